Background: an optimization exercise with open tools, aiming at small area. Do not read the settings as production practice. Where RTL was checked, it was by simulation tests only, not by an equivalence proof against the original. The runs stand in the order in which they began. Some may have run side by side, so a run need not build on the results above it, and the first need not be the original design. The series may have gaps, and a smaller design here may also do less where the tests do not look. The RTL of run 3 was laid out without a check of its function. Power and IR drop assume default switching activity.

`config.mk`:
```
export PLATFORM = sky130hd
export DESIGN_NAME = regfile_decode
export DESIGN_NICKNAME = regfile_decode
export VERILOG_FILES = /design/flow/design.v
export SDC_FILE = /design/flow/constraint.sdc
export NUM_CORES = 4
export LEC_CHECK = 0
export CAP_MARGIN = 20
export CORE_MARGIN = 2
export CORE_UTILIZATION = 40
export SLEW_MARGIN = 20
```
`constraint.sdc`:
```
create_clock -name core_clock -period 5.0 [get_ports {clk}]
set_input_delay 1.0000 -clock core_clock [delete_from_list [all_inputs] [get_ports {clk}]]
set_output_delay 1.0000 -clock core_clock [all_outputs]
set_load 0.01 [all_outputs]
```
`design.v`:
```
module regfile_decode #(
    parameter int XLEN = 32,
    parameter int NREG = 32,
    parameter int AW   = 5
) (
    input  logic            clk,
    input  logic            reset,
    input  logic            in_valid,
    output logic            in_ready,
    input  logic [31:0]     ir_i,
    output logic            out_valid,
    input  logic            out_ready,
    output logic [XLEN-1:0] ra_o,
    output logic [XLEN-1:0] rb_o,
    output logic [XLEN-1:0] imm_o,
    output logic [4:0]      itype_o,
    output logic [AW-1:0]   rd_o,
    input  logic            wb_en_i,
    input  logic [AW-1:0]   wb_addr_i,
    input  logic [XLEN-1:0] wb_data_i
);
    localparam logic [6:0] OP_R = 7'b0110011;
    localparam logic [6:0] OP_I = 7'b0010011;
    localparam logic [6:0] OP_S = 7'b0100011;
    localparam logic [6:0] OP_U = 7'b0110111;
    localparam logic [4:0] IT_R   = 5'b00001;
    localparam logic [4:0] IT_I   = 5'b00010;
    localparam logic [4:0] IT_S   = 5'b00100;
    localparam logic [4:0] IT_U   = 5'b01000;
    localparam logic [4:0] IT_ILL = 5'b10000;
    logic [XLEN-1:0] regs [2**AW];
    logic            wb_hit;
    logic            accept;
    logic [AW-1:0]   rs1, rs2, rd_f;
    logic [XLEN-1:0] rs1_val, rs2_val;
    logic [XLEN-1:0] imm_i, imm_s, imm_u;
    logic            bad_rs1, bad_rs2, bad_rd;
    logic [XLEN-1:0] ra_n, rb_n, imm_n;
    logic [4:0]      itype_n;
    logic [AW-1:0]   rd_n;
    assign rs1  = ir_i[19:15];
    assign rs2  = ir_i[24:20];
    assign rd_f = ir_i[11:7];
    assign wb_hit = wb_en_i && (wb_addr_i != '0) && (int'(wb_addr_i) < NREG);
    assign in_ready = reset || !out_valid || out_ready;
    assign accept   = in_valid && in_ready;
    always_ff @(posedge clk) begin
        if (reset) begin
            for (int i = 0; i < 2**AW; i++) regs[AW'(i)] <= '0;
        end else if (wb_hit) begin
            regs[wb_addr_i] <= wb_data_i;
        end
    end
    always_comb begin
        rs1_val = '0;
        rs2_val = '0;
        if (rs1 != '0) rs1_val = (wb_hit && wb_addr_i == rs1) ? wb_data_i : regs[rs1];
        if (rs2 != '0) rs2_val = (wb_hit && wb_addr_i == rs2) ? wb_data_i : regs[rs2];
    end
    assign imm_i = {{(XLEN-12){ir_i[31]}}, ir_i[31:20]};
    assign imm_s = {{(XLEN-12){ir_i[31]}}, ir_i[31:25], ir_i[11:7]};
    assign imm_u = {{(XLEN-31){ir_i[31]}}, ir_i[30:12], 12'b0};
    assign bad_rs1 = int'(rs1)  >= NREG;
    assign bad_rs2 = int'(rs2)  >= NREG;
    assign bad_rd  = int'(rd_f) >= NREG;
    always_comb begin
        itype_n = IT_ILL;
        ra_n    = '0;
        rb_n    = '0;
        imm_n   = '0;
        rd_n    = '0;
        unique case (ir_i[6:0])
            OP_R: if (!(bad_rs1 || bad_rs2 || bad_rd)) begin
                itype_n = IT_R;
                ra_n    = rs1_val;
                rb_n    = rs2_val;
                rd_n    = rd_f;
            end
            OP_I: if (!(bad_rs1 || bad_rd)) begin
                itype_n = IT_I;
                ra_n    = rs1_val;
                rb_n    = imm_i;
                imm_n   = imm_i;
                rd_n    = rd_f;
            end
            OP_S: if (!(bad_rs1 || bad_rs2)) begin
                itype_n = IT_S;
                ra_n    = rs1_val;
                rb_n    = rs2_val;
                imm_n   = imm_s;
            end
            OP_U: if (!bad_rd) begin
                itype_n = IT_U;
                rb_n    = imm_u;
                imm_n   = imm_u;
                rd_n    = rd_f;
            end
            default: ;
        endcase
    end
    always_ff @(posedge clk) begin
        if (reset) begin
            out_valid <= 1'b0;
            ra_o      <= '0;
            rb_o      <= '0;
            imm_o     <= '0;
            itype_o   <= '0;
            rd_o      <= '0;
        end else if (accept) begin
            out_valid <= 1'b1;
            ra_o      <= ra_n;
            rb_o      <= rb_n;
            imm_o     <= imm_n;
            itype_o   <= itype_n;
            rd_o      <= rd_n;
        end else if (out_ready) begin
            out_valid <= 1'b0;
        end
    end
endmodule
```
`run.sh`:
```
#!/bin/bash
# synth_recipe.tcl (not shown) runs the flow's synth.tcl, then flattens the netlist and writes it again
# the make line also repeats each setting of config.mk as NAME=value (left out here)
make -C /OpenROAD-flow-scripts/flow DESIGN_CONFIG=/design/flow/config.mk WORK_HOME=/design/flow/orfs CLKGATE_MAP_FILE= SYNTH_SCRIPT=/design/flow/synth_recipe.tcl finish
```
==> impl_metrics.toml, run 1 <==
[floorplan]
core_area_um2 = 146000
num_io_pins = 182
die_area_um2 = 150000
fp-row-count = 140
fp.dieH_um = 387
die_w_um = 387
initial_utilization_pct = 40.3

[logic_synthesis]
synth-seq-cells = 1131
syn-instance-count = 4008
synth_area_per_cell_um2 = 14.7
synth-seq-area-share_pct = 56.0
synth_area_leader_cell = "edfxtp_1"
yosys.area.top_type_share_pct = 52.3
synth.area.top_cells = "edfxtp_1 52%, mux4_2 20%, and2_1 11%, dfxtp_1 3.6%, a22oi_1 2.3%"
ys.flop_type = "edfxtp_1"
ys_warn_count = 1
ys_types = 66
synth-edff-count = 1024
synthArstFlopShare_pct = 0
syn-cell-area_um2 = 58800

[run]
cap_violations = 0

[cts]
root_buffer = "clkbuf_16"
post_cts_buffers = 0
cts_resized = 0
cts_tree = "done"
htreeDepth = 3
cts_sinks = 1131
clock_latency_ns = 0.74
clk_pin_slew_ns = 0.07
cts.path.max_buffers = 3
cts_buffers = 120
cts_hold_buf = 0

[grt]
grt_pass1_vias = 37600
grt_use_total_pct = 26.9
gr-total-overflow = 0
antenna_found_initial = 23
grt_max_degree = 110
grt_pass1_wl_um = 288000

[routing]
routedWlPerCell_um = 33.5
vias = 38400
drtPass1Iterations = 9
viasPerCell = 6.29
drc = 0
routed_wl_um = 205000
drt-initial-drc-count = 5821
postRouteAntennaNets = 0

[power_and_ir_drop]
powerDensity_nw_per_um2 = 336
report.power.total_mw = 22.8
p_leak_nw = 22.6
peakVddDrop_uv = 310

[timing]
fin_crit_ns = 3.72
finalHoldViolations = 0
max_freq_mhz = 269
skew_ns = 0.0316
fin_tns_setup_ns = 0
rsz0062_at_grt = "false"
worstMarginPinSlew_ns = 1.15
relSlewSlack_pct = 23.0
slew_viol_final = 0
fin_crit_sh_pct = 74.4
setup_viol = 0

[layout]
drive_above_1_share_pct = 24.0
area_delta_synth_final_pct = 15.3
postLayoutCoreUtil_pct = 46.5
final_area_um2 = 67800
fillers = 12600
nets = 4162
mostFrequentLayoutCells = "1024 x edfxtp_1, 1007 x and2_1, 521 x mux4_2"
final_common_cell = "edfxtp_1"

[setup_path]
critPathArrivalTime_ns = 4.30
endpoint_kind = "flop"
crit_start = "wb_addr_i[2]"
crit_required_ns = 5.58
reg2reg_slack_ns = 2.43
reg2reg_from = "out_valid$_SDFFE_PP0P_"
start_kind = "input port"
crit_type = "input port to flop"
critical_path.max_fanout = 11

[placed_design]
placed_area_um2 = 63800
gp_congestion = 0.928
portBuffers = 181
dp_hpwl_um = 127000

[status]
status = "no timing/DRC/antenna violations"

[min_path]
hold_class = "flop to flop"
holdCritStartpoint = "imm_o[30]$_SDFFE_PP0P_"
[metal layers]
| metal | wire (um) | GRT usage (%) |
|---|---|---|
| met4 | 7410 | 9.10 |
| met1 | 81600 | 37.8 |
| met2 | 89700 | 39.6 |
| met5 | 137 | 0 |
| met3 | 26100 | 8.50 |
[area by class of cell]
type	count	area [um^2]	share of cell area, %
Antenna cell	6	15.0	0.0222
Timing Repair Buffer	369	3800	5.60
Sequential cell	1131	32900	48.5
Tap cell	1917	2400	3.54
Clock inverter	77	783	1.16
Multi-Input combinational cell	2456	24700	36.4
Clock buffer	146	3190	4.70
Inverter	10	37.5	0.0554
[kinds of logic after synthesis]
group / synth area share (%)
buffers and inverters: 3.36
AND/OR/NAND/NOR: 12.8
XOR/XNOR: 0.164
other: 0.00638
multiplexers: 21.3
flip-flops: 56.0
AO/OA/AOI/OAI: 6.38
[power by group]
group | leakage [nW] | switching, mW | internal (mW) | total (mW)
combinational | 10.1 | 1.51 | 1.07 | 2.58
sequential | 10.6 | 0.256 | 10.8 | 11.0
clock | 1.92 | 3.93 | 5.21 | 9.14
total | 22.6 | 5.70 | 17.1 | 22.8
[registers in the layout, indices dropped and copies added (netlist names)]
| register | count |
|---|---|
| rd_o | 5 |
| rb_o | 32 |
| regs | 1024 |
| out_valid | 1 |
| itype_o | 5 |
| ra_o | 32 |
| imm_o | 32 |
[final timing paths]
check,end,cells past startpoint
worst max-delay path,rb_o[24]$_SDFFE_PP0P_,7
worst min-delay path,imm_o[30]$_SDFFE_PP0P_,2
worst max register to register,rb_o[5]$_SDFFE_PP0P_,8
worst min register to register,imm_o[30]$_SDFFE_PP0P_,2
[stage by stage]
| step | cells | worst slack, ns | hold WS (ns) |
|---|---|---|---|
| 2_1_floorplan | 4039 | 0.439 | 0.476 |
| 3_3_place_gp | 5879 | 0.555 | 0.441 |
| 3_5_place_dp | 5883 | 0.736 | 0.444 |
| 4_1_cts | 6106 | 1.53 | 0.453 |
| 5_1_grt | 6106 | 1.25 | 0.470 |
| 6_report | 6112 | 1.28 | 0.453 |
[cells in the mapped netlist (all sizes together) (6+ instances only)]
| cell | instances |
|---|---|
| a2111oi | 6 |
| a211oi | 37 |
| a21oi | 58 |
| a222oi | 32 |
| a22oi | 180 |
| a31oi | 7 |
| and2 | 1009 |
| and3 | 22 |
| buf | 136 |
| clkbuf | 306 |
| dfxtp | 107 |
| edfxtp | 1024 |
| inv | 10 |
| mux2i | 75 |
| mux4 | 521 |
| nand2 | 105 |
| nand3 | 12 |
| nor2 | 82 |
| nor2b | 12 |
| nor3 | 8 |
| o211ai | 14 |
| o21ai | 132 |
| o221ai | 27 |
| o22ai | 14 |
| xor2 | 9 |
[worst max-delay path: stages]
cell	delay, ns
clkdlybuf4s50_1	0.62
xor2_1	0.25
nor4_2	0.69
nand3_1	0.82
o311ai_0	0.66
buf_4	0.18
o31ai_1	0.05
==> inputs of run 2 (changes only) <==
==> design.v (replaced) <==
module regfile_decode #(
    parameter int XLEN = 32,
    parameter int NREG = 32,
    parameter int AW   = 5
) (
    input  logic            clk,
    input  logic            reset,
    input  logic            in_valid,
    output logic            in_ready,
    input  logic [31:0]     ir_i,
    output logic            out_valid,
    input  logic            out_ready,
    output logic [XLEN-1:0] ra_o,
    output logic [XLEN-1:0] rb_o,
    output logic [XLEN-1:0] imm_o,
    output logic [4:0]      itype_o,
    output logic [AW-1:0]   rd_o,
    input  logic            wb_en_i,
    input  logic [AW-1:0]   wb_addr_i,
    input  logic [XLEN-1:0] wb_data_i
);
    localparam logic [6:0] OP_R = 7'b0110011;
    localparam logic [6:0] OP_I = 7'b0010011;
    localparam logic [6:0] OP_S = 7'b0100011;
    localparam logic [6:0] OP_U = 7'b0110111;
    logic [4:0] rs1, rs2;
    assign rs1 = ir_i[19:15];
    assign rs2 = ir_i[24:20];
    logic accept, load;
    assign in_ready = reset | ~out_valid | out_ready;
    assign accept   = in_valid & in_ready & ~reset;
    assign load     = accept | reset;
    logic is_r, is_i, is_s, is_u, is_ill;
    assign is_r   = ~reset & (ir_i[6:0] == OP_R);
    assign is_i   = ~reset & (ir_i[6:0] == OP_I);
    assign is_s   = ~reset & (ir_i[6:0] == OP_S);
    assign is_u   = ~reset & (ir_i[6:0] == OP_U);
    assign is_ill = ~reset & ~(is_r | is_i | is_s | is_u);
    logic use1, use2;
    assign use1 = is_r | is_i | is_s;
    assign use2 = is_r | is_s;
    logic [31:1] we;
    logic [31:0] regs [1:31];
    logic [31:0] wdata;
    assign wdata = wb_data_i & {32{~reset}};
    for (genvar k = 1; k < 32; k++) begin : g_rf
        assign we[k] = wb_en_i & (wb_addr_i == 5'(k));
        always_ff @(posedge clk) begin
            if (we[k] | reset) regs[k] <= wdata;
        end
    end
    logic [31:1] sel1, sel2;
    logic        byp1, byp2;
    for (genvar k = 1; k < 32; k++) begin : g_sel
        assign sel1[k] = use1 & (rs1 == 5'(k)) & ~we[k];
        assign sel2[k] = use2 & (rs2 == 5'(k)) & ~we[k];
    end
    assign byp1 = use1 & (rs1 != 5'd0) & wb_en_i & (wb_addr_i == rs1);
    assign byp2 = use2 & (rs2 != 5'd0) & wb_en_i & (wb_addr_i == rs2);
    logic [31:0] imm_rb;
    assign imm_rb = ({32{is_i}} & {{20{ir_i[31]}}, ir_i[31:20]})
                  | ({32{is_u}} & {ir_i[31:12], 12'b0});
    logic [31:0] ra_n, rb_n;
    for (genvar b = 0; b < 32; b++) begin : g_rd
        logic [31:1] col;
        for (genvar k = 1; k < 32; k++) begin : g_col
            assign col[k] = regs[k][b];
        end
        regfile_decode_rdbit u_a (
            .sel({sel1, byp1, 1'b0}), .d({col, wb_data_i[b], 1'b0}), .y(ra_n[b]));
        regfile_decode_rdbit u_b (
            .sel({sel2, byp2, 1'b1}), .d({col, wb_data_i[b], imm_rb[b]}), .y(rb_n[b]));
    end
    logic [31:0] ra_q, rb_q;
    logic [4:0]  ty_q;      
    logic [4:0]  lo_q;      
    logic [6:0]  hi_q;      
    logic [4:0]  ty_n, lo_n;
    logic [6:0]  hi_n;
    assign ty_n = {is_ill, is_u, is_s, is_i, is_r};
    assign lo_n = {5{use1 | is_u}} & ir_i[11:7];
    assign hi_n = {7{is_s}} & ir_i[31:25];
    always_ff @(posedge clk) begin
        if (load) begin
            ra_q <= ra_n;
            rb_q <= rb_n;
            ty_q <= ty_n;
            lo_q <= lo_n;
            hi_q <= hi_n;
        end
    end
    always_ff @(posedge clk) begin
        if (reset)       out_valid <= 1'b0;
        else if (accept) out_valid <= 1'b1;
        else if (out_ready) out_valid <= 1'b0;
    end
    logic iu_q;
    assign iu_q = ty_q[1] | ty_q[3];
    assign ra_o    = ra_q;
    assign rb_o    = rb_q;
    assign itype_o = ty_q;
    assign rd_o    = lo_q & {5{~ty_q[2]}};
    assign imm_o   = ({32{iu_q}} & rb_q)
                   | {{20{hi_q[6]}}, hi_q, lo_q & {5{ty_q[2]}}};
endmodule
module regfile_decode_rdbit (
    input  logic [32:0] sel,
    input  logic [32:0] d,
    output logic        y
);
    assign y = |(sel & d);
endmodule
--- a/config.mk
+++ b/config.mk
@@ -9,3 +9,4 @@
 export CORE_MARGIN = 2
 export CORE_UTILIZATION = 40
 export SLEW_MARGIN = 20
+export SYNTH_HIERARCHICAL = 1
==> run 2 against run 1 <==
Against the previous run:
- critical path depth rose by 2
- synthesized area decreased by 24%
- final area decreased by 20%
- via count fell by 11%
- register-to-register slack better by 0.47 ns
- flip-flop and latch count decreased by 57
- critical endpoint is now rb_q[11]$_DFFE_PP_
- largest power group unchanged
==> impl_metrics.toml, run 2 <==
[status]
status = "no timing/DRC/antenna violations"

[logic_synthesis]
yosys-top-cells-count = "1073 x edfxtp_1, 896 x a22oi_1, 199 x nand4_1, 92 x nand2_1"
ys.flop_type = "edfxtp_1"
syn-cell-area_um2 = 44900
synth-seq-area-share_pct = 71.8
ys_warn_count = 8
syn-instance-count = 2878
synth-edff-count = 1073
yosys.area.top_type_share_pct = 71.8
yosysMostFrequentCell = "edfxtp_1"
synth_area_per_cell_um2 = 15.6
synth-seq-cells = 1074
synthArstFlopShare_pct = 0
synth_area_leader_cell = "edfxtp_1"
synth.area.top_cells = "edfxtp_1 72%, a22oi_1 15%, nand4_1 2.8%, a22oi_2 1.8%, a222oi_1 1.4%"
ys_types = 44

[grt]
gr-max-usage-layer = "met2"
grt_pass1_vias = 32300
met3_usage_pct = 10.7
antenna_found_initial = 7
grt_use_total_pct = 30.2
met2_usage_pct = 44.0
grt_max_degree = 37
met1_usage_pct = 41.7
gr-total-overflow = 0
grt_pass1_wl_um = 247000

[placed_design]
dp_hpwl_um = 114000
portBuffers = 181
gp_congestion = 0.977

[routing]
routedWlPerCell_um = 35.8
drtPass1Iterations = 9
drt-initial-drc-count = 6453
routed_wl_um = 179000
viasPerCell = 6.89
postRouteAntennaNets = 0
vias = 34300
drc = 0

[power_and_ir_drop]
report.power.total_mw = 20.2
peakVddDrop_uv = 285
p_leak_nw = 17.7
powerDensity_nw_per_um2 = 371

[setup_path]
crit_type = "input port to flop"
path_buf_inv = 2
cp.depth = 9
max_stage_delay_ns = 0.74
ff2ff_path_depth = 4
path_cells = "clkdlybuf4s50_1 > or4b_1 > nor2_1 > nor3_2 > buf_4 > a22oi_1 > nand4_1 > nor4_1 > nand2_1"
critPathArrivalTime_ns = 4.53
endpoint_kind = "flop"
cp_top_family = "simple AND/OR/NAND/NOR gates"
crit_required_ns = 5.42
start_kind = "input port"
critical_path.max_fanout = 10
crit_slowest_cell = "nor4_1"

[floorplan]
num_io_pins = 182
fp-row-count = 122
die_area_um2 = 115000
core_area_um2 = 111000
die_w_um = 339
fp.dieH_um = 339
initial_utilization_pct = 40.4

[layout]
regMostFlops = "regs"
nets = 3482
top_regs = "regs x992, ra_q x32, rb_q x32"
fillers = 9395
area_delta_synth_final_pct = 21.5
mostFrequentLayoutCells = "1073 x edfxtp_1, 896 x a22oi_1, 199 x nand4_1"
multi_input_area_um2 = 13300
regArea_um2 = 32200
final_common_cell = "edfxtp_1"
drive_above_1_share_pct = 15.4
largest_reg_flops = 992

[min_path]
hold_class = "flop to flop"
hold_depth = 2

[timing]
relSlewSlack_pct = 19.7
max_freq_mhz = 243
slew_viol_final = 0
skew_ns = 0.0496
fin_crit_sh_pct = 82.1
setup_viol = 0
fin_crit_ns = 4.11
rsz0062_at_grt = "false"
fin_tns_setup_ns = 0
finalHoldViolations = 0
worstMarginPinSlew_ns = 1.20

[cts]
cts.path.max_buffers = 3
htreeDepth = 3
cts_resized = 0
clock_latency_ns = 0.71
cts_sinks = 1074
cts_buffers = 109
post_cts_buffers = 0
clk_pin_slew_ns = 0.06
cts_tree = "done"
cts_hold_buf = 0
root_buffer = "clkbuf_16"

[run]
cap_violations = 0
[run 2: cell count changes after synthesis, sizes merged, moves of 59 or more]
cell / delta
a22oi: +780
and2: -982
buf: -125
clkbuf: -275
dfxtp: -106
mux2i: -75
mux4: -521
nand3: +59
nand4: +200
nor4: +68
o21ai: -130
[run 2: per-stage QoR]
| stage | hold slack [ns] | cells | setup WS, ns | cell area (um^2) | utilization, % |
|---|---|---|---|---|---|
| 6_report | 0.531 | 4984 | 0.893 | 54500 | 49.1 |
| 5_1_grt | 0.570 | 4982 | 0.874 | 54500 | 49.1 |
| 4_1_cts | 0.540 | 4981 | 1.09 | 54500 | 49.1 |
| 3_5_place_dp | 0.509 | 4784 | 0.405 | 51000 | 46.0 |
| 3_3_place_gp | 0.521 | 4784 | 0.284 | 51000 | 46.0 |
| 2_1_floorplan | 0.534 | 2972 | 0.0364 | 45300 | - |
[run 2: layout make-up]
| type | count | share of cell area [%] |
|---|---|---|
| inverter | 1 | 0.00688 |
| clock buffer | 149 | 5.39 |
| tap | 1488 | 3.41 |
| antenna | 2 | 0.00918 |
| sequential | 1074 | 59.1 |
| clock inverter | 48 | 0.904 |
| timing repair buffer | 367 | 6.68 |
| multi-input combinational | 1855 | 24.5 |
[run 2: cell families after synthesis]
| family | count (synthesis) | share of synthesized area, % |
|---|---|---|
| compound gates | 1083 | 19.1 |
| xor+xnor | 10 | 0.195 |
| buf+inv | 43 | 0.399 |
| flops | 1074 | 71.8 |
| other cells | 2 | 0.0167 |
| simple gates | 666 | 8.44 |
[run 2: Yosys stat by module, one instance, submodules excluded]
module / flops+latches / area [um^2]
regfile_decode_rdbit: 0 / 161
regfile_decode: 1074 / 34600
[run 2: metal layers]
metal  share of wire, %  wire, um
met5              0.016        29
met1                 38     67900
met3                 16     27800
met4                3.7      6620
met2                 43     76300
[run 2: final timing paths]
path | from | end | slack, ns
setup / recovery | wb_addr_i[3] | rb_q[11]$_DFFE_PP_ | 0.89
hold / removal | out_valid$_SDFFE_PP0P_ | out_valid$_SDFFE_PP0P_ | 0.53
setup reg to reg | regs[14][11]$_DFFE_PP_ | rb_q[11]$_DFFE_PP_ | 2.90
hold reg to reg | out_valid$_SDFFE_PP0P_ | out_valid$_SDFFE_PP0P_ | 0.53
[run 2: worst register-to-register path, delay by kind of cell, from the launching register on]
kind / cells / cell delay (ns)
DFF: 1 / 0.39
and+or+nand+nor: 3 / 1.24
AOI/OAI and AO/OA: 1 / 0.20
[run 2: power breakdown]
part,internal (mW),total (mW),switching (mW)
clock network,4.56,7.99,3.43
logic,0.332,1.05,0.715
registers,10.8,11.2,0.410
==> inputs of run 3 (changes only) <==
--- a/design.v
+++ b/design.v
@@ -57,19 +57,63 @@
     end
     assign byp1 = use1 & (rs1 != 5'd0) & wb_en_i & (wb_addr_i == rs1);
     assign byp2 = use2 & (rs2 != 5'd0) & wb_en_i & (wb_addr_i == rs2);
-    logic [31:0] imm_rb;
-    assign imm_rb = ({32{is_i}} & {{20{ir_i[31]}}, ir_i[31:20]})
-                  | ({32{is_u}} & {ir_i[31:12], 12'b0});
+    logic [31:0] imm_sel_a, imm_dat_a;    
+    logic        iu;
+    assign iu = is_i | is_u;
+    for (genvar b = 0; b < 32; b++) begin : g_imm
+        if (b < 11) begin : g_lo
+            assign imm_sel_a[b] = is_i;
+            assign imm_dat_a[b] = ir_i[20 + b];
+        end else if (b < 31) begin : g_mid
+            assign imm_sel_a[b] = is_i;
+            assign imm_dat_a[b] = ir_i[31];
+        end else begin : g_top
+            assign imm_sel_a[b] = iu;
+            assign imm_dat_a[b] = ir_i[31];
+        end
+    end
     logic [31:0] ra_n, rb_n;
     for (genvar b = 0; b < 32; b++) begin : g_rd
         logic [31:1] col;
         for (genvar k = 1; k < 32; k++) begin : g_col
             assign col[k] = regs[k][b];
         end
-        regfile_decode_rdbit u_a (
-            .sel({sel1, byp1, 1'b0}), .d({col, wb_data_i[b], 1'b0}), .y(ra_n[b]));
-        regfile_decode_rdbit u_b (
-            .sel({sel2, byp2, 1'b1}), .d({col, wb_data_i[b], imm_rb[b]}), .y(rb_n[b]));
+        logic [10:0] ga;
+        for (genvar j = 0; j < 10; j++) begin : g_a
+            regfile_decode_aoi222 u (
+                .a1(sel1[3*j+1]), .b1(col[3*j+1]),
+                .a2(sel1[3*j+2]), .b2(col[3*j+2]),
+                .a3(sel1[3*j+3]), .b3(col[3*j+3]), .y(ga[j]));
+        end
+        regfile_decode_aoi22 u_a10 (
+            .a1(sel1[31]), .b1(col[31]), .a2(byp1), .b2(wdata[b]), .y(ga[10]));
+        logic [2:0] ha;
+        regfile_decode_nand4 u_ha0 (.a(ga[0]), .b(ga[1]), .c(ga[2]), .d(ga[3]), .y(ha[0]));
+        regfile_decode_nand4 u_ha1 (.a(ga[4]), .b(ga[5]), .c(ga[6]), .d(ga[7]), .y(ha[1]));
+        regfile_decode_nand3 u_ha2 (.a(ga[8]), .b(ga[9]), .c(ga[10]), .y(ha[2]));
+        regfile_decode_or3 u_ya (.a(ha[0]), .b(ha[1]), .c(ha[2]), .y(ra_n[b]));
+        logic [10:0] gb;
+        for (genvar j = 0; j < 10; j++) begin : g_b
+            regfile_decode_aoi222 u (
+                .a1(sel2[3*j+1]), .b1(col[3*j+1]),
+                .a2(sel2[3*j+2]), .b2(col[3*j+2]),
+                .a3(sel2[3*j+3]), .b3(col[3*j+3]), .y(gb[j]));
+        end
+        regfile_decode_aoi222 u_b10 (
+            .a1(sel2[31]), .b1(col[31]), .a2(byp2), .b2(wdata[b]),
+            .a3(imm_sel_a[b]), .b3(imm_dat_a[b]), .y(gb[10]));
+        logic [2:0] hb;
+        regfile_decode_nand4 u_hb0 (.a(gb[0]), .b(gb[1]), .c(gb[2]), .d(gb[3]), .y(hb[0]));
+        if (b >= 12 && b < 31) begin : g_u
+            logic gu;
+            regfile_decode_nand2 u_gu (.a(is_u), .b(ir_i[b]), .y(gu));
+            regfile_decode_nand4 u_hb1 (.a(gb[4]), .b(gb[5]), .c(gb[6]), .d(gb[7]), .y(hb[1]));
+            regfile_decode_nand4 u_hb2 (.a(gb[8]), .b(gb[9]), .c(gb[10]), .d(gu), .y(hb[2]));
+        end else begin : g_nu
+            regfile_decode_nand4 u_hb1 (.a(gb[4]), .b(gb[5]), .c(gb[6]), .d(gb[7]), .y(hb[1]));
+            regfile_decode_nand3 u_hb2 (.a(gb[8]), .b(gb[9]), .c(gb[10]), .y(hb[2]));
+        end
+        regfile_decode_or3 u_yb (.a(hb[0]), .b(hb[1]), .c(hb[2]), .y(rb_n[b]));
     end
     logic [31:0] ra_q, rb_q;
     logic [4:0]  ty_q;      
@@ -103,10 +147,39 @@
     assign imm_o   = ({32{iu_q}} & rb_q)
                    | {{20{hi_q[6]}}, hi_q, lo_q & {5{ty_q[2]}}};
 endmodule
-module regfile_decode_rdbit (
-    input  logic [32:0] sel,
-    input  logic [32:0] d,
-    output logic        y
+module regfile_decode_aoi222 (
+    input  logic a1, b1, a2, b2, a3, b3,
+    output logic y
 );
-    assign y = |(sel & d);
+    assign y = ~((a1 & b1) | (a2 & b2) | (a3 & b3));
 endmodule
+module regfile_decode_aoi22 (
+    input  logic a1, b1, a2, b2,
+    output logic y
+);
+    assign y = ~((a1 & b1) | (a2 & b2));
+endmodule
+module regfile_decode_nand4 (
+    input  logic a, b, c, d,
+    output logic y
+);
+    assign y = ~(a & b & c & d);
+endmodule
+module regfile_decode_nand3 (
+    input  logic a, b, c,
+    output logic y
+);
+    assign y = ~(a & b & c);
+endmodule
+module regfile_decode_nand2 (
+    input  logic a, b,
+    output logic y
+);
+    assign y = ~(a & b);
+endmodule
+module regfile_decode_or3 (
+    input  logic a, b, c,
+    output logic y
+);
+    assign y = a | b | c;
+endmodule
--- a/config.mk
+++ b/config.mk
@@ -8,5 +8,6 @@
 export CAP_MARGIN = 20
 export CORE_MARGIN = 2
 export CORE_UTILIZATION = 40
+export CTS_BUF_LIST = sky130_fd_sc_hd__clkbuf_4
 export SLEW_MARGIN = 20
 export SYNTH_HIERARCHICAL = 1
==> run 3 against run 2 <==
Against the previous run:
- synthesized cell count fell by 17%
- via count fell by 3.1%
- worst hold slack improved by 0.029 ns
- critical endpoint is now imm_o[9]
- critical path depth fell by 6
- sequential power barely moved
- cell count fell by 8.7%
- die area fell by 4.3%
- global-route usage fell by 0.62 points
- largest cell class unchanged
- final area fell by 5.6%
- largest power group unchanged
- utilization fell by 0.94 points
- clock-buffer cell count rose by 256
==> impl_metrics.toml, run 3 <==
[logic_synthesis]
ys_types = 40
ys_warn_count = 8
synth.area.top_cells = "edfxtp_1 75%, a222oi_1 16%, nand4_1 2.2%, or3_1 0.96%, a22oi_2 0.93%"
synthArstFlopShare_pct = 0
yosysMostFrequentCell = "edfxtp_1"
syn-instance-count = 2375
synth_area_leader_cell = "edfxtp_1"
synth-seq-area-share_pct = 75.1
synth-seq-cells = 1074
synth-edff-count = 1073
ys.flop_type = "edfxtp_1"
yosys.area.top_type_share_pct = 75.1
yosys-top-cells-count = "1073 x edfxtp_1, 672 x a222oi_1, 148 x nand4_1, 66 x or3_1, 62 x nor3_1"
syn-cell-area_um2 = 42900
synth_area_per_cell_um2 = 18.1

[grt]
grt_pass1_vias = 32900
grt_max_degree = 37
antenna_found_initial = 8
grt_pass1_wl_um = 234000
gr-total-overflow = 0
grt_use_total_pct = 29.6

[routing]
drc = 0
vias = 33300
drtPass1Iterations = 13
routedWlPerCell_um = 37.0
postRouteAntennaNets = 0
drt-initial-drc-count = 8578
routed_wl_um = 169000
viasPerCell = 7.31

[timing]
fin_tns_setup_ns = 0
setup_viol = 0
relSlewSlack_pct = 23.7
fin_crit_ns = 3.93
max_freq_mhz = 254
slew_viol_final = 0
worstMarginPinSlew_ns = 1.14
worst_hold_slack_ns = 0.559
rsz0062_at_grt = "false"
fin_ws_ns = 1.07
skew_ns = 0.103
finalHoldViolations = 0
fin_crit_sh_pct = 78.7

[cts]
cts_hold_buf = 0
cts.path.max_buffers = 4
clk_pin_slew_ns = 0.06
post_cts_buffers = 0
cts_resized = 0
root_buffer = "clkbuf_4"
cts_tree = "done"
clock_latency_ns = 1.17
cts_buffers = 290
htreeDepth = 5
cts_sinks = 1074

[layout]
regArea_um2 = 32200
postLayoutCoreUtil_pct = 48.2
final_area_um2 = 51500
mostFrequentLayoutCells = "1073 x edfxtp_1, 672 x a222oi_1, 405 x clkbuf_4"
final_common_cell = "edfxtp_1"
regMostFlops = "regs"
fillers = 9039
nets = 3038
multi_input_area_um2 = 11000
largest_reg_flops = 992
area_delta_synth_final_pct = 19.9
fin_cells = 4551
drive_above_1_share_pct = 23.9
top_regs = "regs x992, ra_q x32, rb_q x32"

[floorplan]
die_w_um = 332
initial_utilization_pct = 40.2
fp.dieH_um = 332
die_area_um2 = 110000
fp-row-count = 120
core_area_um2 = 107000
num_io_pins = 182

[setup_path]
cp.depth = 3
start_kind = "flop"
cp_top_family = "simple AND/OR/NAND/NOR gates"
crit_slowest_cell = "or2_2"
endpoint_kind = "primary output"
critPathArrivalTime_ns = 2.93
max_stage_delay_ns = 0.70
path_cells = "or2_2 > a21o_1 > clkdlybuf4s50_1"
crit_required_ns = 4.00
ff2ff_path_depth = 3
path_buf_inv = 1
crit_type = "flop to primary output"
critical_path.max_fanout = 32

[placed_design]
place_inst = 4072
portBuffers = 181
placed_area_um2 = 48000
dp_slack_ns = 0.341
gp_congestion = 0.965
dp_hpwl_um = 99600

[power_and_ir_drop]
p_leak_nw = 17.3
pwr-share-comb_pct = 4.7
power_frac_clock_pct = 38.0
peakVddDrop_uv = 145
sequentialPowerShare_pct = 57.3
powerDensity_nw_per_um2 = 379
p_sw_mw = 4.56
switching_share_pct = 23.4
report.power.total_mw = 19.5
p_int_mw = 15.0

[run]
cap_violations = 0

[status]
status = "no timing/DRC/antenna violations"

[min_path]
hold_depth = 2
hold_class = "flop to flop"
[run 3: cell types whose count changed after synthesis, moves of 6 or more]
| cell | change |
|---|---|
| nand2_1 | -64 |
| nand4_1 | -51 |
| a22oi_2 | -32 |
| a222oi_1 | +608 |
| or3_1 | +65 |
| nand3_1 | -17 |
| nor4_1 | -69 |
| a21oi_1 | -19 |
| a22oi_1 | -896 |
| buf_2 | -6 |
| and2_1 | -14 |
[run 3: power by group through the flow]
| stage | Clock, mW | Sequential [mW] | Combinational, mW |
|---|---|---|---|
| 5_1_grt | 7.97 | 11.2 | 0.959 |
| 4_1_cts | 7.50 | 11.2 | 0.904 |
| 6_report | 7.41 | 11.2 | 0.926 |
| 2_1_floorplan | 0 | 11.2 | 0.349 |
| 3_3_place_gp | 0 | 11.3 | 0.878 |
| 3_5_place_dp | 0 | 11.3 | 0.902 |
[run 3: worst paths after layout]
path,from,end,slack (ns)
setup reg to reg,regs[1][4]$_DFFE_PP_,ra_q[4]$_DFFE_PP_,2.91
setup / recovery,ty_q[1]$_DFFE_PP_,imm_o[9],1.07
hold / removal,out_valid$_SDFFE_PP0P_,out_valid$_SDFFE_PP0P_,0.56
hold reg to reg,out_valid$_SDFFE_PP0P_,out_valid$_SDFFE_PP0P_,0.56
[run 3: per-module statistics from Yosys, one instance, submodules excluded]
module | area (um^2) | flip-flops and latches
regfile_decode_aoi222 | 10.0 | 0
regfile_decode | 34200 | 1074
regfile_decode_nand2 | 3.75 | 0
regfile_decode_nand4 | 6.26 | 0
regfile_decode_nand3 | 5.00 | 0
regfile_decode_or3 | 6.26 | 0
regfile_decode_aoi22 | 12.5 | 0
[run 3: final cells by class]
cell class,count,share of cell area [%]
antenna,6,0.0292
sequential,1074,62.7
timing repair buffer,328,5.86
inverter,1,0.00730
multi-input combinational,1269,21.4
clock inverter,65,0.720
clock buffer,405,5.91
tap,1403,3.41
[run 3: worst register-to-register path, cell delays in order (launching register included)]
cell and delay [ns]:
edfxtp_1 0.39, a222oi_1 0.38, nand4_1 0.56, or3_1 0.55
[run 3: kinds of logic (layout without fill, tap and decap cells)]
group | count (synthesis) | in the layout | synth area share, %
flip-flops | 1074 | 1074 | 75.1
AND/OR/NAND/NOR | 514 | 514 | 7.01
buffers and inverters | 32 | 799 | 0.294
other | 0 | 6 | 0
AO/OA/AOI/OAI | 746 | 746 | 17.4
XOR/XNOR | 9 | 9 | 0.184
[run 3: metal layers]
metal | share of wire [%] | vias up | track usage [%]
li1 | - | 13000 | -
met1 | 34 | 16300 | 38.7
met2 | 43 | 3432 | 43.0
met3 | 17 | 549 | 9.69
met4 | 6.1 | 6 | 17.5
met5 | 0.046 | - | 0
==> inputs of run 4 (changes only) <==
--- a/design.v
+++ b/design.v
@@ -39,21 +39,39 @@
     logic use1, use2;
     assign use1 = is_r | is_i | is_s;
     assign use2 = is_r | is_s;
-    logic [31:1] we;
+    logic [3:0]  whi_n;
+    logic [7:0]  wlo_n;
+    for (genvar j = 0; j < 4; j++) begin : g_whi
+        assign whi_n[j] = ~(reset | (wb_en_i & (wb_addr_i[4:3] == 2'(j))));
+    end
+    for (genvar i = 0; i < 8; i++) begin : g_wlo
+        assign wlo_n[i] = ~(reset | (wb_addr_i[2:0] == 3'(i)));
+    end
+    logic [31:1] de;
     logic [31:0] regs [1:31];
     logic [31:0] wdata;
     assign wdata = wb_data_i & {32{~reset}};
     for (genvar k = 1; k < 32; k++) begin : g_rf
-        assign we[k] = wb_en_i & (wb_addr_i == 5'(k));
+        regfile_decode_nor2 u_de (.a(whi_n[k / 8]), .b(wlo_n[k % 8]), .y(de[k]));
         always_ff @(posedge clk) begin
-            if (we[k] | reset) regs[k] <= wdata;
-        end
+            if (de[k]) regs[k] <= wdata;
+        end
+    end
+    logic [3:0]  r1hi_n, r2hi_n;
+    logic [7:0]  r1lo_n, r2lo_n;
+    for (genvar j = 0; j < 4; j++) begin : g_rhi
+        assign r1hi_n[j] = ~(use1 & (rs1[4:3] == 2'(j)));
+        assign r2hi_n[j] = ~(use2 & (rs2[4:3] == 2'(j)));
+    end
+    for (genvar i = 0; i < 8; i++) begin : g_rlo
+        assign r1lo_n[i] = ~(rs1[2:0] == 3'(i));
+        assign r2lo_n[i] = ~(rs2[2:0] == 3'(i));
     end
     logic [31:1] sel1, sel2;
     logic        byp1, byp2;
     for (genvar k = 1; k < 32; k++) begin : g_sel
-        assign sel1[k] = use1 & (rs1 == 5'(k)) & ~we[k];
-        assign sel2[k] = use2 & (rs2 == 5'(k)) & ~we[k];
+        regfile_decode_nor3 u_s1 (.a(r1hi_n[k / 8]), .b(r1lo_n[k % 8]), .c(de[k]), .y(sel1[k]));
+        regfile_decode_nor3 u_s2 (.a(r2hi_n[k / 8]), .b(r2lo_n[k % 8]), .c(de[k]), .y(sel2[k]));
     end
     assign byp1 = use1 & (rs1 != 5'd0) & wb_en_i & (wb_addr_i == rs1);
     assign byp2 = use2 & (rs2 != 5'd0) & wb_en_i & (wb_addr_i == rs2);
@@ -85,12 +103,13 @@
                 .a2(sel1[3*j+2]), .b2(col[3*j+2]),
                 .a3(sel1[3*j+3]), .b3(col[3*j+3]), .y(ga[j]));
         end
-        regfile_decode_aoi22 u_a10 (
-            .a1(sel1[31]), .b1(col[31]), .a2(byp1), .b2(wdata[b]), .y(ga[10]));
+        regfile_decode_nand2 u_a10 (.a(sel1[31]), .b(col[31]), .y(ga[10]));
+        logic        gp;
+        regfile_decode_nand2 u_ap (.a(byp1), .b(wdata[b]), .y(gp));
         logic [2:0] ha;
         regfile_decode_nand4 u_ha0 (.a(ga[0]), .b(ga[1]), .c(ga[2]), .d(ga[3]), .y(ha[0]));
         regfile_decode_nand4 u_ha1 (.a(ga[4]), .b(ga[5]), .c(ga[6]), .d(ga[7]), .y(ha[1]));
-        regfile_decode_nand3 u_ha2 (.a(ga[8]), .b(ga[9]), .c(ga[10]), .y(ha[2]));
+        regfile_decode_nand4 u_ha2 (.a(ga[8]), .b(ga[9]), .c(ga[10]), .d(gp), .y(ha[2]));
         regfile_decode_or3 u_ya (.a(ha[0]), .b(ha[1]), .c(ha[2]), .y(ra_n[b]));
         logic [10:0] gb;
         for (genvar j = 0; j < 10; j++) begin : g_b
@@ -116,12 +135,13 @@
         regfile_decode_or3 u_yb (.a(hb[0]), .b(hb[1]), .c(hb[2]), .y(rb_n[b]));
     end
     logic [31:0] ra_q, rb_q;
-    logic [4:0]  ty_q;      
+    logic [2:0]  ty_q;      
     logic [4:0]  lo_q;      
     logic [6:0]  hi_q;      
-    logic [4:0]  ty_n, lo_n;
+    logic [2:0]  ty_n;
+    logic [4:0]  lo_n;
     logic [6:0]  hi_n;
-    assign ty_n = {is_ill, is_u, is_s, is_i, is_r};
+    assign ty_n = {iu, is_s | is_ill, is_r | is_ill | is_u};
     assign lo_n = {5{use1 | is_u}} & ir_i[11:7];
     assign hi_n = {7{is_s}} & ir_i[31:25];
     always_ff @(posedge clk) begin
@@ -138,14 +158,19 @@
         else if (accept) out_valid <= 1'b1;
         else if (out_ready) out_valid <= 1'b0;
     end
-    logic iu_q;
-    assign iu_q = ty_q[1] | ty_q[3];
+    logic iu_q, s_q;
+    assign iu_q = ty_q[2];
+    assign s_q  = ty_q[1] & ~ty_q[0];
     assign ra_o    = ra_q;
     assign rb_o    = rb_q;
-    assign itype_o = ty_q;
-    assign rd_o    = lo_q & {5{~ty_q[2]}};
+    assign itype_o = {ty_q[1] & ty_q[0],              
+                      ty_q[2] & ty_q[0],              
+                      s_q,                            
+                      ty_q[2] & ~ty_q[0],             
+                      ~ty_q[2] & ~ty_q[1] & ty_q[0]}; 
+    assign rd_o    = lo_q & {5{~s_q}};
     assign imm_o   = ({32{iu_q}} & rb_q)
-                   | {{20{hi_q[6]}}, hi_q, lo_q & {5{ty_q[2]}}};
+                   | {{20{hi_q[6]}}, hi_q, lo_q & {5{s_q}}};
 endmodule
 module regfile_decode_aoi222 (
     input  logic a1, b1, a2, b2, a3, b3,
@@ -153,12 +178,6 @@
 );
     assign y = ~((a1 & b1) | (a2 & b2) | (a3 & b3));
 endmodule
-module regfile_decode_aoi22 (
-    input  logic a1, b1, a2, b2,
-    output logic y
-);
-    assign y = ~((a1 & b1) | (a2 & b2));
-endmodule
 module regfile_decode_nand4 (
     input  logic a, b, c, d,
     output logic y
@@ -183,3 +202,15 @@
 );
     assign y = a | b | c;
 endmodule
+module regfile_decode_nor2 (
+    input  logic a, b,
+    output logic y
+);
+    assign y = ~(a | b);
+endmodule
+module regfile_decode_nor3 (
+    input  logic a, b, c,
+    output logic y
+);
+    assign y = ~(a | b | c);
+endmodule
==> flow/run.sh (new file) <==
#!/bin/bash
# Standard layout (standard.sh) with two changes: port buffers use the
# smallest buffer cell, and the clock tree uses larger sink clusters
# (up to 16 flip-flops per clkbuf_8) without dummy loads.
set -e
export BUFFER_PORTS_ARGS="-buffer_cell sky130_fd_sc_hd__buf_1"
export CTS_ARGS="-sink_clustering_enable -repair_clock_nets -sink_clustering_size 16 -sink_clustering_max_diameter 50 -buf_list sky130_fd_sc_hd__clkbuf_8 -dont_use_dummy_load"
bash standard.sh > standard.log 2>&1
==> standard.sh (new file) <==
#!/bin/bash
# synth_recipe.tcl (not shown) runs the flow's synth.tcl, then flattens the netlist and writes it again
# the make line also repeats each setting of config.mk as NAME=value (left out here)
make -C /OpenROAD-flow-scripts/flow DESIGN_CONFIG=/design/flow/config.mk WORK_HOME=/design/flow/orfs CLKGATE_MAP_FILE= SYNTH_SCRIPT=/design/flow/synth_recipe.tcl "${@:-finish}"
--- a/config.mk
+++ b/config.mk
@@ -8,6 +8,5 @@
 export CAP_MARGIN = 20
 export CORE_MARGIN = 2
 export CORE_UTILIZATION = 40
-export CTS_BUF_LIST = sky130_fd_sc_hd__clkbuf_4
 export SLEW_MARGIN = 20
 export SYNTH_HIERARCHICAL = 1
removed: run.sh
==> run 4 against run 3 <==
Against the previous run:
- still clean on timing, DRC and antenna
- worst setup slack worse by 0.038 ns
- synthesized cell count unchanged
- register-to-register slack better by 0.07 ns
- flip-flop and latch count down 2
- critical endpoint is now rb_q[2]$_DFFE_PP_
- fmax down 0.95%
- critical path type is now input port to flop
- routed wire length down 4.6%
- clock power down 38%
- clock skew down 0.040 ns
- combinational power up 2.2%
- clock-buffer cell count down 303
- synthesized area down 0.17%
==> impl_metrics.toml, run 4 <==
[placed_design]
dp_hpwl_um = 99400
dp_slack_ns = 0.394
gp_congestion = 0.944
portBuffers = 181

[setup_path]
cpMostUsedCell = "buf_4"
critical_path.endpoint = "rb_q[2]$_DFFE_PP_"
path_buf_inv = 4
reg2reg_slack_ns = 2.98
crit_start = "ir_i[2]"
reg2reg_from = "regs[16][7]$_DFFE_PP_"
start_kind = "input port"
ff2ff_path_depth = 4
crit_slowest_cell = "or3b_1"
crit_type = "input port to flop"
cp.depth = 10
endpoint_kind = "flop"
critical_path.max_fanout = 20
path_cells = "buf_1 > nor4b_4 > buf_4 > or3b_1 > nor3_4 > buf_4 > buf_4 > a222oi_1 > nand4_1 > or3_1"
crit_required_ns = 5.49
critPathArrivalTime_ns = 4.46
cp_top_family = "simple AND/OR/NAND/NOR gates"
reg2reg_to = "rb_q[7]$_DFFE_PP_"
max_stage_delay_ns = 0.69

[timing]
finalHoldViolations = 0
setup_viol = 0
rsz0062_at_grt = "false"
relSlewSlack_pct = 22.0
fin_tns_setup_ns = 0
slew_viol_final = 0
fin_crit_ns = 3.97
fin_crit_sh_pct = 79.5
skew_ns = 0.0634
fin_ws_ns = 1.03
worstMarginPinSlew_ns = 1.17
max_freq_mhz = 252

[cts]
cts_sinks = 1072
htreeDepth = 3
root_buffer = "clkbuf_8"
cts.path.max_buffers = 3
post_cts_buffers = 0
cts_tree = "done"
cts_resized = 0
cts_hold_buf = 0
clk_pin_slew_ns = 0.09
cts_buffers = 102
clock_latency_ns = 0.78

[logic_synthesis]
synth-edff-count = 1071
yosysMostFrequentCell = "edfxtp_1"
synthArstFlopShare_pct = 0
synth_area_leader_cell = "edfxtp_1"
ys_warn_count = 8
ys_types = 42
synth_area_per_cell_um2 = 18.0
syn-cell-area_um2 = 42900
synth-seq-area-share_pct = 75.1
yosys.area.top_type_share_pct = 75.1
yosys-top-cells-count = "1071 x edfxtp_1, 672 x a222oi_1, 179 x nand4_1, 89 x nand2_1, 65 x or3_1"
ys.flop_type = "edfxtp_1"
syn-instance-count = 2375
synth-seq-cells = 1072
synth.area.top_cells = "edfxtp_1 75%, a222oi_1 16%, nand4_1 2.6%, nor3_2 1.4%, or3_1 0.95%"

[grt]
gr-max-usage-layer = "met2"
met3_usage_pct = 7.42
grt_max_degree = 41
antenna_found_initial = 8
met1_usage_pct = 37.7
grt_pass1_vias = 31000
met2_usage_pct = 42.4
grt_use_total_pct = 28.3
grt_pass1_wl_um = 224000
gr-total-overflow = 0

[routing]
drtPass1Iterations = 12
drt-initial-drc-count = 7947
postRouteAntennaNets = 0
routedWlPerCell_um = 37.8
vias = 31700
routed_wl_um = 161000
drc = 0
viasPerCell = 7.47

[status]
status = "no timing/DRC/antenna violations"

[floorplan]
core_area_um2 = 107000
fp.dieH_um = 331
num_io_pins = 182
die_w_um = 331
fp-row-count = 120
die_area_um2 = 110000
initial_utilization_pct = 40.2

[layout]
drive_above_1_share_pct = 15.9
nets = 2917
area_delta_synth_final_pct = 15.1
largest_reg_flops = 992
final_common_cell = "edfxtp_1"
mostFrequentLayoutCells = "1071 x edfxtp_1, 672 x a222oi_1, 180 x buf_1"
regMostFlops = "regs"
top_regs = "regs x992, ra_q x32, rb_q x32"

[min_path]
hold_depth = 3
hold_class = "input port to flop"

[power_and_ir_drop]
peakVddDrop_uv = 200
report.power.total_mw = 16.8
p_int_mw = 12.8
power_frac_clock_pct = 27.2
sequentialPowerShare_pct = 67.1
p_leak_nw = 15.6
pwr-share-comb_pct = 5.6
powerDensity_nw_per_um2 = 340
p_sw_mw = 3.96
switching_share_pct = 23.6

[run]
cap_violations = 0
## run 4: power groups by stage
stage	Clock [mW]	Combinational (mW)	Sequential, mW
3_3_place_gp	0	0.900	11.4
3_5_place_dp	0	0.922	11.4
5_1_grt	4.92	0.976	11.3
6_report	4.57	0.946	11.3
4_1_cts	4.62	0.923	11.2
2_1_floorplan	0	0.399	11.3
## run 4: logic make-up after synthesis
logic type	after synthesis	synth area share [%]
compound gates	721	16.5
flops	1072	75.1
buf+inv	31	0.312
xor+xnor	11	0.225
simple gates	540	7.82
## run 4: per-stage QoR
step,std cells,utilization (%),cell area [um^2],hold slack (ns)
after floorplan,2375,-,42900,0.595
after global placement,4140,44.9,47900,0.505
after detailed placement,4140,44.9,47900,0.534
after CTS,4242,46.2,49300,0.467
after global routing,4245,46.2,49300,0.515
final,4248,46.3,49300,0.494
## run 4: worst register-to-register path: stages, from the launching register on
cell,delay [ns]
edfxtp_1,0.41
a222oi_1,0.55
nand4_1,0.15
buf_4,0.20
or3_1,0.43
## run 4: final cells by class
cell class | instances | area, um^2
Multi-Input combinational cell | 1272 | 11300
Clock buffer | 102 | 1400
Antenna cell | 4 | 10.0
Sequential cell | 1072 | 32200
Inverter | 6 | 22.5
Tap cell | 1403 | 1760
Timing Repair Buffer | 389 | 2660
Fill cell | 9106 | 57300
## run 4: per-module statistics from Yosys (local to each module, per instance)
module / flops+latches / times used / cells
regfile_decode_nor3: 0 / 62 / 1
regfile_decode: 1072 / 1 / 1271
regfile_decode_or3: 0 / 64 / 1
regfile_decode_nand3: 0 / 13 / 1
regfile_decode_nand2: 0 / 83 / 1
regfile_decode_nor2: 0 / 31 / 1
regfile_decode_aoi222: 0 / 672 / 1
regfile_decode_nand4: 0 / 179 / 1
## run 4: worst min path at each step
stage / startpoint / end / slack (ns)
after floorplan: out_valid$_SDFFE_PP0P_ / out_valid$_SDFFE_PP0P_ / 0.59
after global placement: out_valid$_SDFFE_PP0P_ / out_valid$_SDFFE_PP0P_ / 0.50
after detailed placement: out_valid$_SDFFE_PP0P_ / out_valid$_SDFFE_PP0P_ / 0.53
after CTS: in_valid / out_valid$_SDFFE_PP0P_ / 0.47
after global routing: in_valid / out_valid$_SDFFE_PP0P_ / 0.52
final: in_valid / out_valid$_SDFFE_PP0P_ / 0.49
## run 4: layer usage
| metal | part of all wire, % | wire (um) | vias up |
|---|---|---|---|
| met2 | 43 | 69900 | 3050 |
| met5 | 0.029 | 47 | - |
| met3 | 15 | 24700 | 484 |
| li1 | - | - | 12500 |
| met4 | 6.1 | 9790 | 6 |
| met1 | 35 | 56300 | 15700 |
==> inputs of run 5 (changes only) <==
--- a/design.v
+++ b/design.v
@@ -39,39 +39,44 @@
     logic use1, use2;
     assign use1 = is_r | is_i | is_s;
     assign use2 = is_r | is_s;
-    logic [3:0]  whi_n;
-    logic [7:0]  wlo_n;
+    logic [3:0]  whi;
+    logic [7:0]  wlo;
     for (genvar j = 0; j < 4; j++) begin : g_whi
-        assign whi_n[j] = ~(reset | (wb_en_i & (wb_addr_i[4:3] == 2'(j))));
+        assign whi[j] = reset | (wb_en_i & (wb_addr_i[4:3] == 2'(j)));
     end
     for (genvar i = 0; i < 8; i++) begin : g_wlo
-        assign wlo_n[i] = ~(reset | (wb_addr_i[2:0] == 3'(i)));
-    end
-    logic [31:1] de;
+        assign wlo[i] = reset | (wb_addr_i[2:0] == 3'(i));
+    end
+    logic        rst_n;
+    logic [31:0] wdata;
+    assign rst_n = ~reset;
+    for (genvar b = 0; b < 32; b++) begin : g_wd
+        regfile_decode_and2 u_wd (.a(wb_data_i[b]), .b(rst_n), .y(wdata[b]));
+    end
+    logic [31:1] de, de_n;
     logic [31:0] regs [1:31];
-    logic [31:0] wdata;
-    assign wdata = wb_data_i & {32{~reset}};
     for (genvar k = 1; k < 32; k++) begin : g_rf
-        regfile_decode_nor2 u_de (.a(whi_n[k / 8]), .b(wlo_n[k % 8]), .y(de[k]));
+        regfile_decode_and2  u_de  (.a(whi[k / 8]), .b(wlo[k % 8]), .y(de[k]));
+        regfile_decode_nand2 u_den (.a(whi[k / 8]), .b(wlo[k % 8]), .y(de_n[k]));
         always_ff @(posedge clk) begin
             if (de[k]) regs[k] <= wdata;
         end
     end
-    logic [3:0]  r1hi_n, r2hi_n;
-    logic [7:0]  r1lo_n, r2lo_n;
+    logic [3:0]  r1hi, r2hi;
+    logic [7:0]  r1lo, r2lo;
     for (genvar j = 0; j < 4; j++) begin : g_rhi
-        assign r1hi_n[j] = ~(use1 & (rs1[4:3] == 2'(j)));
-        assign r2hi_n[j] = ~(use2 & (rs2[4:3] == 2'(j)));
+        assign r1hi[j] = use1 & (rs1[4:3] == 2'(j));
+        assign r2hi[j] = use2 & (rs2[4:3] == 2'(j));
     end
     for (genvar i = 0; i < 8; i++) begin : g_rlo
-        assign r1lo_n[i] = ~(rs1[2:0] == 3'(i));
-        assign r2lo_n[i] = ~(rs2[2:0] == 3'(i));
+        assign r1lo[i] = rs1[2:0] == 3'(i);
+        assign r2lo[i] = rs2[2:0] == 3'(i);
     end
     logic [31:1] sel1, sel2;
     logic        byp1, byp2;
     for (genvar k = 1; k < 32; k++) begin : g_sel
-        regfile_decode_nor3 u_s1 (.a(r1hi_n[k / 8]), .b(r1lo_n[k % 8]), .c(de[k]), .y(sel1[k]));
-        regfile_decode_nor3 u_s2 (.a(r2hi_n[k / 8]), .b(r2lo_n[k % 8]), .c(de[k]), .y(sel2[k]));
+        regfile_decode_and3 u_s1 (.a(r1hi[k / 8]), .b(r1lo[k % 8]), .c(de_n[k]), .y(sel1[k]));
+        regfile_decode_and3 u_s2 (.a(r2hi[k / 8]), .b(r2lo[k % 8]), .c(de_n[k]), .y(sel2[k]));
     end
     assign byp1 = use1 & (rs1 != 5'd0) & wb_en_i & (wb_addr_i == rs1);
     assign byp2 = use2 & (rs2 != 5'd0) & wb_en_i & (wb_addr_i == rs2);
@@ -202,15 +207,15 @@
 );
     assign y = a | b | c;
 endmodule
-module regfile_decode_nor2 (
+module regfile_decode_and2 (
     input  logic a, b,
     output logic y
 );
-    assign y = ~(a | b);
-endmodule
-module regfile_decode_nor3 (
+    assign y = a & b;
+endmodule
+module regfile_decode_and3 (
     input  logic a, b, c,
     output logic y
 );
-    assign y = ~(a | b | c);
-endmodule
+    assign y = a & b & c;
+endmodule
==> run 5 against run 4 <==
Against the previous run:
- still clean on timing, DRC and antenna
- fmax grew 5.6%
- critical path depth is the same
- worst setup slack gained 0.21 ns
- cell count shrank 0.66%
- final area shrank 2.3%
- largest power group unchanged
==> impl_metrics.toml, run 5 <==
[timing]
fin_crit_sh_pct = 75.3
relSlewSlack_pct = 23.3
rsz0062_at_grt = "false"
max_freq_mhz = 266
fin_tns_setup_ns = 0
skew_ns = 0.0918
fin_ws_ns = 1.24
setup_viol = 0
worst_hold_slack_ns = 0.580
fin_crit_ns = 3.76
finalHoldViolations = 0
slew_viol_final = 0
worstMarginPinSlew_ns = 1.15

[cts]
clk_pin_slew_ns = 0.08
htreeDepth = 3
cts_buffers = 105
cts_tree = "done"
post_cts_buffers = 0
cts_hold_buf = 0
cts_sinks = 1072
cts.path.max_buffers = 3
cts_resized = 0
root_buffer = "clkbuf_8"
clock_latency_ns = 0.79

[placed_design]
place_inst = 4110
placed_area_um2 = 46700
portBuffers = 181
dp_slack_ns = 0.660
gp_congestion = 0.978
dp_hpwl_um = 99500

[floorplan]
fp.dieH_um = 331
num_io_pins = 182
initial_utilization_pct = 40.5
fp-row-count = 119
die_w_um = 331
core_area_um2 = 106000
die_area_um2 = 110000

[logic_synthesis]
synth.area.top_cells = "edfxtp_1 75%, a222oi_1 16%, nand4_1 2.6%, and2_1 1.1%, nand2_1 1.1%"
yosys-top-cells-count = "1071 x edfxtp_1, 672 x a222oi_1, 181 x nand4_1, 123 x nand2_1, 77 x and2_1"
synthArstFlopShare_pct = 0
ys.flop_type = "edfxtp_1"
synth-edff-count = 1071
synth_area_leader_cell = "edfxtp_1"
yosysMostFrequentCell = "edfxtp_1"
ys_types = 38
syn-cell-area_um2 = 42800
syn-instance-count = 2403
synth-seq-cells = 1072
synth_area_per_cell_um2 = 17.8
yosys.area.top_type_share_pct = 75.1
synth-seq-area-share_pct = 75.2
ys_warn_count = 8

[grt]
grt_pass1_vias = 30500
grt_use_total_pct = 29.5
grt_pass1_wl_um = 228000
antenna_found_initial = 5
grt_max_degree = 44
gr-total-overflow = 0

[layout]
regMostFlops = "regs"
fillers = 9090
nets = 2901
largest_reg_flops = 992
multi_input_area_um2 = 10600
mostFrequentLayoutCells = "1071 x edfxtp_1, 672 x a222oi_1, 181 x nand4_1, 181 x buf_1, 125 x buf_4"
final_area_um2 = 48200
regArea_um2 = 32200
top_regs = "regs x992, ra_q x32, rb_q x32"
fin_cells = 4220
final_common_cell = "edfxtp_1"
drive_above_1_share_pct = 11.0
area_delta_synth_final_pct = 12.6
postLayoutCoreUtil_pct = 45.6

[power_and_ir_drop]
p_leak_nw = 15.3
peakVddDrop_uv = 200
powerDensity_nw_per_um2 = 349
report.power.total_mw = 16.8

[min_path]
hold_class = "input port to flop"

[status]
status = "no timing/DRC/antenna violations"

[routing]
vias = 32000
drt-initial-drc-count = 8666
routed_wl_um = 167000
postRouteAntennaNets = 0
routedWlPerCell_um = 39.7
viasPerCell = 7.58
drtPass1Iterations = 15
drc = 0

[setup_path]
start_kind = "input port"
cpMostUsedCell = "buf_4"
endpoint_kind = "flop"
critical_path.max_fanout = 32
max_stage_delay_ns = 0.61
path_buf_inv = 4
crit_type = "input port to flop"
crit_slowest_cell = "o21ai_0"
path_cells = "buf_1 > inv_1 > o21ai_0 > buf_4 > nand2_1 > and3_1 > buf_4 > a222oi_1 > nand4_1 > or3_1"
crit_required_ns = 5.48
critPathArrivalTime_ns = 4.24
cp_top_family = "simple AND/OR/NAND/NOR gates"

[run]
cap_violations = 0
-- run 5: changes by cell type in the layout (fill, tap and decap cells not counted), moves of 5 or more --
cell / delta
nor3b_1: +5
nor2b_2: -32
and2_1: +23
and2_2: +37
nor3_4: -62
a31oi_1: -7
and3_1: +62
nor2_4: -31
nand2_1: +34
nor3_1: +7
buf_4: -50
o21ai_0: +10
nand3b_1: -10
-- run 5: modules after synthesis, one instance, submodules excluded --
module / flops+latches / cells
regfile_decode_or3: 0 / 1
regfile_decode_and3: 0 / 1
regfile_decode_and2: 0 / 1
regfile_decode: 1072 / 1236
regfile_decode_nand2: 0 / 1
regfile_decode_nand4: 0 / 1
regfile_decode_aoi222: 0 / 1
regfile_decode_nand3: 0 / 1
-- run 5: worst reg2reg max path: cells and delay by family (launching register included) --
kind | cells | cell delay, ns
AO/OA/AOI/OAI | 1 | 0.42
flip-flops | 1 | 0.39
AND/OR/NAND/NOR | 2 | 1.01
-- run 5: layout make-up --
type / count / share of cell area (%)
Sequential cell: 1072 / 66.8
Multi-Input combinational cell: 1307 / 22.0
Timing Repair Buffer: 335 / 4.58
Tap cell: 1391 / 3.61
Clock buffer: 105 / 3.00
Inverter: 6 / 0.0467
Antenna cell: 4 / 0.0208
-- run 5: layer usage --
layer	routed length (um)	GRT usage, %	share of wire [%]
met1	57800	40.0	35
met2	71900	43.8	43
met3	27300	7.32	16
met4	10400	15.6	6.2
met5	13	0	0.0078
-- run 5: worst paths after layout --
kind | startpoint | endpoint | slack, ns | cells past startpoint
setup / recovery | wb_addr_i[1] | rb_q[14]$_DFFE_PP_ | 1.24 | 10
hold reg to reg | out_valid$_SDFFE_PP0P_ | out_valid$_SDFFE_PP0P_ | 0.59 | 2
setup reg to reg | regs[13][9]$_DFFE_PP_ | ra_q[9]$_DFFE_PP_ | 2.86 | 3
hold / removal | in_valid | out_valid$_SDFFE_PP0P_ | 0.58 | 3
-- run 5: logic make-up (layout without fill, tap and decap cells) --
family,count (synthesis),after routing,synth area share (%)
and+or+nand+nor,573,573,7.70
DFF,1072,1072,75.2
xor gates and xnor gates,11,11,0.225
other,0,4,0
AOI/OAI and AO/OA,723,723,16.7
buffers and inverters,24,446,0.219
-- run 5: where the power goes --
part / switching [mW] / internal (mW)
Clock: 2.78 / 1.86
Sequential: 0.442 / 10.8
Combinational: 0.731 / 0.178
Total: 3.96 / 12.9
==> inputs of run 6 (changes only) <==
==> flow/run.sh (replaced) <==
#!/bin/bash
# Standard layout (standard.sh) with three changes:
#  * port buffers use the smallest buffer cell (buf_1);
#  * before global placement, the and2/and3 gates that drive the long decoded
#    select, write-enable and write-data lines (16+ pins) are made _4 strength
#    (flow/upsize_lines.tcl), so they need no buffer trees;
#  * the clock tree uses clkbuf_4 with up to 8 flip-flops per leaf buffer and
#    no dummy loads.
set -e
export BUFFER_PORTS_ARGS="-buffer_cell sky130_fd_sc_hd__buf_1"
export PRE_GLOBAL_PLACE_TCL="$PWD/flow/upsize_lines.tcl"
export CTS_ARGS="-sink_clustering_enable -repair_clock_nets -sink_clustering_size 8 -sink_clustering_max_diameter 40 -buf_list sky130_fd_sc_hd__clkbuf_4 -dont_use_dummy_load"
bash standard.sh > standard.log 2>&1
==> flow/upsize_lines.tcl (new file) <==
# Give the long decoded select, write-enable and write-data lines a strong
# driver up front, so that they need no buffer trees: every and2/and3 whose
# output drives 16 or more pins becomes its _4 variant.
set n_up 0
foreach inst [[ord::get_db_block] getInsts] {
  set m [[$inst getMaster] getName]
  if {![regexp {^sky130_fd_sc_hd__(and2|and3)_[0-9]$} $m -> fam]} { continue }
  foreach it [$inst getITerms] {
    if {![$it isOutputSignal]} { continue }
    set net [$it getNet]
    if {$net eq "NULL"} { continue }
    if {[llength [$net getITerms]] - 1 >= 16} {
      $inst swapMaster [[ord::get_db] findMaster sky130_fd_sc_hd__${fam}_4]
      incr n_up
    }
  }
}
puts "upsize_lines: $n_up drivers upsized"
==> run 6 against run 5 <==
Against the previous run:
- clock power down 6.5%
- fmax is 5.1% higher
- combinational power fell by 2.8%
- non-clock buffer count down 95
- worst hold slack got worse by 0.32 ns
- die area unchanged
- flip-flop and latch count did not move
- via count grew 1.5%
- critical endpoint is now imm_o[3]
- largest power group unchanged
==> impl_metrics.toml, run 6 <==
[layout]
multi_input_area_um2 = 11000
regArea_um2 = 32200
fillers = 9175
drive_above_1_share_pct = 13.0
final_common_cell = "edfxtp_1"
regMostFlops = "regs"
largest_reg_flops = 992
postLayoutCoreUtil_pct = 44.9
area_delta_synth_final_pct = 10.9
mostFrequentLayoutCells = "1071 x edfxtp_1, 672 x a222oi_1, 181 x nand4_1, 181 x buf_1, 166 x clkbuf_4"
top_regs = "regs x992, ra_q x32, rb_q x32"
nets = 2867

[logic_synthesis]
synth-edff-count = 1071
synth_area_per_cell_um2 = 17.8
synth-seq-area-share_pct = 75.2
synth.area.top_cells = "edfxtp_1 75%, a222oi_1 16%, nand4_1 2.6%, and2_1 1.1%, nand2_1 1.1%"
synthArstFlopShare_pct = 0
ys_types = 38
syn-cell-area_um2 = 42800
yosysMostFrequentCell = "edfxtp_1"
yosys-top-cells-count = "1071 x edfxtp_1, 672 x a222oi_1, 181 x nand4_1, 123 x nand2_1, 77 x and2_1"
syn-instance-count = 2403
ys_warn_count = 8
ys.flop_type = "edfxtp_1"
yosys.area.top_type_share_pct = 75.1
synth-seq-cells = 1072
synth_area_leader_cell = "edfxtp_1"

[cts]
cts_tree = "done"
clock_latency_ns = 1.07
clk_pin_slew_ns = 0.08
cts_hold_buf = 0
cts_resized = 0
htreeDepth = 4
post_cts_buffers = 0
cts_buffers = 166
cts.path.max_buffers = 3
root_buffer = "clkbuf_4"
cts_sinks = 1072

[min_path]
hold_end = "lo_q[2]$_DFFE_PP_"
holdCritStartpoint = "ir_i[9]"
hold_depth = 2
hold_class = "input port to flop"

[grt]
gr-total-overflow = 0
antenna_found_initial = 5
grt_use_total_pct = 29.6
grt_max_degree = 54
grt_pass1_wl_um = 228000
grt_pass1_vias = 30800

[power_and_ir_drop]
peakVddDrop_uv = 163
powerDensity_nw_per_um2 = 348
p_leak_nw = 14.7

[floorplan]
initial_utilization_pct = 40.5
core_area_um2 = 106000
num_io_pins = 182
fp-row-count = 119
fp.dieH_um = 331
die_area_um2 = 110000
die_w_um = 331

[routing]
routedWlPerCell_um = 40.0
drc = 0
vias = 32400
postRouteAntennaNets = 0
drt-initial-drc-count = 8755
routed_wl_um = 168000
drtPass1Iterations = 22
viasPerCell = 7.74

[setup_path]
max_stage_delay_ns = 0.65
critical_path.max_fanout = 11
ff2ff_path_depth = 3
crit_type = "flop to primary output"
path_cells = "nor2b_1 > a22o_1 > buf_1"
path_buf_inv = 1
endpoint_kind = "primary output"
critPathArrivalTime_ns = 2.58
crit_slowest_cell = "nor2b_1"
start_kind = "flop"
reg2reg_slack_ns = 2.89
reg2reg_from = "regs[13][7]$_DFFE_PP_"
cp_top_family = "simple AND/OR/NAND/NOR gates"
reg2reg_to = "ra_q[7]$_DFFE_PP_"
crit_required_ns = 4.00

[timing]
finalHoldViolations = 0
relSlewSlack_pct = 21.9
skew_ns = 0.0925
worstMarginPinSlew_ns = 1.17
setup_viol = 0
fin_tns_setup_ns = 0
slew_viol_final = 0
fin_crit_ns = 3.58
rsz0062_at_grt = "false"
max_freq_mhz = 279
fin_crit_sh_pct = 71.6

[status]
status = "no timing/DRC/antenna violations"

[run]
cap_violations = 0

[placed_design]
gp_congestion = 0.947
dp_hpwl_um = 96400
portBuffers = 181
==> run 6: cell counts after synthesis <==
Identical to the previous run, type by type.
==> run 6: how the worst max path moves through the flow <==
stage / from / endpoint / slack [ns] / cells after the start
3_3_place_gp: wb_addr_i[4] / ra_q[1]$_DFFE_PP_ / 0.76 / 9
2_1_floorplan: in_valid / hi_q[0]$_DFFE_PP_ / 1.23 / 2
3_5_place_dp: wb_addr_i[4] / ra_q[1]$_DFFE_PP_ / 0.76 / 9
4_1_cts: ty_q[0]$_DFFE_PP_ / imm_o[3] / 1.32 / 3
5_1_grt: ty_q[0]$_DFFE_PP_ / imm_o[2] / 1.29 / 3
6_report: ty_q[0]$_DFFE_PP_ / imm_o[3] / 1.42 / 3
==> run 6: modules after synthesis (local to each module, per instance) <==
module	cells inside	cell area (um^2)	flip-flops and latches
regfile_decode_nand2	1	3.75	0
regfile_decode_and3	1	6.26	0
regfile_decode_nand4	1	6.26	0
regfile_decode_or3	1	6.26	0
regfile_decode_aoi222	1	10.0	0
regfile_decode_and2	1	6.26	0
regfile_decode_nand3	1	5.00	0
regfile_decode	1236	33300	1072
==> run 6: kinds of logic (layout without fill, tap and decap cells) <==
kind of cell | count (synthesis) | in the layout | share of synthesized area, %
DFF | 1072 | 1072 | 75.2
and+or+nand+nor | 573 | 573 | 7.70
other | 0 | 8 | 0
buffers and inverters | 24 | 412 | 0.219
AOI/OAI and AO/OA | 723 | 723 | 16.7
xor gates and xnor gates | 11 | 11 | 0.225
==> run 6: final cells by class <==
| type | instances | share of cell area, % |
|---|---|---|
| Inverter | 6 | 0.0475 |
| Clock buffer | 166 | 2.63 |
| Tap cell | 1391 | 3.67 |
| Antenna cell | 8 | 0.0422 |
| Multi-Input combinational cell | 1307 | 23.2 |
| Timing Repair Buffer | 240 | 2.62 |
| Sequential cell | 1072 | 67.8 |
==> run 6: power breakdown <==
group | total (mW) | internal, mW | switching (mW)
sequential | 11.3 | 10.8 | 0.445
combinational | 0.884 | 0.161 | 0.723
clock | 4.34 | 1.52 | 2.82
==> run 6: routing by layer <==
| metal | vias to the layer above | part of all wire, % | GRT usage [%] |
|---|---|---|---|
| li1 | 12400 | - | - |
| met1 | 16100 | 34 | 37.9 |
| met2 | 3382 | 43 | 44.0 |
| met3 | 552 | 17 | 10.0 |
| met4 | 2 | 6.2 | 16.8 |
| met5 | - | 0.0030 | 0.304 |
==> run 6: stage by stage <==
stage	hold slack, ns	power [mW]	setup slack, ns	area [um^2]	instances
2_1_floorplan	0.596	11.7	1.23	42800	2403
3_3_place_gp	0.549	12.2	0.763	46200	4015
3_5_place_dp	0.555	12.3	0.760	46200	4015
4_1_cts	0.137	16.5	1.32	47400	4181
5_1_grt	0.255	17.0	1.29	47400	4184
6_report	0.258	16.5	1.42	47500	4190
==> run 6: worst register-to-register path, cell delays in order, from the launching register on <==
cell and delay (ns):
edfxtp_1 0.40, a222oi_1 0.54, nand4_1 0.38, or3_1 0.55
==> inputs of run 7 (changes only) <==
==> flow/run.sh (replaced) <==
#!/bin/bash
# Standard layout (standard.sh) with three changes:
#  * port buffers use the smallest buffer cell (buf_1);
#  * before global placement, the and2/and3 gates that drive the long decoded
#    select, write-enable and write-data lines (16+ pins) are made _4 strength
#    (flow/upsize_lines.tcl), so they need no buffer trees;
#  * the clock tree uses clkbuf_4 with up to 10 flip-flops per leaf buffer and
#    no dummy loads.
set -e
export BUFFER_PORTS_ARGS="-buffer_cell sky130_fd_sc_hd__buf_1"
export PRE_GLOBAL_PLACE_TCL="$PWD/flow/upsize_lines.tcl"
export CTS_ARGS="-sink_clustering_enable -repair_clock_nets -sink_clustering_size 10 -sink_clustering_max_diameter 40 -buf_list sky130_fd_sc_hd__clkbuf_4 -dont_use_dummy_load"
bash standard.sh > standard.log 2>&1
--- a/config.mk
+++ b/config.mk
@@ -8,5 +8,6 @@
 export CAP_MARGIN = 20
 export CORE_MARGIN = 2
 export CORE_UTILIZATION = 40
+export PLACE_DENSITY = 0.8
 export SLEW_MARGIN = 20
 export SYNTH_HIERARCHICAL = 1
==> run 7 against run 6 <==
Against the previous run:
- flip-flop and latch count stayed put
- sequential power hardly changed
- clock power is 7.4% lower
- critical endpoint is now ra_q[9]$_DFFE_PP_
- sequential share of layout area is 0.52 points higher
- clock skew is 0.025 ns higher
- worst setup slack worse by 0.14 ns
- total power is 1.9% lower
- synthesized area stayed put
- clock-buffer cell count is 28 lower
==> impl_metrics.toml, run 7 <==
[status]
status = "no timing/DRC/antenna violations"

[floorplan]
initial_utilization_pct = 40.5
fp.dieH_um = 331
core_area_um2 = 106000
fp-row-count = 119
die_area_um2 = 110000
num_io_pins = 182
die_w_um = 331

[logic_synthesis]
synthArstFlopShare_pct = 0
synth-seq-cells = 1072
yosys-top-cells-count = "1071 x edfxtp_1, 672 x a222oi_1, 181 x nand4_1, 123 x nand2_1, 77 x and2_1"
synth-edff-count = 1071
yosysMostFrequentCell = "edfxtp_1"
muxShareOfSynthArea_pct = 0
syn-cell-area_um2 = 42800
synth_area_per_cell_um2 = 17.8
synth_compound_area_share_pct = 16.7
synth.area.top_cells = "edfxtp_1 75%, a222oi_1 16%, nand4_1 2.6%, and2_1 1.1%, nand2_1 1.1%"
syn-instance-count = 2403
ys_types = 38
synthXorXnorAreaFrac_pct = 0.225
synth-seq-area-share_pct = 75.2
yosys.area.top_type_share_pct = 75.1
ys.flop_type = "edfxtp_1"
synth-simple-area-share_pct = 7.70
synth_fa_ha_area_share_pct = 0
synth_area_leader_cell = "edfxtp_1"
ys_warn_count = 8
synth_comb_area_leader = "compound AO/OA/AOI/OAI gates"

[cts]
post_cts_buffers = 0
clk_pin_slew_ns = 0.10
cts_resized = 0
cts.path.max_buffers = 3
clock_latency_ns = 1.08
cts_hold_buf = 0
htreeDepth = 4
cts_tree = "done"
root_buffer = "clkbuf_4"
cts_sinks = 1072
cts_buffers = 138

[run]
cap_violations = 0

[layout]
largest_reg_flops = 992
mostFrequentLayoutCells = "1071 x edfxtp_1, 672 x a222oi_1, 181 x nand4_1, 181 x buf_1, 138 x clkbuf_4"
regMostFlops = "regs"
final_common_cell = "edfxtp_1"
nets = 2824
top_regs = "regs x992, ra_q x32, rb_q x32"
area_delta_synth_final_pct = 10.0
drive_above_1_share_pct = 11.7

[routing]
drc = 0
postRouteAntennaNets = 0
routedWlPerCell_um = 37.8
drtPass1Iterations = 22
drt-initial-drc-count = 11500
vias = 33000
viasPerCell = 7.93
routed_wl_um = 157000

[setup_path]
endpoint_kind = "flop"
ff2ff_path_depth = 3
critical_path.max_fanout = 29
reg2reg_from = "regs[13][26]$_DFFE_PP_"
reg2reg_slack_ns = 2.90
crit_type = "input port to flop"
critPathArrivalTime_ns = 4.57
reg2reg_to = "ra_q[26]$_DFFE_PP_"
start_kind = "input port"
crit_required_ns = 5.85

[min_path]
hold_end = "out_valid$_SDFFE_PP0P_"
hold_depth = 3
holdCritStartpoint = "in_valid"
hold_class = "input port to flop"

[grt]
grt_use_total_pct = 27.6
gr-total-overflow = 0
grt_pass1_vias = 30600
grt_max_degree = 38
grt_pass1_wl_um = 217000
antenna_found_initial = 10

[timing]
rsz0062_at_grt = "false"
fin_crit_sh_pct = 74.5
finalHoldViolations = 0
fin_tns_setup_ns = 0
max_freq_mhz = 269
worstMarginPinSlew_ns = 1.15
setup_viol = 0
slew_viol_final = 0
relSlewSlack_pct = 23.3
skew_ns = 0.118
fin_crit_ns = 3.72

[power_and_ir_drop]
powerDensity_nw_per_um2 = 344
power_frac_clock_pct = 24.9
switching_share_pct = 24.3
p_leak_nw = 14.5
p_sw_mw = 3.93
sequentialPowerShare_pct = 69.8
peakVddDrop_uv = 222
report.power.total_mw = 16.2
pwr-share-comb_pct = 5.3
p_int_mw = 12.3

[placed_design]
portBuffers = 181
dp_hpwl_um = 88400
gp_congestion = 0.964
[run 7: modules after synthesis, one instance, submodules excluded]
module                 cell area, um^2  cells  flops+latches
regfile_decode                   33300   1236           1072
regfile_decode_and2               6.26      1              0
regfile_decode_and3               6.26      1              0
regfile_decode_aoi222             10.0      1              0
regfile_decode_nand2              3.75      1              0
regfile_decode_nand3              5.00      1              0
regfile_decode_nand4              6.26      1              0
regfile_decode_or3                6.26      1              0
[run 7: stage by stage]
step	hold slack, ns	util, %	setup WS [ns]	cell area, um^2	instances
after global routing	0.241	44.5	1.29	47100	4144
after global placement	0.515	43.5	0.550	46000	4000
after detailed placement	0.516	43.5	0.508	46000	4000
after floorplan	0.596	-	1.23	42800	2403
final	0.216	44.5	1.28	47100	4153
after CTS	0.183	44.5	1.40	47000	4138
[run 7: final cells by class]
class | instances | area (um^2)
diodes | 14 | 35.0
clock buffers | 138 | 1040
fillers | 9035 | 58600
inverters | 6 | 22.5
multi-input cells | 1307 | 11000
flip-flops and latches | 1072 | 32200
well taps | 1391 | 1740
repair buffers | 225 | 1080
[run 7: power by group through the flow]
stage | combinational (mW) | clock (mW) | sequential, mW
final | 0.860 | 4.02 | 11.3
after floorplan | 0.383 | 0 | 11.3
after global placement | 0.803 | 0 | 11.4
after detailed placement | 0.816 | 0 | 11.5
after CTS | 0.816 | 3.98 | 11.3
after global routing | 0.883 | 4.35 | 11.4
[run 7: critical path, stage by stage]
cell and delay, ns:
buf_1 0.24, inv_1 0.09, o21ai_0 0.74, buf_4 0.31, nand2_1 0.08, and3_4 0.43
buf_4 0.25, a222oi_1 0.35, nand4_1 0.51, or3_1 0.55
[run 7: worst max-delay path by stage]
stage                            from  cells past startpoint                  to
floorplan                    in_valid                      2   hi_q[0]$_DFFE_PP_
global placement         wb_addr_i[1]                      9  ra_q[10]$_DFFE_PP_
detailed placement       wb_addr_i[4]                     10   ra_q[9]$_DFFE_PP_
CTS                 ty_q[2]$_DFFE_PP_                      3           imm_o[18]
global route             wb_addr_i[4]                     10   ra_q[9]$_DFFE_PP_
finish                   wb_addr_i[4]                     10   ra_q[9]$_DFFE_PP_
[run 7: layer usage]
| layer | GRT usage, % | up-vias | part of all wire [%] |
|---|---|---|---|
| li1 | - | 12400 | - |
| met4 | 17.0 | 14 | 7.9 |
| met5 | 0 | - | 0.059 |
| met3 | 13.1 | 809 | 21 |
| met2 | 38.3 | 4279 | 40 |
| met1 | 34.7 | 15500 | 30 |
[run 7: cells by family after synthesis]
logic type                Yosys count
DFF                              1072
AOI/OAI and AO/OA                 723
and+or+nand+nor                   573
xor gates and xnor gates           11
buffers and inverters              24
==> inputs of run 8 (changes only) <==
==> flow/run.sh (replaced) <==
#!/bin/bash
# Standard layout (standard.sh) with three changes:
#  * port buffers use the smallest buffer cell (buf_1);
#  * before global placement, the and2/and3 gates that drive the long decoded
#    select, write-enable and write-data lines (16+ pins) are made _4 strength
#    (flow/upsize_lines.tcl), so they need no buffer trees;
#  * the clock tree uses clkbuf_4 with up to 8 flip-flops per leaf buffer and
#    no dummy loads.
set -e
export BUFFER_PORTS_ARGS="-buffer_cell sky130_fd_sc_hd__buf_1"
export PRE_GLOBAL_PLACE_TCL="$PWD/flow/upsize_lines.tcl"
export CTS_ARGS="-sink_clustering_enable -repair_clock_nets -sink_clustering_size 8 -sink_clustering_max_diameter 40 -buf_list sky130_fd_sc_hd__clkbuf_4 -dont_use_dummy_load"
bash standard.sh > standard.log 2>&1
==> run 8 against run 7 <==
Against the previous run:
- clock power rose by 6.7%
- worst hold slack got worse by 0.0093 ns
- still clean
- combinational power rose by 0.5%
- sequential share of layout area fell by 0.19 points
- final area rose by 0.28%
- critical path depth did not move
- synthesized cell count did not move
==> impl_metrics.toml, run 8 <==
[grt]
grt_max_degree = 38
grt_pass1_wl_um = 217000
grt_pass1_vias = 31000
gr-total-overflow = 0
grt_use_total_pct = 27.6
antenna_found_initial = 12

[routing]
drt-initial-drc-count = 11000
postRouteAntennaNets = 0
viasPerCell = 7.91
drc = 0
routedWlPerCell_um = 37.9
drtPass1Iterations = 20
vias = 32900
routed_wl_um = 158000

[timing]
worstMarginPinSlew_ns = 1.16
relSlewSlack_pct = 22.4
setup_viol = 0
fin_tns_setup_ns = 0
fin_crit_ns = 3.69
finalHoldViolations = 0
slew_viol_final = 0
rsz0062_at_grt = "false"
max_freq_mhz = 271
fin_crit_sh_pct = 73.9
skew_ns = 0.110
worst_hold_slack_ns = 0.207

[logic_synthesis]
synth.area.top_cells = "edfxtp_1 75%, a222oi_1 16%, nand4_1 2.6%, and2_1 1.1%, nand2_1 1.1%"
ys_types = 38
syn-instance-count = 2403
syn-cell-area_um2 = 42800
yosys-top-cells-count = "1071 x edfxtp_1, 672 x a222oi_1, 181 x nand4_1, 123 x nand2_1, 77 x and2_1"
synthArstFlopShare_pct = 0
ys.flop_type = "edfxtp_1"
synth_area_per_cell_um2 = 17.8
yosysMostFrequentCell = "edfxtp_1"
synth_area_leader_cell = "edfxtp_1"
synth-edff-count = 1071
synth-seq-cells = 1072
yosys.area.top_type_share_pct = 75.1
ys_warn_count = 8
synth-seq-area-share_pct = 75.2

[setup_path]
critical_path.endpoint = "ra_q[26]$_DFFE_PP_"
path_cells = "buf_1 > inv_1 > o21ai_0 > buf_4 > nand2_1 > and3_4 > buf_4 > a222oi_1 > nand4_1 > or3_1"
crit_required_ns = 5.82
reg2reg_to = "ra_q[26]$_DFFE_PP_"
reg2reg_from = "regs[13][26]$_DFFE_PP_"
reg2reg_slack_ns = 2.90
cp.depth = 10
critPathArrivalTime_ns = 4.52
ff2ff_path_depth = 3
start_kind = "input port"
path_buf_inv = 4
crit_start = "wb_addr_i[4]"
crit_slowest_cell = "o21ai_0"
crit_type = "input port to flop"
cp_top_family = "simple AND/OR/NAND/NOR gates"
endpoint_kind = "flop"
critical_path.max_fanout = 29
max_stage_delay_ns = 0.74
cpMostUsedCell = "buf_4"

[cts]
clk_pin_slew_ns = 0.08
htreeDepth = 4
cts_tree = "done"
cts.path.max_buffers = 3
cts_sinks = 1072
cts_hold_buf = 0
clock_latency_ns = 1.11
root_buffer = "clkbuf_4"
post_cts_buffers = 0
cts_resized = 0
cts_buffers = 159

[layout]
drive_above_1_share_pct = 12.4
area_delta_synth_final_pct = 10.4
regMostFlops = "regs"
mostFrequentLayoutCells = "1071 x edfxtp_1, 672 x a222oi_1, 181 x nand4_1, 181 x buf_1, 159 x clkbuf_4"
fillers = 9035
final_common_cell = "edfxtp_1"
fin_cells = 4164
largest_reg_flops = 992
top_regs = "regs x992, ra_q x32, rb_q x32"
nets = 2845

[min_path]
hold_depth = 3
hold_class = "input port to flop"

[run]
cap_violations = 0

[floorplan]
fp.dieH_um = 331
core_area_um2 = 106000
initial_utilization_pct = 40.5
die_w_um = 331
die_area_um2 = 110000
fp-row-count = 119
num_io_pins = 182

[placed_design]
gp_congestion = 0.964
place_inst = 4000
portBuffers = 181
dp_hpwl_um = 88400

[status]
status = "no timing/DRC/antenna violations"

[power_and_ir_drop]
p_leak_nw = 14.6
powerDensity_nw_per_um2 = 348
peakVddDrop_uv = 234
-- run 8: tightest hold or removal path, stage by stage --
cell     delay, ns
buf_1         0.07
inv_1         0.07
o21ai_0       0.07
-- run 8: Yosys stat by module (local to each module, per instance), a selection --
| module | cell area, um^2 | times used | flip-flops and latches | cells inside |
|---|---|---|---|---|
| regfile_decode_nand3 | 5.00 | 13 | 0 | 1 |
| regfile_decode_nand2 | 3.75 | 114 | 0 | 1 |
| regfile_decode_and3 | 6.26 | 62 | 0 | 1 |
| regfile_decode_or3 | 6.26 | 64 | 0 | 1 |
| regfile_decode_aoi222 | 10.0 | 672 | 0 | 1 |
| regfile_decode | 33300 | 1 | 1072 | 1236 |
-- run 8: routing by layer --
| metal | global-route usage, % | part of all wire, % | up-vias |
|---|---|---|---|
| li1 | - | - | 12400 |
| met3 | 13.5 | 22 | 795 |
| met2 | 38.4 | 41 | 4247 |
| met5 | 1.00 | 0.14 | - |
| met1 | 34.4 | 30 | 15500 |
| met4 | 17.0 | 7.5 | 14 |
-- run 8: how the worst min path moves through the flow --
stage / start / endpoint / slack [ns]
finish: in_valid / out_valid$_SDFFE_PP0P_ / 0.21
CTS: in_valid / out_valid$_SDFFE_PP0P_ / 0.15
detailed placement: out_valid$_SDFFE_PP0P_ / out_valid$_SDFFE_PP0P_ / 0.52
global placement: out_valid$_SDFFE_PP0P_ / out_valid$_SDFFE_PP0P_ / 0.51
floorplan: out_valid$_SDFFE_PP0P_ / out_valid$_SDFFE_PP0P_ / 0.60
global route: in_valid / out_valid$_SDFFE_PP0P_ / 0.22
-- run 8: area by class of cell --
cell class | count | area (um^2) | share of cell area, %
clock buffers | 159 | 1190 | 2.53
multi-input cells | 1307 | 11000 | 23.3
inverters | 6 | 22.5 | 0.0477
flip-flops and latches | 1072 | 32200 | 68.1
well taps | 1391 | 1740 | 3.69
diodes | 4 | 10.0 | 0.0212
repair buffers | 225 | 1080 | 2.29
-- run 8: logic make-up (layout without fill, tap and decap cells) --
kind of cell	after synthesis	in the layout	share of synthesized area, %
xor gates and xnor gates	11	11	0.225
and+or+nand+nor	573	573	7.70
DFF	1072	1072	75.2
buffers and inverters	24	390	0.219
other	0	4	0
AOI/OAI and AO/OA	723	723	16.7
-- run 8: per-stage QoR --
stage | utilization [%] | setup WS, ns | instance area (um^2) | power [mW]
final | 44.7 | 1.31 | 47200 | 16.5
after global routing | 44.7 | 1.30 | 47200 | 16.9
after CTS | 44.6 | 1.38 | 47200 | 16.3
after detailed placement | 43.5 | 0.508 | 46000 | 12.3
after global placement | 43.5 | 0.550 | 46000 | 12.2
after floorplan | - | 1.23 | 42800 | 11.7
-- run 8: where the power goes --
| part | switching (mW) | internal [mW] |
|---|---|---|
| registers | 0.479 | 10.8 |
| logic | 0.703 | 0.162 |
| clock network | 2.83 | 1.46 |

port drivers added, routing unchanged:
The flow's constraints put no driver on any port. The routed layouts listed below were extracted and timed again, unchanged, in two steps. Step 1 sets driving cells, clkbuf_16 on the clock port and buf_2 on the other inputs (assumed; they add their load-dependent delay and slew). Step 2 moves the port delays by t, midway between the first and last clock arrival at a register: inputs arrive t later, outputs are due t later. That takes back most of the time a late clock gives input paths. Three values: ideal ports, drivers, drivers and shift; two values: the first two.
run | shift t [ns] | slack for setup (ns) | worst setup path at the end | cell pins on the clock port's net
run 1 | 0.818 | 1.282 / 1.234 / 0.416 | input to register | 1
run 2 | 0.758 | 0.893 / 0.937 / 0.180 | input to register | 1
run 3 | 1.191 | 1.065 / 0.994 / 0.129 | input to register | 1
run 4 | 0.801 | 1.027 / 1.055 / 0.254 | input to register | 1
run 5 | 0.802 | 1.237 / 1.250 / 0.448 | input to register | 1
run 6 | 1.088 | 1.420 / 1.346 / 0.527 | input to register | 1
run 7 | 1.087 | 1.276 / 1.306 / 0.219 | input to register | 1
run 8 | 1.116 | 1.307 / 1.343 / 0.227 | input to register | 1
After both steps every run listed still meets setup and hold. The setup slack of run 8, which loses most, moves by +0.036 ns with the drivers and by -1.080 ns with both steps.
